This design comes from an exercise in tuning for small area on the open sky130 flow, not from production work.
RTL that was checked went through simulation tests only; none was proved equivalent to the original.
The runs stand in the order in which they began. Some may have run side by side, so a run need not build on the results above it, and the first need not be the original design.
Not every run is shown, and edits may drop behaviour that the tests do not exercise.
The RTL of runs 3 and 4 was laid out without a check of its function.
Power is estimated from default activity; no workload was simulated. No driver is modelled on the clock port, so clocking that relies on it looks cheaper here than on a real chip.

File: flow/design.v
module imem_loader #(
  parameter int DATA_WIDTH = 32,
  parameter int DEPTH      = 64,
  parameter int ADDR_W     = 6
) (
  input  logic          clk,
  input  logic          rst,
  input  logic          start,
  input  logic          byte_valid,
  input  logic [7:0]    byte_data,
  output logic          byte_ready,
  output logic          busy,
  output logic          cpu_hold,
  output logic          done,
  output logic          error,
  output logic [15:0]   load_count,
  input  logic [31:0]   address,
  output logic [31:0]   Instr
);
  typedef enum logic [2:0] {
    IDLE   = 3'd0,
    LEN_LO = 3'd1,
    LEN_HI = 3'd2,
    DATA   = 3'd3,
    DONE   = 3'd4
  } state_e;
  state_e state, next_state;
  logic [DATA_WIDTH-1:0] mem [DEPTH];
  logic [7:0]        len_lo;       
  logic [15:0]       n_words;      
  logic [1:0]        bidx;         
  logic [ADDR_W-1:0] widx;         
  logic [23:0]       shreg;        
  logic              error_q;
  logic [15:0]       load_count_q;
  logic        fire;               
  logic        wr_en;              
  logic [15:0] n_full;             
  logic        last_word;          
  assign byte_ready = (state == LEN_LO) || (state == LEN_HI) || (state == DATA);
  assign fire       = byte_valid && byte_ready;
  assign n_full     = {byte_data, len_lo};
  assign last_word  = (load_count_q + 16'd1) == n_words;
  assign busy       = (state != IDLE);
  assign cpu_hold   = busy;
  assign done       = (state == DONE);
  assign error      = error_q;
  assign load_count = load_count_q;
  always_ff @(posedge clk or posedge rst) begin
    if (rst) state <= IDLE;
    else     state <= next_state;
  end
  always_comb begin
    next_state = state;
    wr_en      = 1'b0;
    case (state)
      IDLE:   if (start) next_state = LEN_LO;
      LEN_LO: if (fire) next_state = LEN_HI;
      LEN_HI: begin
        if (fire) begin
          if (n_full == 16'd0)              next_state = DONE;
          else if (n_full > 16'(DEPTH))     next_state = IDLE;
          else                              next_state = DATA;
        end
      end
      DATA: begin
        if (fire && bidx == 2'd3) begin
          wr_en = 1'b1;
          if (last_word) next_state = DONE;
        end
      end
      DONE:    next_state = IDLE;
      default: next_state = IDLE;
    endcase
  end
  always_ff @(posedge clk or posedge rst) begin
    if (rst) begin
      len_lo       <= '0;
      n_words      <= '0;
      bidx         <= '0;
      widx         <= '0;
      shreg        <= '0;
      error_q      <= 1'b0;
      load_count_q <= '0;
    end else begin
      if (state == IDLE && start) begin
        error_q      <= 1'b0;
        load_count_q <= '0;
        bidx         <= '0;
        widx         <= '0;
      end
      if (state == LEN_LO && fire) len_lo <= byte_data;
      if (state == LEN_HI && fire) begin
        n_words <= n_full;
        if (n_full > 16'(DEPTH)) error_q <= 1'b1;
      end
      if (state == DATA && fire) begin
        if (bidx == 2'd3) begin
          bidx         <= '0;
          widx         <= widx + 1'b1;
          load_count_q <= load_count_q + 16'd1;
        end else begin
          shreg <= {byte_data, shreg[23:8]};
          bidx  <= bidx + 2'd1;
        end
      end
    end
  end
  always_ff @(posedge clk) begin
    if (wr_en) mem[widx] <= {byte_data, shreg};
  end
  assign Instr = mem[address[ADDR_W+1:2]];
  logic unused_addr_bits;
  assign unused_addr_bits = &{1'b0, address[31:ADDR_W+2], address[1:0]};
endmodule
File: flow/run.sh
#!/bin/bash
# synth_recipe.tcl (not shown) runs the flow's synth.tcl, then flattens the netlist and writes it again
# the make line also repeats each setting of config.mk as NAME=value (left out here)
make -C /OpenROAD-flow-scripts/flow DESIGN_CONFIG=/design/flow/config.mk WORK_HOME=/design/flow/orfs CLKGATE_MAP_FILE= SYNTH_SCRIPT=/design/flow/synth_recipe.tcl finish
File: flow/config.mk
export PLATFORM = sky130hd
export DESIGN_NAME = imem_loader
export DESIGN_NICKNAME = imem_loader
export VERILOG_FILES = /design/flow/design.v
export SDC_FILE = /design/flow/constraint.sdc
export NUM_CORES = 4
export LEC_CHECK = 0
export CAP_MARGIN = 20
export CORE_MARGIN = 2
export CORE_UTILIZATION = 40
export SLEW_MARGIN = 20
File: flow/constraint.sdc
create_clock -name core_clock -period 7.0 [get_ports {clk}]
set_input_delay 1.4000 -clock core_clock [delete_from_list [all_inputs] [get_ports {clk}]]
set_output_delay 1.4000 -clock core_clock [all_outputs]
set_load 0.01 [all_outputs]
==> results_dict.tcl, run 1 <==
set metrics [dict create \
    placement_rows 165 \
    timing_hold_violations_final 0 \
    buffers_plus_inverters_on_the_worst_setup_path 3 \
    yosysUniqueCellTypes 49 \
    timing.final.crit_share 0.8963 \
    start_kind "input port" \
    post-synth-top-count-cell "edfxtp_1" \
    routed_wirelength_um 196100 \
    vdd.ir_drop.worst_v 0.0002415 \
    cts_sinks 2124 \
    vias 37090 \
    timing.slew.headroom 0.2264 \
    netlist.top_cell.by_area "edfxtp_1" \
    fillers 16570 \
    share_of_synthesized_area_spent_on_multiplexers 0.1829 \
    outcome "finished clean" \
    yosys_warnings 1 \
    routed_wire_length_per_instance_um 29.99 \
    final.setup_skew_ns 0.02277 \
    timing.critical_path.to_type "primary output" \
    xor_xnor_fraction_of_synth_area 0.002577 \
    ctsRootBufferMaster "clkbuf_16" \
    start_util 0.4031 \
    critical_path.reg2reg.startpoint "state[2]" \
    detail_route.drc_violations 0 \
    viasPerCell 5.673 \
    synthesis.area_um2 81560 \
    critPathSlowestCell "a22oi_1" \
    grt_remaining_overflow 0 \
    synthAdderAreaFrac 0.0004602 \
    seq_area_um2 63480 \
    synthDominantCellAreaShare 0.7541 \
    dp.cells 6153 \
    io_pins 97 \
    dieArea_um2 207500 \
    timing.final.setup_violations 0 \
    cts_hold_repair.buffers 0 \
    slew_of_the_pin_with_the_lowest_slew_margin_ns 1.158 \
    worst-path-max-fanout 33 \
    max_slew_violation_count 0 \
    cts_post_setup_buffers_inserted 0 \
    max_clock_freq_ghz 0.1594 \
    numCtsBuffers 209 \
    clk_path_buf_depth 3 \
    worst_ep_required_time_ns 5.60 \
    setup.worst_path.class "in2out" \
    antenna_found_initial 5 \
    postSynth.topFlopCell "edfxtp_1" \
    synthSimpleGateAreaFrac 0.01387 \
    postPlaceCellArea_um2 86760 \
    synthToLayoutAreaGrowth_pct 14.42 \
    rsz_0062_raised_after_global_routing "false" \
    finish.instance_area_um2 93310 \
    finalSetupTns_ns 0 \
    detailed_place_hpwl_um 111300 \
    timing.critical_path.from "address[2]" \
    antenna_violating_nets_post_route 0 \
    netlist_top_cells_area "edfxtp_1 (75%), mux4_2 (17%), dfrtp_1 (2.3%)" \
    clock_insertion_delay_worst_skew_ns 0.84 \
    cp_data_arrival_time_ns 4.87 \
    hp_class "reg2reg" \
    clk_pin_slew_ns 0.06 \
    max_cap_violations 0 \
    number_of_instances_in_the_synthesized_netlist 3424 \
    first_pass_iters 6 \
    number_of_nets_in_the_final_layout 3739 \
    post_route_cells_drive_above_1_share 0.3209 \
    multi_input_area_um2 17710 \
    syn_area_per_cell_um2 23.82 \
    worst_hold_startpoint "bidx[0]" \
    chipHeight_um 455.5 \
    worst_path_most_repeated_cell "mux4_2" \
    die_width_um 455.5 \
    path_delay_family "buffers and inverters" \
    min_period_ns 6.274 \
    postCtsResizedCells 0 \
    cts_tree "built" \
    synth_comb_area_leader "multiplexers" \
    grt_util_all_layers 0.1878 \
    grt_pass1_wl_um 280300 \
    gp_congestion 0.7832 \
    r2r_setup_slack_ns 2.88 \
    layout.cells.non_filler 6538 \
    drt_first_iter_violations 4003 \
    synth-edff-count 2048 \
    synth-compound-area-share 0.01118 \
    synth.yosys.seq_area_share 0.7774 \
    timing.critical_path.cells "buf_8, buf_12, mux4_2, mux4_2, a22oi_1, nand2_1, clkdlybuf4s50_1" \
    cts_max_level 4 \
    seq_cells_post_synth 2124 \
    floorplan.core_area_um2 202300 \
    pwr_density_cell_nw_per_um2 306.9 \
    most_frequent_cells_after_synthesis "edfxtp_1 (2048), mux4_2 (628), nor2_1 (97)" \
    grt_max_degree 69 \
    grt_pass1_vias 37730 \
    port_bufs 70 \
    leakage_power_nw 28.87 \
    ys_async_sr_fraction 0.03578 \
    cp_slowest_stage_delay_ns 0.77 \
]
==> state kept, by name (all words and copies together), names as in the netlist <==
| register | cells |
|---|---|
| bidx | 2 |
| error_q | 1 |
| len_lo | 8 |
| load_count_q | 16 |
| mem | 2048 |
| n_words | 16 |
| shreg | 24 |
| state | 3 |
| widx | 6 |
==> worst paths after layout <==
path | to | cells past startpoint
setup / recovery | Instr[13] | 7
hold / removal | bidx[0] | 1
setup reg to reg | mem[48][4] | 7
min in group asynchronous | load_count_q[1] | 2
max in group asynchronous | shreg[8] | 3
hold reg to reg | bidx[0] | 1
==> kinds of logic (layout without fill, tap and decap cells) <==
family / count (synthesis) / after routing
other cells: 0 / 2
fa+ha+maj: 3 / 3
buf+inv: 188 / 628
compound gates: 140 / 140
xor+xnor: 24 / 24
mux: 699 / 699
simple gates: 246 / 246
flops: 2124 / 2124
==> where the power goes <==
group	internal (mW)	total (mW)	switching, mW
registers	15.3	16.4	1.07
clock network	6.00	10.7	4.70
logic	0.630	1.58	0.954
==> routing by layer <==
| metal | GRT usage | share of wire |
|---|---|---|
| met1 | 0.2613 | 0.42 |
| met2 | 0.3159 | 0.51 |
| met5 | 0 | 0 |
| met3 | 0.02641 | 0.057 |
| met4 | 0.04210 | 0.017 |
==> through the flow <==
step / utilization / hold WS [ns] / setup WS [ns] / total power, mW
after global placement: 0.4289 / 0.4791 / 0.8715 / 18.13
after CTS: 0.4609 / 0.4921 / 0.8634 / 28.88
after detailed placement: 0.4289 / 0.4777 / 0.8564 / 18.25
after floorplan: - / 0.4578 / 2.342 / 17.04
after global routing: 0.4612 / 0.5244 / 0.6343 / 29.51
final: 0.4612 / 0.4972 / 0.7262 / 28.64
==> worst reg2reg max path, stage by stage, from the launching register on <==
cell	delay, ns
dfrtp_1	0.45
nand2b_1	0.24
nor2_1	0.18
nand2_1	0.54
nor2_1	0.43
nand2_1	0.67
nor2_4	0.89
buf_4	0.39
==> placed cells by master (no fill, tap or decap), drive strengths merged, types with 5 or more instances in the layout <==
cell type / instances
a31oi: 5
nor2: 97
mux2: 53
inv: 11
mux2i: 18
xnor2: 14
xor2: 10
bufinv: 10
nand3: 17
a211oi: 19
o22ai: 11
dfrtp: 76
buf: 181
o21ai: 34
nor4: 5
clkinvlp: 5
o31ai: 9
a22oi: 36
clkbuf: 268
nand2: 58
edfxtp: 2048
a21oi: 18
clkdlybuf4s50: 57
clkinv: 96
nand3b: 5
mux4: 628
nand4: 9
nor2b: 16
nor3: 21
==> layout make-up <==
cell class              count  share of cell area
clock inverters           115            0.009614
multi-input cells        1112              0.1898
repair buffers            238             0.02414
well taps                2672             0.03583
inverters                   7           0.0003486
diodes                      2          0.00005363
flip-flops and latches   2124              0.6803
clock buffers             268             0.05998
==> inputs of run 2 (changes only) <==
==> flow/design.v (replaced) <==
module imem_hold (
  input  logic q,
  input  logic e,
  input  logic en,
  input  logic w,
  output logic d
);
  assign d = (q | e) & (w | en);
endmodule
module imem_aoi3 (
  input  logic d0, d1, d2,
  input  logic s0, s1, s2,
  output logic y_n
);
  assign y_n = ~((d0 & s0) | (d1 & s1) | (d2 & s2));
endmodule
module imem_loader (
  input  logic          clk,
  input  logic          rst,
  input  logic          start,
  input  logic          byte_valid,
  input  logic [7:0]    byte_data,
  output logic          byte_ready,
  output logic          busy,
  output logic          cpu_hold,
  output logic          done,
  output logic          error,
  output logic [15:0]   load_count,
  input  logic [31:0]   address,
  output logic [31:0]   Instr
);
  localparam logic [2:0] IDLE   = 3'd0;
  localparam logic [2:0] LEN_LO = 3'd1;
  localparam logic [2:0] LEN_HI = 3'd2;
  localparam logic [2:0] DATA   = 3'd3;
  localparam logic [2:0] DONE   = 3'd4;
  logic [2:0]  state, next_state;
  logic [31:0] mem [64];
  logic [7:0]  len_lo;      
  logic [1:0]  bidx;        
  logic [23:0] shreg;       
  logic        error_q;
  logic [6:0]  cnt;         
  logic        fire, wr_en, len_big;
  logic [6:0]  cnt_inc;
  logic [31:0] wdata;
  assign byte_ready = (state == LEN_LO) || (state == LEN_HI) || (state == DATA);
  assign fire       = byte_valid && byte_ready;
  assign cnt_inc    = cnt + 7'd1;
  assign len_big    = (byte_data != 8'd0) || len_lo[7] || (len_lo[6] && (len_lo[5:0] != 6'd0));
  assign wr_en      = (state == DATA) && fire && (bidx == 2'd3);
  assign wdata      = {byte_data, shreg};
  assign busy       = (state != IDLE);
  assign cpu_hold   = busy;
  assign done       = (state == DONE);
  assign error      = error_q;
  assign load_count = {9'd0, cnt};
  always_comb begin
    next_state = state;
    case (state)
      IDLE:   if (start) next_state = LEN_LO;
      LEN_LO: if (fire) next_state = LEN_HI;
      LEN_HI: if (fire) begin
        if ({byte_data, len_lo} == 16'd0) next_state = DONE;
        else if (len_big)                 next_state = IDLE;
        else                              next_state = DATA;
      end
      DATA:   if (wr_en && cnt_inc == len_lo[6:0]) next_state = DONE;
      default: next_state = IDLE;
    endcase
  end
  always_ff @(posedge clk or posedge rst) begin
    if (rst) begin
      state   <= IDLE;
      error_q <= 1'b0;
      cnt     <= '0;
    end else begin
      state <= next_state;
      if (state == IDLE && start) begin
        error_q <= 1'b0;
        cnt     <= '0;
      end
      if (state == LEN_HI && fire && len_big) error_q <= 1'b1;
      if (wr_en) cnt <= cnt_inc;
    end
  end
  always_ff @(posedge clk) begin
    if (state == LEN_LO) len_lo <= byte_data;
    if (state != DATA)   bidx <= 2'd0;
    else if (fire)       bidx <= bidx + 2'd1;
    if (bidx == 2'd0) shreg[7:0]   <= byte_data;
    if (bidx == 2'd1) shreg[15:8]  <= byte_data;
    if (bidx == 2'd2) shreg[23:16] <= byte_data;
  end
  logic [63:0] we, we_n;
  logic [31:0] mem_d [64];
  always_comb begin
    we = '0;
    we[cnt[5:0]] = wr_en;
    we_n = ~we;
  end
  for (genvar k = 0; k < 64; k++) begin : g_word
    for (genvar j = 0; j < 32; j++) begin : g_bit
      imem_hold u_hold (.q(mem[k][j]), .e(we[k]), .en(we_n[k]), .w(wdata[j]), .d(mem_d[k][j]));
    end
    always_ff @(posedge clk) mem[k] <= mem_d[k];
  end
  logic [63:0] rsel;
  always_comb begin
    rsel = '0;
    rsel[address[7:2]] = 1'b1;
  end
  for (genvar j = 0; j < 32; j++) begin : g_rd
    logic [21:0] leg_n;
    for (genvar g = 0; g < 21; g++) begin : g_leg
      imem_aoi3 u_aoi (
        .d0(mem[3*g][j]), .d1(mem[3*g+1][j]), .d2(mem[3*g+2][j]),
        .s0(rsel[3*g]),   .s1(rsel[3*g+1]),   .s2(rsel[3*g+2]),
        .y_n(leg_n[g]));
    end
    assign leg_n[21] = ~(mem[63][j] & rsel[63]);
    assign Instr[j] = ~&leg_n;
  end
endmodule
--- a/flow/config.mk
+++ b/flow/config.mk
@@ -9,3 +9,7 @@
 export CORE_MARGIN = 2
-export CORE_UTILIZATION = 40
+export CORE_UTILIZATION = 60
+export CTS_BUF_LIST = sky130_fd_sc_hd__clkbuf_4 sky130_fd_sc_hd__clkbuf_8
+export CTS_CLUSTER_SIZE = 30
+export GPL_TIMING_DRIVEN = 0
 export SLEW_MARGIN = 20
+export SYNTH_HIERARCHICAL = 1
==> results_dict.tcl, run 2 <==
set metrics [dict create \
    rr_worst_depth 10 \
    vias 63410 \
    power.clock.fraction 0.445 \
    buffers_plus_inverters_on_the_worst_setup_path 4 \
    grt_pass1_wl_um 403500 \
    vdd.ir_drop.worst_v 0.0002024 \
    critPathSlowestCell "or4_4" \
    postSynth.topFlopCell "dfxtp_1" \
    timing.critical_path.to_type "primary output" \
    path_delay_family "simple AND/OR/NAND/NOR gates" \
    routed_wirelength_um 281000 \
    top_register "mem" \
    timing.final.crit_share 1.022 \
    largest_register_ff_count 2048 \
    most_frequent_cells_after_synthesis "dfxtp_1 (2050), o22a_1 (2048), a222oi_1 (672)" \
    timing_hold_violations_final 0 \
    cts_sinks 2093 \
    io_pins 97 \
    final_common_cell "dfxtp_1" \
    yosys_warnings 10 \
    r2r_setup_slack_ns 2.05 \
    max_slew_violation_count 0 \
    leakage_power_nw 32.73 \
    clock_insertion_delay_worst_skew_ns 1.03 \
    worst_hold_startpoint "mem[46][7]" \
    number_of_instances_in_the_synthesized_netlist 5505 \
    clk_pin_slew_ns 0.06 \
    number_of_nets_in_the_final_layout 6392 \
    highest_count_cells_in_the_layout_ignoring_fill_and_taps "dfxtp_1 (2050), o22a_1 (2048), a222oi_1 (672)" \
    antenna_found_initial 12 \
    routed_wire_length_per_instance_um 34.69 \
    gp_congestion 1.051 \
    detailed_place_hpwl_um 187000 \
    synth.yosys.seq_area_share 0.5964 \
    die_width_um 347.7 \
    final.setup_skew_ns 0.06412 \
    viasPerCell 7.826 \
    worst-path-max-fanout 7 \
    critical_path.reg2reg.startpoint "cnt[0]" \
    netSwitchingFraction 0.2337 \
    cp_data_arrival_time_ns 5.75 \
    clk_path_buf_depth 4 \
    min_delay_path_depth 1 \
    detail_route.drc_violations 0 \
    grt_util_all_layers 0.4454 \
    failed_layout_checks "negative setup slack" \
    ys_async_sr_fraction 0.005256 \
    finalCoreUtilization 0.7505 \
    max_cap_violations 0 \
    placement_rows 126 \
    netlist_top_cells_area "dfxtp_1 (58%), o22a_1 (25%), a222oi_1 (9.5%)" \
    share_seq_of_total_power 0.503 \
    min_period_ns 7.153 \
    ctsRootBufferMaster "clkbuf_8" \
    floorplan.core_area_um2 117600 \
    first_pass_iters 13 \
    finalSetupTns_ns -1.318 \
    numCtsBuffers 340 \
    cellInternalPower_mw 18.52 \
    pwr_density_cell_nw_per_um2 273.7 \
    netlist.top_cell.by_area "dfxtp_1" \
    synth-edff-count 32 \
    slew_of_the_pin_with_the_lowest_slew_margin_ns 1.171 \
    synthDominantCellAreaShare 0.5789 \
    timing.final.setup_violations 23 \
    grt_remaining_overflow 0 \
    port_bufs 59 \
    synthToLayoutAreaGrowth_pct 24.52 \
    setup_slack_ns -0.1531 \
    timing.slew.headroom 0.2154 \
    rsz_0062_raised_after_global_routing "true" \
    start_kind "input port" \
    drt_first_iter_violations 11000 \
    grt_pass1_vias 60800 \
    cts_tree "built" \
    chipHeight_um 347.7 \
    post-synth-top-count-cell "dfxtp_1" \
    synthesis.area_um2 70890 \
    syn_area_per_cell_um2 12.88 \
    largestRegisters "mem (2048), shreg (24), len_lo (8)" \
    seq_cells_post_synth 2093 \
    hp_class "reg2reg" \
    reg2reg_to "mem[7][12]" \
    cp_slowest_stage_delay_ns 0.72 \
    outcome "finished with violations" \
    cts_max_level 5 \
    start_util 0.6027 \
    antenna_violating_nets_post_route 0 \
    power.switching_mw 5.647 \
    grt_max_degree 50 \
    dieArea_um2 120900 \
    setup.worst_path.class "in2out" \
    timing.critical_path.cells "buf_12, or4_4, or3_4, nand2_4, or3_4, buf_8, nor2_4, clkbuf_16, a222oi_1, nand4_1, or4_4, a2111o_1, dlygate4sd2_1" \
    hold_end "mem[46][7]" \
    yosysUniqueCellTypes 49 \
    worst_ep_required_time_ns 5.60 \
    cts_hold_repair.buffers 0 \
    post_route_cells_drive_above_1_share 0.1980 \
    max_clock_freq_ghz 0.1398 \
    power.combinational.fraction 0.052 \
]
-- run 2: per-stage QoR --
| stage | hold slack [ns] | setup WS, ns | area, um2 | power, mW | instances |
|---|---|---|---|---|---|
| global placement | 0.4523 | -6.169 | 73430 | 13.28 | 7108 |
| CTS | 0.4737 | -0.03474 | 87910 | 24.10 | 8076 |
| global route | 0.4800 | -0.05501 | 88260 | 24.75 | 8100 |
| detailed placement | 0.4605 | -1.886 | 80220 | 13.54 | 7473 |
| floorplan | 0.4475 | 0.2137 | 70920 | 12.83 | 5513 |
| finish | 0.4705 | -0.1531 | 88270 | 24.16 | 8102 |
-- run 2: power groups by stage --
stage	Sequential, mW	Clock (mW)	Combinational [mW]
after floorplan	12.5	0	0.311
after global placement	12.8	0	0.521
after detailed placement	12.4	0	1.14
after CTS	12.1	10.8	1.19
after global routing	12.1	11.3	1.28
final	12.1	10.8	1.27
-- run 2: cell families (layout without fill, tap and decap cells) --
| logic type | Yosys count | in the layout | share of synthesized area |
|---|---|---|---|
| xor+xnor | 27 | 27 | 0.003336 |
| fa+ha+maj | 10 | 10 | 0.001765 |
| simple gates | 550 | 550 | 0.03925 |
| flops | 2093 | 2093 | 0.5964 |
| buf+inv | 44 | 1093 | 0.003548 |
| other cells | 1 | 13 | 0.00005290 |
| compound gates | 2777 | 2777 | 0.3552 |
| mux | 3 | 3 | 0.0004236 |
-- run 2: routing by layer --
metal | global-route usage | vias to the layer above | wire [um]
met3 | 0.1369 | 1196 | 36190
met4 | 0.3243 | 18 | 23140
met2 | 0.6639 | 4681 | 121600
met5 | 0 | - | 261
met1 | 0.5463 | 31510 | 99890
li1 | - | 26000 | -
-- run 2: timing repair --
action,in CTS,in global routing
resized for setup,181,42
setup buffers,35,20
pin swaps,122,78
setup endpoints to repair,32,32
gates cloned,4,5
-- run 2: modules after synthesis, one instance, submodules excluded --
module       area, um2  times used  flops+latches  cells inside
imem_hold        8.758        2048              0             1
imem_aoi3        10.01         672              0             1
imem_loader      46220           1           2093          2785
-- run 2: worst max path at each step --
stage	endpoint	start	cells past startpoint	slack, ns
floorplan	Instr[10]	address[3]	8	0.21
global placement	Instr[31]	address[3]	10	-6.17
detailed placement	Instr[25]	address[2]	16	-1.89
CTS	Instr[9]	address[3]	13	-0.03
global route	Instr[1]	address[2]	16	-0.06
finish	Instr[16]	address[4]	13	-0.15
-- run 2: worst reg2reg max path: stages, from the launching register on --
cell and delay, ns:
dfrtp_1 0.47, buf_2 0.24, inv_1 0.24, ha_1 0.29, nand2b_1 0.10, o21ai_1 0.43
nand4b_1 0.86, nor2_1 1.07, nand2_2 0.62, buf_16 0.35, o22a_1 0.19
-- run 2: final cells by class --
class / instances / area (um2)
Antenna cell: 4 / 10.01
Buffer: 33 / 260.3
Clock buffer: 532 / 6615
Clock inverter: 34 / 244.0
Fill cell: 7756 / 29340
Inverter: 10 / 40.04
Multi-Input combinational cell: 3376 / 29850
Sequential cell: 2093 / 42280
Tap cell: 1536 / 1922
Timing Repair Buffer: 484 / 7048
==> inputs of run 3 (changes only) <==
--- a/flow/design.v
+++ b/flow/design.v
@@ -15,2 +15,21 @@
   assign y_n = ~((d0 & s0) | (d1 & s1) | (d2 & s2));
+endmodule
+module imem_dec64 (
+  input  logic [5:0]  a,
+  output logic [63:0] y
+);
+  logic [7:0] lo, hi;
+  for (genvar i = 0; i < 8; i++) begin : g_pre
+    assign lo[i] = (a[2:0] == 3'(i));
+    assign hi[i] = (a[5:3] == 3'(i));
+  end
+  for (genvar k = 0; k < 64; k++) begin : g_y
+    assign y[k] = hi[k/8] & lo[k%8];
+  end
+endmodule
+module imem_or22n (
+  input  logic [21:0] x_n,
+  output logic        y
+);
+  assign y = ~&x_n;
 endmodule
@@ -108,6 +127,3 @@
   logic [63:0] rsel;
-  always_comb begin
-    rsel = '0;
-    rsel[address[7:2]] = 1'b1;
-  end
+  imem_dec64 u_rdec (.a(address[7:2]), .y(rsel));
   for (genvar j = 0; j < 32; j++) begin : g_rd
@@ -121,3 +137,3 @@
     assign leg_n[21] = ~(mem[63][j] & rsel[63]);
-    assign Instr[j] = ~&leg_n;
+    imem_or22n u_or (.x_n(leg_n), .y(Instr[j]));
   end
--- a/flow/config.mk
+++ b/flow/config.mk
@@ -9,6 +9,9 @@
 export CORE_MARGIN = 2
-export CORE_UTILIZATION = 60
-export CTS_BUF_LIST = sky130_fd_sc_hd__clkbuf_4 sky130_fd_sc_hd__clkbuf_8
-export CTS_CLUSTER_SIZE = 30
+export CORE_UTILIZATION = 55
+export CTS_BUF_LIST = sky130_fd_sc_hd__clkbuf_16
+export CTS_CLUSTER_DIAMETER = 150
+export CTS_CLUSTER_SIZE = 24
 export GPL_TIMING_DRIVEN = 0
+export PLACE_DENSITY = 0.7
+export SETUP_SLACK_MARGIN = 0.1
 export SLEW_MARGIN = 20
==> results_dict.tcl, run 3 <==
set metrics [dict create \
    rsz_0062_raised_after_global_routing "false" \
    yosys_warnings 10 \
    most_frequent_cells_after_synthesis "dfxtp_1 (2050), o22a_1 (2048), a222oi_1 (672)" \
    gp_congestion 1.069 \
    netlist.top_cell.by_area "dfxtp_1" \
    post-layout-total-power_mw 19.68 \
    synth_comb_area_leader "compound AO/OA/AOI/OAI gates" \
    largestRegisters "mem (2048), shreg (24), len_lo (8)" \
    failed_layout_checks "negative setup slack" \
    routed_wirelength_um 272400 \
    seq_cells_post_synth 2093 \
    timing.final.crit_share 1.023 \
    numCtsBuffers 97 \
    postSynth.topFlopCell "dfxtp_1" \
    antenna_found_initial 7 \
    detail_route.drc_violations 0 \
    number_of_instances_in_the_synthesized_netlist 5494 \
    grt_pass1_vias 58020 \
    largest_register_ff_count 2048 \
    timing_hold_violations_final 0 \
    timing.final.setup_violations 9 \
    share_of_synthesized_area_spent_on_multiplexers 0.0001413 \
    cp_data_arrival_time_ns 5.76 \
    synthesis.area_um2 70850 \
    timing.critical_path.cells "clkdlybuf4s15_2, buf_4, nand4b_1, buf_4, nor2_4, buf_12, a222oi_1, nand4_1, nor4_4, nand4_1, buf_2" \
    hp_class "reg2reg" \
    vdd.ir_drop.worst_v 0.0002191 \
    synth-edff-count 32 \
    fillers 9464 \
    ys_async_sr_fraction 0.005256 \
    highest_count_cells_in_the_layout_ignoring_fill_and_taps "dfxtp_1 (2050), o22a_1 (2048), a222oi_1 (672)" \
    reg2reg_to "mem[39][27]" \
    cts_tree "built" \
    yosysUniqueCellTypes 60 \
    slew_of_the_pin_with_the_lowest_slew_margin_ns 1.110 \
    grt_util_all_layers 0.3983 \
    setup_slack_ns -0.1631 \
    grt_pass1_wl_um 392700 \
    path_delay_family "simple AND/OR/NAND/NOR gates" \
    synth.yosys.seq_area_share 0.5967 \
    critPathSlowestCell "a222oi_1" \
    synthToLayoutAreaGrowth_pct 18.13 \
    top_register "mem" \
    synth-compound-area-share 0.3508 \
    vias 60870 \
    worst_hold_startpoint "mem[29][31]" \
    synthDominantCellAreaShare 0.5793 \
    min_period_ns 7.163 \
    post-synth-top-count-cell "dfxtp_1" \
    detailed_place_hpwl_um 183400 \
    cts_max_level 3 \
    floorplan.core_area_um2 127700 \
    xor_xnor_fraction_of_synth_area 0.002843 \
    critical_path.reg2reg.startpoint "cnt[0]" \
    cp_slowest_stage_delay_ns 0.96 \
    pwr_density_cell_nw_per_um2 235.1 \
    clk_path_buf_depth 3 \
    start_util 0.5549 \
    synthAdderAreaFrac 0.001060 \
    first_pass_iters 13 \
    synthSimpleGateAreaFrac 0.04503 \
    min_delay_path_depth 1 \
    final.setup_skew_ns 0.02886 \
    placement_rows 131 \
    max_slew_violation_count 0 \
    clock_insertion_delay_worst_skew_ns 0.78 \
    grt_max_degree 47 \
    setup.worst_path.class "in2out" \
    antenna_violating_nets_post_route 0 \
    die_width_um 362.9 \
    finalSetupTns_ns -0.6193 \
    leakage_power_nw 29.01 \
    max_clock_freq_ghz 0.1396 \
    rr_worst_depth 9 \
    cts_sinks 2093 \
    timing.slew.headroom 0.2576 \
    drt_first_iter_violations 11190 \
    start_kind "input port" \
    netlist_top_cells_area "dfxtp_1 (58%), o22a_1 (25%), a222oi_1 (9.5%)" \
    number_of_nets_in_the_final_layout 5995 \
    outcome "finished with violations" \
    chipHeight_um 362.9 \
    port_bufs 60 \
    clk_pin_slew_ns 0.07 \
    max_cap_violations 0 \
    final_common_cell "dfxtp_1" \
    routed_wire_length_per_instance_um 35.72 \
    cts_hold_repair.buffers 0 \
    r2r_setup_slack_ns 2.01 \
    ctsRootBufferMaster "clkbuf_16" \
    hold_end "mem[29][31]" \
    dieArea_um2 131700 \
    viasPerCell 7.982 \
    worst-path-max-fanout 26 \
    timing.critical_path.to_type "primary output" \
    worst_ep_required_time_ns 5.60 \
    grt_remaining_overflow 0 \
    io_pins 97 \
    syn_area_per_cell_um2 12.90 \
    post_route_cells_drive_above_1_share 0.1168 \
    buffers_plus_inverters_on_the_worst_setup_path 5 \
]
run 3: per-stage QoR:
step	hold slack [ns]	std cells	instance area (um2)	setup slack [ns]	util
5_1_grt	0.4837	7622	83680	0.1100	0.6554
3_5_place_dp	0.4612	7495	80650	-1.766	0.6317
6_report	0.4776	7626	83690	-0.1631	0.6555
3_3_place_gp	0.4525	7224	73560	-2.266	0.5761
4_1_cts	0.4816	7620	83650	0.07065	0.6551
2_1_floorplan	0.4475	5502	70880	1.996	-
run 3: cells by family (layout without fill, tap and decap cells):
logic type / after synthesis / after routing
buffers and inverters: 48 / 506
and+or+nand+nor: 580 / 580
DFF: 2093 / 2093
adders and majority gates: 6 / 6
AOI/OAI and AO/OA: 2745 / 2745
muxes: 1 / 1
other: 1 / 13
xor gates and xnor gates: 20 / 20
run 3: layout make-up:
type	count	area, um2	area share
clock inverters	15	123.9	0.001480
plain buffers	39	284.0	0.003394
multi-input cells	3361	29890	0.3571
diodes	4	10.01	0.0001196
well taps	1662	2079	0.02485
inverters	8	30.03	0.0003588
clock buffers	99	2477	0.02960
flip-flops and latches	2093	42280	0.5051
repair buffers	345	6524	0.07795
run 3: worst max-delay path by stage:
stage	start	to	slack, ns	cells past startpoint
final	address[2]	Instr[14]	-0.16	11
after global routing	address[4]	Instr[18]	0.11	12
after CTS	address[3]	Instr[10]	0.07	11
after detailed placement	address[4]	Instr[10]	-1.77	10
after global placement	address[3]	Instr[14]	-2.27	9
after floorplan	address[3]	Instr[0]	2.00	5
run 3: report_power, final:
part | internal [mW] | switching, mW
sequential | 12.0 | 0.112
combinational | 0.446 | 0.794
clock | 2.56 | 3.77
run 3: what timing repair did:
item,4_1_cts,5_1_grt
gates resized for setup,76,19
setup buffers,12,2
endpoints found under the setup margin,32,25
pin swaps,31,15
run 3: per-layer routing:
metal  routed length (um)  share of wire  global-route usage
met4                19370          0.071              0.2420
met1               100400           0.37              0.5076
met5                   50        0.00018                   0
met3                36050           0.13              0.1226
met2               116500           0.43              0.5922
run 3: Yosys stat by module (local to each module, per instance):
module,area (um2),times used,flops+latches,cells inside
imem_dec64,469.2,1,0,95
imem_hold,8.758,2048,0,1
imem_or22n,46.29,32,0,7
imem_loader,44230,1,2093,2455
imem_aoi3,10.01,672,0,1
==> inputs of run 4 (changes only) <==
--- a/flow/design.v
+++ b/flow/design.v
@@ -9,2 +9,25 @@
 endmodule
+module imem_and2 (
+  input  logic a,
+  input  logic b,
+  output logic y
+);
+  assign y = a & b;
+endmodule
+module imem_nand2 (
+  input  logic a,
+  input  logic b,
+  output logic y_n
+);
+  assign y_n = ~(a & b);
+endmodule
+module imem_dec8 (
+  input  logic [2:0] a,
+  input  logic       en,
+  output logic [7:0] y
+);
+  for (genvar i = 0; i < 8; i++) begin : g_y
+    assign y[i] = en && (a == 3'(i));
+  end
+endmodule
 module imem_aoi3 (
@@ -16,20 +39,9 @@
 endmodule
-module imem_dec64 (
-  input  logic [5:0]  a,
-  output logic [63:0] y
-);
-  logic [7:0] lo, hi;
-  for (genvar i = 0; i < 8; i++) begin : g_pre
-    assign lo[i] = (a[2:0] == 3'(i));
-    assign hi[i] = (a[5:3] == 3'(i));
-  end
-  for (genvar k = 0; k < 64; k++) begin : g_y
-    assign y[k] = hi[k/8] & lo[k%8];
-  end
-endmodule
-module imem_or22n (
-  input  logic [21:0] x_n,
+module imem_or22 (
+  input  logic [20:0] x_n,
+  input  logic        d,
+  input  logic        s,
   output logic        y
 );
-  assign y = ~&x_n;
+  assign y = ~&x_n | (d & s);
 endmodule
@@ -113,10 +125,10 @@
   end
+  logic [7:0]  wlo, whi;
   logic [63:0] we, we_n;
   logic [31:0] mem_d [64];
-  always_comb begin
-    we = '0;
-    we[cnt[5:0]] = wr_en;
-    we_n = ~we;
-  end
+  imem_dec8 u_wlo (.a(cnt[2:0]), .en(wr_en), .y(wlo));
+  imem_dec8 u_whi (.a(cnt[5:3]), .en(1'b1),  .y(whi));
   for (genvar k = 0; k < 64; k++) begin : g_word
+    imem_and2  u_we  (.a(wlo[k%8]), .b(whi[k/8]), .y(we[k]));
+    imem_nand2 u_wen (.a(wlo[k%8]), .b(whi[k/8]), .y_n(we_n[k]));
     for (genvar j = 0; j < 32; j++) begin : g_bit
@@ -126,6 +138,11 @@
   end
+  logic [7:0]  rlo, rhi;
   logic [63:0] rsel;
-  imem_dec64 u_rdec (.a(address[7:2]), .y(rsel));
+  imem_dec8 u_rlo (.a(address[4:2]), .en(1'b1), .y(rlo));
+  imem_dec8 u_rhi (.a(address[7:5]), .en(1'b1), .y(rhi));
+  for (genvar k = 0; k < 64; k++) begin : g_rsel
+    imem_and2 u_rs (.a(rlo[k%8]), .b(rhi[k/8]), .y(rsel[k]));
+  end
   for (genvar j = 0; j < 32; j++) begin : g_rd
-    logic [21:0] leg_n;
+    logic [20:0] leg_n;
     for (genvar g = 0; g < 21; g++) begin : g_leg
@@ -136,4 +153,3 @@
     end
-    assign leg_n[21] = ~(mem[63][j] & rsel[63]);
-    imem_or22n u_or (.x_n(leg_n), .y(Instr[j]));
+    imem_or22 u_or (.x_n(leg_n), .d(mem[63][j]), .s(rsel[63]), .y(Instr[j]));
   end
==> results_dict.tcl, run 4 <==
set metrics [dict create \
    grt_pass1_wl_um 367200 \
    syn_area_per_cell_um2 13.02 \
    number_of_nets_in_the_final_layout 5883 \
    routed_wire_length_per_instance_um 33.64 \
    grt_pass1_vias 56000 \
    failed_layout_checks "negative setup slack" \
    postSynth.topFlopCell "dfxtp_1" \
    timing.critical_path.from "address[3]" \
    top_register "mem" \
    cp_data_arrival_time_ns 5.71 \
    max_clock_freq_ghz 0.1407 \
    min_period_ns 7.107 \
    placement_rows 131 \
    netlist.top_cell.by_area "dfxtp_1" \
    cp-endpoint "Instr[24]" \
    timing.final.crit_share 1.015 \
    setup_slack_ns -0.1069 \
    power.switching_mw 4.332 \
    finish.instance_area_um2 81640 \
    detail_route.drc_violations 0 \
    clock_insertion_delay_worst_skew_ns 0.74 \
    outcome "finished with violations" \
    viasPerCell 7.868 \
    most_frequent_cells_after_synthesis "dfxtp_1 (2050), o22a_1 (2048), a222oi_1 (672)" \
    grt_max_degree 49 \
    yosysUniqueCellTypes 48 \
    timing.final.setup_violations 2 \
    number_of_instances_in_the_synthesized_netlist 5435 \
    max_slew_violation_count 0 \
    timing.critical_path.to_type "primary output" \
    cellInternalPower_mw 14.81 \
    numCtsBuffers 97 \
    finalCoreUtilization 0.6394 \
    clk_path_buf_depth 3 \
    cts_tree "built" \
    pwr_density_cell_nw_per_um2 234.4 \
    io_pins 97 \
    start_util 0.5544 \
    timing.slew.headroom 0.2432 \
    start_kind "input port" \
    grt_util_all_layers 0.3687 \
    rr_worst_depth 8 \
    final.setup_skew_ns 0.03462 \
    post-synth-top-count-cell "dfxtp_1" \
    share_seq_of_total_power 0.631 \
    postPlaceCellArea_um2 78710 \
    hp_class "reg2reg" \
    post_route_cells_drive_above_1_share 0.1038 \
    routed_wirelength_um 252700 \
    synth.yosys.seq_area_share 0.5972 \
    vdd.ir_drop.worst_v 0.0002224 \
    detailed_place_hpwl_um 169000 \
    yosys_warnings 10 \
    worst-path-max-fanout 16 \
    rsz_0062_raised_after_global_routing "false" \
    netSwitchingFraction 0.2263 \
    max_cap_violations 0 \
    port_bufs 60 \
    antenna_found_initial 10 \
    floorplan.core_area_um2 127700 \
    netlist_top_cells_area "dfxtp_1 (58%), o22a_1 (25%), a222oi_1 (9.5%)" \
    r2r_setup_slack_ns 3.73 \
    clk_pin_slew_ns 0.08 \
    gp_congestion 0.9468 \
    chipHeight_um 362.8 \
    slew_of_the_pin_with_the_lowest_slew_margin_ns 1.132 \
    vias 59100 \
    grt_remaining_overflow 0 \
    critical_path.reg2reg.startpoint "state[2]" \
    antenna_violating_nets_post_route 0 \
    synthesis.area_um2 70790 \
    drt_first_iter_violations 9484 \
    worst_ep_required_time_ns 5.60 \
    largestRegisters "mem (2048), shreg (24), len_lo (8)" \
    final_common_cell "dfxtp_1" \
    synthToLayoutAreaGrowth_pct 15.33 \
    die_width_um 362.8 \
    setup.worst_path.class "in2out" \
    first_pass_iters 13 \
    highest_count_cells_in_the_layout_ignoring_fill_and_taps "dfxtp_1 (2050), o22a_1 (2048), a222oi_1 (672)" \
    leakage_power_nw 29.14 \
    power.clock.fraction 0.326 \
    ctsRootBufferMaster "clkbuf_16" \
    reg2reg_to "mem[48][31]" \
    ys_async_sr_fraction 0.005256 \
    cts_hold_repair.buffers 0 \
    dieArea_um2 131600 \
    timing_hold_violations_final 0 \
    cts_sinks 2093 \
    power.combinational.fraction 0.043 \
    cts_max_level 3 \
    synthDominantCellAreaShare 0.5798 \
    largest_register_ff_count 2048 \
    cts_post_setup_buffers_inserted 0 \
    synth-edff-count 32 \
    seq_cells_post_synth 2093 \
]
[run 4: changes by cell type in the layout (fill, tap and decap cells not counted), sizes merged, moves of 7 or more]
cell and change:
and4bb +12, nor2 -143, conb +24, clkbuf -21, and4b +12, and2 +126
nand4bb -7, a211oi +32, nand3 +31, clkdlybuf4s50 +7, nand4 -35, buf -88
and4 -30
[run 4: how the worst min path moves through the flow]
stage	from	end	slack (ns)	cells past startpoint
after floorplan	mem[0][0]	mem[0][0]	0.45	1
after global placement	mem[33][26]	mem[33][26]	0.45	1
after detailed placement	mem[54][30]	mem[54][30]	0.46	1
after CTS	mem[14][11]	mem[14][11]	0.48	1
after global routing	mem[7][17]	mem[7][17]	0.49	1
final	mem[10][8]	mem[10][8]	0.48	1
[run 4: logic make-up after synthesis]
kind of cell,count (synthesis),synth area share
other,2,0.0001061
and+or+nand+nor,522,0.04368
DFF,2093,0.5972
xor gates and xnor gates,10,0.001237
buffers and inverters,23,0.002068
adders and majority gates,5,0.0008838
muxes,2,0.0002828
AOI/OAI and AO/OA,2778,0.3545
[run 4: area by class of cell]
class / count / area, um2
sequential: 2093 / 42280
clock buffer: 97 / 2427
antenna: 1 / 2.502
buffer: 14 / 112.6
multi-input combinational: 3350 / 29240
inverter: 9 / 33.78
tap: 1662 / 2079
timing repair buffer: 269 / 5336
fill: 9693 / 46040
clock inverter: 16 / 132.6
[run 4: repair_timing]
action,CTS,global route
pin swaps,26,7
resized for setup,54,7
setup endpoints to repair,30,23
[run 4: power by group through the flow]
stage | clock network (mW) | logic, mW | registers (mW)
finish | 6.24 | 0.819 | 12.1
CTS | 6.29 | 0.791 | 12.1
global route | 6.67 | 0.837 | 12.1
detailed placement | 0 | 0.790 | 12.4
global placement | 0 | 0.374 | 12.6
floorplan | 0 | 0.223 | 12.4
[run 4: per-stage QoR]
stage	TNS, ns	total power [mW]	std cells	setup slack (ns)	hold WS, ns
after detailed placement	-9.637	13.14	7396	-0.6413	0.4605
after CTS	0	19.15	7509	0.1019	0.4828
final	-0.1282	19.14	7511	-0.1069	0.4775
after global placement	-27.02	12.97	7188	-1.438	0.4527
after global routing	0	19.60	7510	0.1122	0.4901
after floorplan	0	12.66	5466	2.648	0.4475
[run 4: metal layers]
metal	global-route usage	share of wire	vias to the layer above
met5	0	0.00061	-
met4	0.1800	0.056	14
met3	0.1102	0.13	668
met2	0.5463	0.43	3824
met1	0.4907	0.38	29900
li1	-	-	24690
[run 4: critical path, stage by stage]
cell             delay (ns)
dlygate4sd2_1          0.41
and4b_2                0.40
and2_2                 0.42
a222oi_1               0.57
nand4_1                0.68
nor4_4                 0.82
nand2_1                0.38
clkdlybuf4s50_1        0.59
[run 4: modules after synthesis, one instance, submodules excluded]
module,flip-flops and latches,cells,copies in the design,cell area (um2)
imem_loader,2093,2203,1,43060
imem_dec8,0,8,4,96.34
imem_or22,0,9,32,51.30
imem_aoi3,0,1,672,10.01
imem_hold,0,1,2048,8.758
imem_and2,0,1,128,6.256
imem_nand2,0,1,64,3.754
==> inputs of run 5 (changes only) <==
--- a/flow/design.v
+++ b/flow/design.v
@@ -39,2 +39,20 @@
 endmodule
+module imem_nand4 (
+  input  logic a, b, c, d,
+  output logic y_n
+);
+  assign y_n = ~(a & b & c & d);
+endmodule
+module imem_nand3 (
+  input  logic a, b, c,
+  output logic y_n
+);
+  assign y_n = ~(a & b & c);
+endmodule
+module imem_nor2 (
+  input  logic a, b,
+  output logic y_n
+);
+  assign y_n = ~(a | b);
+endmodule
 module imem_or22 (
@@ -45,3 +63,15 @@
 );
-  assign y = ~&x_n | (d & s);
+  logic [21:0] l_n;
+  logic [5:0]  grp;
+  logic [2:0]  pair_n;
+  assign l_n[20:0] = x_n;
+  imem_nand2 u_last (.a(d), .b(s), .y_n(l_n[21]));
+  for (genvar i = 0; i < 5; i++) begin : g_n4
+    imem_nand4 u_n4 (.a(l_n[4*i]), .b(l_n[4*i+1]), .c(l_n[4*i+2]), .d(l_n[4*i+3]), .y_n(grp[i]));
+  end
+  imem_nand2 u_n2 (.a(l_n[20]), .b(l_n[21]), .y_n(grp[5]));
+  for (genvar i = 0; i < 3; i++) begin : g_o2
+    imem_nor2 u_o2 (.a(grp[2*i]), .b(grp[2*i+1]), .y_n(pair_n[i]));
+  end
+  imem_nand3 u_out (.a(pair_n[0]), .b(pair_n[1]), .c(pair_n[2]), .y_n(y));
 endmodule
==> flow/flow/run.sh (new file) <==
#!/bin/bash
# Layout flow for imem_loader: the standard synthesis unchanged, then the
# standard ORFS steps with three changes:
#  - ports are buffered with buf_2 instead of the default delay-cell buffer,
#  - the repair steps may not use the largest buffers (buf_8/12/16),
#  - clock tree: clkbuf_16 only, larger sink clusters, no dummy loads.
# Each tool's output goes to its own log file in this folder.
set -uo pipefail

PLATFORM_DONT_USE="sky130_fd_sc_hd__probe_p_8 sky130_fd_sc_hd__probec_p_8 \
 sky130_fd_sc_hd__lpflow_bleeder_1 sky130_fd_sc_hd__lpflow_clkbufkapwr_1 \
 sky130_fd_sc_hd__lpflow_clkbufkapwr_16 sky130_fd_sc_hd__lpflow_clkbufkapwr_2 \
 sky130_fd_sc_hd__lpflow_clkbufkapwr_4 sky130_fd_sc_hd__lpflow_clkbufkapwr_8 \
 sky130_fd_sc_hd__lpflow_clkinvkapwr_1 sky130_fd_sc_hd__lpflow_clkinvkapwr_16 \
 sky130_fd_sc_hd__lpflow_clkinvkapwr_2 sky130_fd_sc_hd__lpflow_clkinvkapwr_4 \
 sky130_fd_sc_hd__lpflow_clkinvkapwr_8 sky130_fd_sc_hd__lpflow_decapkapwr_12 \
 sky130_fd_sc_hd__lpflow_decapkapwr_3 sky130_fd_sc_hd__lpflow_decapkapwr_4 \
 sky130_fd_sc_hd__lpflow_decapkapwr_6 sky130_fd_sc_hd__lpflow_decapkapwr_8 \
 sky130_fd_sc_hd__lpflow_inputiso0n_1 sky130_fd_sc_hd__lpflow_inputiso0p_1 \
 sky130_fd_sc_hd__lpflow_inputiso1n_1 sky130_fd_sc_hd__lpflow_inputiso1p_1 \
 sky130_fd_sc_hd__lpflow_inputisolatch_1 sky130_fd_sc_hd__lpflow_isobufsrc_1 \
 sky130_fd_sc_hd__lpflow_isobufsrc_16 sky130_fd_sc_hd__lpflow_isobufsrc_2 \
 sky130_fd_sc_hd__lpflow_isobufsrc_4 sky130_fd_sc_hd__lpflow_isobufsrc_8 \
 sky130_fd_sc_hd__lpflow_isobufsrckapwr_16 \
 sky130_fd_sc_hd__lpflow_lsbuf_lh_hl_isowell_tap_1 \
 sky130_fd_sc_hd__lpflow_lsbuf_lh_hl_isowell_tap_2 \
 sky130_fd_sc_hd__lpflow_lsbuf_lh_hl_isowell_tap_4 \
 sky130_fd_sc_hd__lpflow_lsbuf_lh_isowell_4 \
 sky130_fd_sc_hd__lpflow_lsbuf_lh_isowell_tap_1 \
 sky130_fd_sc_hd__lpflow_lsbuf_lh_isowell_tap_2 \
 sky130_fd_sc_hd__lpflow_lsbuf_lh_isowell_tap_4"
EXTRA_DONT_USE="sky130_fd_sc_hd__buf_8 sky130_fd_sc_hd__buf_12 sky130_fd_sc_hd__buf_16 \
 sky130_fd_sc_hd__bufbuf_8 sky130_fd_sc_hd__bufbuf_16 sky130_fd_sc_hd__bufinv_8 \
 sky130_fd_sc_hd__bufinv_16 sky130_fd_sc_hd__clkdlybuf4s15_1 sky130_fd_sc_hd__clkdlybuf4s15_2 \
 sky130_fd_sc_hd__clkdlybuf4s18_1 sky130_fd_sc_hd__clkdlybuf4s18_2 \
 sky130_fd_sc_hd__clkdlybuf4s25_1 sky130_fd_sc_hd__clkdlybuf4s25_2 \
 sky130_fd_sc_hd__clkdlybuf4s50_1 sky130_fd_sc_hd__clkdlybuf4s50_2"

# 1. Standard synthesis, unchanged.
bash standard.sh synth > synth.log 2>&1 || { echo "synthesis failed; see synth.log"; exit 1; }

# 2. Floorplan to final layout.
bash standard.sh finish \
  "DONT_USE_CELLS=$PLATFORM_DONT_USE $EXTRA_DONT_USE" \
  "BUFFER_PORTS_ARGS=-buffer_cell sky130_fd_sc_hd__buf_2" \
  "CTS_ARGS=-sink_clustering_enable -repair_clock_nets -buf_list sky130_fd_sc_hd__clkbuf_16 -sink_clustering_size 24 -sink_clustering_max_diameter 150 -dont_use_dummy_load" \
  > layout.log 2>&1 || { echo "layout failed; see layout.log"; tail -30 layout.log; exit 1; }

test -f out/final.def || { echo "no out/final.def"; exit 1; }
==> flow/standard.sh (new file) <==
#!/bin/bash
# synth_recipe.tcl (not shown) runs the flow's synth.tcl, then flattens the netlist and writes it again
# the make line also repeats each setting of config.mk as NAME=value (left out here)
make -C /OpenROAD-flow-scripts/flow DESIGN_CONFIG=/design/flow/config.mk WORK_HOME=/design/flow/orfs CLKGATE_MAP_FILE= SYNTH_SCRIPT=/design/flow/synth_recipe.tcl "${@:-finish}"
==> flow/config.mk (replaced) <==
export PLATFORM = sky130hd
export DESIGN_NAME = imem_loader
export DESIGN_NICKNAME = imem_loader
export VERILOG_FILES = /design/flow/design.v
export SDC_FILE = /design/flow/constraint.sdc
export NUM_CORES = 4
export LEC_CHECK = 0
export CAP_MARGIN = 5
export CORE_MARGIN = 2
export CORE_UTILIZATION = 55
export GPL_TIMING_DRIVEN = 0
export PLACE_DENSITY = 0.7
export SETUP_SLACK_MARGIN = 0.2
export SLEW_MARGIN = 5
export SYNTH_HIERARCHICAL = 1
removed: flow/run.sh
==> results_dict.tcl, run 5 <==
set metrics [dict create \
    outcome "finished clean" \
    antenna_found_initial 10 \
    synthDominantCellAreaShare 0.5793 \
    power.clock.fraction 0.324 \
    max_clock_freq_ghz 0.1482 \
    post_route_cells_drive_above_1_share 0.08140 \
    worst_path_most_repeated_cell "buf_2" \
    vdd.ir_drop.worst_v 0.0002044 \
    pwr_density_cell_nw_per_um2 246.0 \
    setup_slack_ns 0.2531 \
    viasPerCell 7.797 \
    synthesis.area_um2 70850 \
    netlist_top_cells_area "dfxtp_1 (58%), o22a_1 (25%), a222oi_1 (9.5%)" \
    largest_register_ff_count 2048 \
    floorplan.core_area_um2 127700 \
    clk_path_buf_depth 3 \
    timing.critical_path.cells "buf_2, and4bb_2, and2_1, a222oi_1, nand4_1, nor2_1, nand3_1, buf_2" \
    drt_first_iter_violations 8904 \
    cellInternalPower_mw 14.69 \
    grt_pass1_wl_um 353200 \
    dieArea_um2 131700 \
    clock_insertion_delay_worst_skew_ns 0.76 \
    fin_hold_ws_ns 0.4772 \
    postCtsResizedCells 0 \
    most_frequent_cells_after_synthesis "dfxtp_1 (2050), o22a_1 (2048), a222oi_1 (672)" \
    timing.slew.headroom 0.07220 \
    worst_ep_required_time_ns 5.60 \
    yosys_warnings 10 \
    synth-edff-count 32 \
    power.combinational.fraction 0.038 \
    yosysUniqueCellTypes 46 \
    clk_pin_slew_ns 0.04 \
    first_pass_iters 13 \
    timing.final.crit_share 0.9638 \
    setup.worst_path.class "in2out" \
    port_bufs 60 \
    max_cap_violations 0 \
    r2r_setup_slack_ns 3.34 \
    hold_end "mem[7][24]" \
    largestRegisters "mem (2048), shreg (24), len_lo (8)" \
    highest_count_cells_in_the_layout_ignoring_fill_and_taps "dfxtp_1 (2050), o22a_1 (2048), a222oi_1 (672)" \
    vias 58010 \
    numCtsBuffers 97 \
    number_of_instances_in_the_synthesized_netlist 5498 \
    finalSetupTns_ns 0 \
    max_slew_violation_count 0 \
    grt_util_all_layers 0.3546 \
    grt_max_degree 50 \
    cp_data_arrival_time_ns 5.35 \
    netSwitchingFraction 0.2258 \
    rr_worst_depth 8 \
    cts_post_setup_buffers_inserted 0 \
    rsz_0062_raised_after_global_routing "false" \
    leakage_power_nw 27.21 \
    netlist.top_cell.by_area "dfxtp_1" \
    slew_of_the_pin_with_the_lowest_slew_margin_ns 1.392 \
    timing_hold_violations_final 0 \
    antenna_violating_nets_post_route 0 \
    buffers_plus_inverters_on_the_worst_setup_path 2 \
    finish.instance_area_um2 77100 \
    start_kind "input port" \
    gp_congestion 0.8693 \
    detailed_place_hpwl_um 142000 \
    reg2reg_to "mem[40][14]" \
    worst-path-max-fanout 32 \
    chipHeight_um 362.9 \
    hp_class "reg2reg" \
    grt_remaining_overflow 0 \
    share_seq_of_total_power 0.638 \
    cts_hold_repair.buffers 0 \
    path_delay_family "simple AND/OR/NAND/NOR gates" \
    number_of_nets_in_the_final_layout 5825 \
    timing.critical_path.to_type "primary output" \
    cts_max_level 3 \
    detail_route.drc_violations 0 \
    placement_rows 131 \
    io_pins 97 \
    top_register "mem" \
    ctsRootBufferMaster "clkbuf_16" \
    final_common_cell "dfxtp_1" \
    routed_wire_length_per_instance_um 32.92 \
    final.setup_skew_ns 0.06822 \
    die_width_um 362.9 \
    power.switching_mw 4.283 \
    postSynth.topFlopCell "dfxtp_1" \
    post-layout-total-power_mw 18.97 \
    critical_path.reg2reg.startpoint "state[2]" \
    cts_sinks 2093 \
    post-place-ws_ns 0.7253 \
    ys_async_sr_fraction 0.005256 \
    syn_area_per_cell_um2 12.89 \
    timing.final.setup_violations 0 \
    synthToLayoutAreaGrowth_pct 8.832 \
    min_delay_path_depth 1 \
    cp_slowest_stage_delay_ns 0.90 \
    min_period_ns 6.747 \
    start_util 0.5549 \
    postPlaceCellArea_um2 74550 \
    cts_tree "built" \
    critPathSlowestCell "a222oi_1" \
    routed_wirelength_um 244900 \
    grt_pass1_vias 54190 \
    synth.yosys.seq_area_share 0.5967 \
    seq_cells_post_synth 2093 \
    worst_hold_startpoint "mem[7][24]" \
    post-synth-top-count-cell "dfxtp_1" \
]
run 5: cell count changes after synthesis, sizes merged, moves of 29 or more:
cell and change:
nand4 +29, nor2 +99, a211oi -32, nor4 -31
run 5: kinds of logic after synthesis:
logic type / Yosys count / share of synthesized area
AOI/OAI and AO/OA: 2744 / 0.3502
DFF: 2093 / 0.5967
and+or+nand+nor: 622 / 0.04867
buffers and inverters: 19 / 0.001819
xor gates and xnor gates: 11 / 0.001360
adders and majority gates: 5 / 0.0008830
other: 2 / 0.0001060
muxes: 2 / 0.0002826
run 5: power groups by stage:
stage	registers, mW	clock network (mW)	logic, mW
global placement	12.6	0	0.343
floorplan	12.5	0	0.211
global route	12.1	6.59	0.747
finish	12.1	6.14	0.727
CTS	12.1	6.19	0.705
detailed placement	12.4	0	0.704
run 5: cell type report:
cell class                 count  area (um2)
antenna                        3       7.507
buffer                        12       90.09
clock buffer                  97        2427
fill                       10350       50580
inverter                       7       38.79
multi-input combinational   3417       28860
sequential                  2093       42280
tap                         1662        2079
timing repair buffer         148        1321
run 5: metrics by stage:
stage | utilization | std cells
floorplan | - | 5529
finish | 0.6039 | 7439
CTS | 0.6029 | 7432
detailed placement | 0.5839 | 7335
global placement | 0.5744 | 7251
global route | 0.6038 | 7438
run 5: per-module statistics from Yosys (local to each module, per instance), excerpt:
module       cell area (um2)  cells  flip-flops and latches
imem_nor2              3.754      1                       0
imem_nand3             5.005      1                       0
imem_and2              6.256      1                       0
imem_nand2             3.754      1                       0
imem_aoi3              10.01      1                       0
imem_dec8              96.34      8                       0
imem_hold              8.758      1                       0
imem_nand4             6.256      1                       0
imem_loader            42990   2202                    2093
run 5: worst max path at each step:
stage	startpoint	end	slack, ns	cells after the start
after floorplan	address[3]	Instr[0]	2.65	6
after global placement	address[3]	Instr[27]	0.17	8
after detailed placement	address[3]	Instr[13]	0.73	8
after CTS	address[3]	Instr[13]	0.72	8
after global routing	address[4]	Instr[16]	0.41	8
final	address[2]	Instr[16]	0.25	8
run 5: per-layer routing:
layer	global-route usage	part of all wire	vias up
met5	0	0.00016	-
li1	-	-	24530
met3	0.08991	0.12	551
met2	0.5287	0.43	3411
met1	0.4779	0.39	29510
met4	0.1784	0.054	6
==> inputs of run 6 (changes only) <==
--- a/flow/design.v
+++ b/flow/design.v
@@ -23,3 +23,3 @@
 endmodule
-module imem_dec8 (
+module imem_dec8e (
   input  logic [2:0] a,
@@ -30,2 +30,10 @@
     assign y[i] = en && (a == 3'(i));
+  end
+endmodule
+module imem_dec8 (
+  input  logic [2:0] a,
+  output logic [7:0] y
+);
+  for (genvar i = 0; i < 8; i++) begin : g_y
+    assign y[i] = (a == 3'(i));
   end
@@ -158,4 +166,4 @@
   logic [31:0] mem_d [64];
-  imem_dec8 u_wlo (.a(cnt[2:0]), .en(wr_en), .y(wlo));
-  imem_dec8 u_whi (.a(cnt[5:3]), .en(1'b1),  .y(whi));
+  imem_dec8e u_wlo (.a(cnt[2:0]), .en(wr_en), .y(wlo));
+  imem_dec8 u_whi (.a(cnt[5:3]), .y(whi));
   for (genvar k = 0; k < 64; k++) begin : g_word
@@ -170,4 +178,4 @@
   logic [63:0] rsel;
-  imem_dec8 u_rlo (.a(address[4:2]), .en(1'b1), .y(rlo));
-  imem_dec8 u_rhi (.a(address[7:5]), .en(1'b1), .y(rhi));
+  imem_dec8 u_rlo (.a(address[4:2]), .y(rlo));
+  imem_dec8 u_rhi (.a(address[7:5]), .y(rhi));
   for (genvar k = 0; k < 64; k++) begin : g_rsel
--- a/flow/flow/run.sh
+++ b/flow/flow/run.sh
@@ -4,3 +4,3 @@
 #  - ports are buffered with buf_2 instead of the default delay-cell buffer,
-#  - the repair steps may not use the largest buffers (buf_8/12/16),
+#  - the repair steps may not use the largest buffers (buf_6 and up),
 #  - clock tree: clkbuf_16 only, larger sink clusters, no dummy loads.
@@ -31,3 +31,3 @@
  sky130_fd_sc_hd__lpflow_lsbuf_lh_isowell_tap_4"
-EXTRA_DONT_USE="sky130_fd_sc_hd__buf_8 sky130_fd_sc_hd__buf_12 sky130_fd_sc_hd__buf_16 \
+EXTRA_DONT_USE="sky130_fd_sc_hd__buf_6 sky130_fd_sc_hd__buf_8 sky130_fd_sc_hd__buf_12 sky130_fd_sc_hd__buf_16 \
  sky130_fd_sc_hd__bufbuf_8 sky130_fd_sc_hd__bufbuf_16 sky130_fd_sc_hd__bufinv_8 \
@@ -45,3 +45,3 @@
   "BUFFER_PORTS_ARGS=-buffer_cell sky130_fd_sc_hd__buf_2" \
-  "CTS_ARGS=-sink_clustering_enable -repair_clock_nets -buf_list sky130_fd_sc_hd__clkbuf_16 -sink_clustering_size 24 -sink_clustering_max_diameter 150 -dont_use_dummy_load" \
+  "CTS_ARGS=-sink_clustering_enable -repair_clock_nets -buf_list sky130_fd_sc_hd__clkbuf_16 -sink_clustering_size 30 -sink_clustering_max_diameter 200 -dont_use_dummy_load" \
   > layout.log 2>&1 || { echo "layout failed; see layout.log"; tail -30 layout.log; exit 1; }
--- a/flow/config.mk
+++ b/flow/config.mk
@@ -7,3 +7,3 @@
 export LEC_CHECK = 0
-export CAP_MARGIN = 5
+export CAP_MARGIN = 10
 export CORE_MARGIN = 2
@@ -12,4 +12,4 @@
 export PLACE_DENSITY = 0.7
-export SETUP_SLACK_MARGIN = 0.2
-export SLEW_MARGIN = 5
+export SETUP_SLACK_MARGIN = 0.1
+export SLEW_MARGIN = 10
 export SYNTH_HIERARCHICAL = 1
==> results_dict.tcl, run 6 <==
set metrics [dict create \
    first_pass_iters 14 \
    slew_of_the_pin_with_the_lowest_slew_margin_ns 1.245 \
    placement_rows 131 \
    cellInternalPower_mw 14.26 \
    floorplan.core_area_um2 127700 \
    numCtsBuffers 79 \
    dieArea_um2 131500 \
    netlist.top_cell.by_area "dfxtp_1" \
    timing.slew.headroom 0.1681 \
    cts_post_setup_buffers_inserted 0 \
    most_frequent_cells_after_synthesis "dfxtp_1 (2050), o22a_1 (2048), a222oi_1 (672)" \
    routed_wire_length_per_instance_um 32.62 \
    number_of_instances_in_the_synthesized_netlist 5497 \
    grt_pass1_vias 53790 \
    cts_max_level 3 \
    max_clock_freq_ghz 0.1576 \
    ys_async_sr_fraction 0.005256 \
    syn_area_per_cell_um2 12.87 \
    post-layout-total-power_mw 18.47 \
    top_register "mem" \
    yosys_warnings 10 \
    number_of_nets_in_the_final_layout 5848 \
    antenna_found_initial 12 \
    seq_cells_post_synth 2093 \
    grt_max_degree 58 \
    timing.final.crit_share 0.9065 \
    hp_class "reg2reg" \
    grt_util_all_layers 0.3537 \
    rsz_0062_raised_after_global_routing "false" \
    worst_path_most_repeated_cell "buf_2" \
    postCtsResizedCells 0 \
    post_route_cells_drive_above_1_share 0.09056 \
    power.combinational.fraction 0.042 \
    clk_path_buf_depth 3 \
    setup_slack_ns 0.6545 \
    min_period_ns 6.346 \
    synth-edff-count 32 \
    critPathSlowestCell "nor3b_1" \
    outcome "finished clean" \
    die_width_um 362.7 \
    routed_wirelength_um 243300 \
    worst-path-max-fanout 32 \
    cp_data_arrival_time_ns 4.95 \
    clk_pin_slew_ns 0.10 \
    timing_hold_violations_final 0 \
    detailed_place_hpwl_um 151100 \
    max_slew_violation_count 0 \
    timing.critical_path.to_type "primary output" \
    grt_remaining_overflow 0 \
    worst_ep_required_time_ns 5.60 \
    start_util 0.5541 \
    cts_hold_repair.buffers 0 \
    synthesis.area_um2 70750 \
    start_kind "input port" \
    yosysUniqueCellTypes 48 \
    highest_count_cells_in_the_layout_ignoring_fill_and_taps "dfxtp_1 (2050), o22a_1 (2048), a222oi_1 (672)" \
    power.clock.fraction 0.304 \
    synthToLayoutAreaGrowth_pct 8.363 \
    post-synth-top-count-cell "dfxtp_1" \
    final_common_cell "dfxtp_1" \
    synth.yosys.seq_area_share 0.5975 \
    synthDominantCellAreaShare 0.5801 \
    port_bufs 60 \
    final.setup_skew_ns 0.05412 \
    ctsRootBufferMaster "clkbuf_16" \
    timing.critical_path.cells "buf_2, nor3b_1, and2_2, a222oi_1, nand4_1, nor2_1, nand3_1, buf_2" \
    clock_insertion_delay_worst_skew_ns 0.71 \
    chipHeight_um 362.7 \
    leakage_power_nw 27.16 \
    antenna_violating_nets_post_route 0 \
    vdd.ir_drop.worst_v 0.0002423 \
    cts_sinks 2093 \
    vias 58150 \
    grt_pass1_wl_um 353900 \
    detail_route.drc_violations 0 \
    cp_slowest_stage_delay_ns 0.92 \
    viasPerCell 7.794 \
    share_seq_of_total_power 0.654 \
    finalSetupTns_ns 0 \
    max_cap_violations 0 \
    postSynth.topFlopCell "dfxtp_1" \
    netlist_top_cells_area "dfxtp_1 (58%), o22a_1 (25%), a222oi_1 (9.5%)" \
    pwr_density_cell_nw_per_um2 240.9 \
    post-place-ws_ns 0.8479 \
    drt_first_iter_violations 9368 \
    cts_tree "built" \
    setup.worst_path.class "in2out" \
    netSwitchingFraction 0.2282 \
    largestRegisters "mem (2048), shreg (24), len_lo (8)" \
    io_pins 97 \
    largest_register_ff_count 2048 \
    gp_congestion 0.8678 \
    timing.final.setup_violations 0 \
    power.switching_mw 4.215 \
]
-- run 6: power groups by stage --
stage          sequential [mW]  clock [mW]  combinational [mW]
2_1_floorplan             12.5           0               0.228
3_3_place_gp              12.6           0               0.380
3_5_place_dp              12.3           0               0.753
4_1_cts                   12.1        5.66               0.755
5_1_grt                   12.1        6.03               0.803
6_report                  12.1        5.61               0.781
-- run 6: layout make-up --
class	count	area (um2)
tap	1662	2079
timing repair buffer	213	1461
inverter	7	38.79
clock buffer	79	1977
sequential	2093	42280
antenna	2	5.005
multi-input combinational	3393	28740
buffer	12	90.09
fill	10360	51020
-- run 6: per-layer routing --
| metal | share of wire | track usage | routed length [um] |
|---|---|---|---|
| met5 | 0.00047 | 0.003700 | 114 |
| met4 | 0.051 | 0.1721 | 12350 |
| met3 | 0.12 | 0.08799 | 28930 |
| met2 | 0.42 | 0.5155 | 103300 |
| met1 | 0.41 | 0.4895 | 98610 |
-- run 6: modules after synthesis (local to each module, per instance), excerpt --
module / cell area, um2 / cells inside
imem_dec8e: 96.34 / 8
imem_dec8: 65.06 / 8
imem_nor2: 3.754 / 1
imem_and2: 6.256 / 1
imem_nand4: 6.256 / 1
imem_loader: 42990 / 2201
-- run 6: worst max-delay path: cells and delay by family --
kind,cells,cell delay (ns)
AOI/OAI and AO/OA,1,0.34
and+or+nand+nor,5,2.82
buffers and inverters,2,0.35
-- run 6: path summary, 6_finish.rpt --
kind,startpoint,end,slack (ns),cells after the start
min,mem[4][26],mem[4][26],0.48,1
min in group asynchronous,rst,cnt[6],0.70,2
min reg2reg,mem[4][26],mem[4][26],0.48,1
max in group asynchronous,rst,state[1],5.97,2
max reg2reg,state[2],mem[32][1],3.48,8
max,address[5],Instr[31],0.65,8
-- run 6: logic make-up after synthesis --
group,after synthesis,synth area share
AND/OR/NAND/NOR,622,0.04741
XOR/XNOR,11,0.001362
multiplexers,2,0.0002830
adder cells (fa/ha/maj),5,0.0008843
other,1,0.00005300
flip-flops,2093,0.5975
AO/OA/AOI/OAI,2744,0.3506
buffers and inverters,19,0.001822
-- run 6: stage by stage --
step | utilization | area (um2) | hold slack (ns) | std cells
2_1_floorplan | - | 70780 | 0.4475 | 5505
3_3_place_gp | 0.5730 | 73160 | 0.4525 | 7227
4_1_cts | 0.6000 | 76610 | 0.4841 | 7459
3_5_place_dp | 0.5845 | 74630 | 0.4605 | 7380
5_1_grt | 0.6004 | 76670 | 0.4949 | 7461
6_report | 0.6004 | 76670 | 0.4819 | 7461
==> inputs of run 7 (changes only) <==
--- a/flow/config.mk
+++ b/flow/config.mk
@@ -9,5 +9,5 @@
 export CORE_MARGIN = 2
-export CORE_UTILIZATION = 55
+export CORE_UTILIZATION = 65
 export GPL_TIMING_DRIVEN = 0
-export PLACE_DENSITY = 0.7
+export PLACE_DENSITY = 0.8
 export SETUP_SLACK_MARGIN = 0.1
==> results_dict.tcl, run 7 <==
set metrics [dict create \
    start_kind "input port" \
    seq_cells_post_synth 2093 \
    io_pins 97 \
    port_bufs 60 \
    seq_area_um2 42280 \
    slew_of_the_pin_with_the_lowest_slew_margin_ns 1.289 \
    post_route_cells_drive_above_1_share 0.08089 \
    cts_post_setup_buffers_inserted 0 \
    postSynth.topFlopCell "dfxtp_1" \
    timing.critical_path.to_type "primary output" \
    start_util 0.6527 \
    cts_sinks 2093 \
    placement_rows 121 \
    synthesis.area_um2 70750 \
    cp_data_arrival_time_ns 4.90 \
    gp_congestion 0.9141 \
    chipHeight_um 333.9 \
    dieArea_um2 111500 \
    timing.final.setup_violations 0 \
    die_width_um 333.9 \
    timing.final.crit_share 0.8996 \
    number_of_instances_in_the_synthesized_netlist 5497 \
    post-place-ws_ns 0.7201 \
    ctsRootBufferMaster "clkbuf_16" \
    fillers 7912 \
    grt_util_met3 0.1257 \
    ys_async_sr_fraction 0.005256 \
    floorplan.core_area_um2 108400 \
    largestRegisters "mem (2048), shreg (24), len_lo (8)" \
    routed_wire_length_per_instance_um 32.80 \
    number_of_nets_in_the_final_layout 5787 \
    grt.met1_usage 0.5164 \
    gr_peak_layer "met2" \
    rsz_0062_raised_after_global_routing "false" \
    clock_insertion_delay_worst_skew_ns 0.72 \
    drt_first_iter_violations 9316 \
    pwr_density_cell_nw_per_um2 242.2 \
    cts_tree "built" \
    leakage_power_nw 26.85 \
    detail_route.drc_violations 0 \
    grt_pass1_vias 55150 \
    highest_count_cells_in_the_layout_ignoring_fill_and_taps "dfxtp_1 (2050), o22a_1 (2048), a222oi_1 (672)" \
    viasPerCell 8.138 \
    vias 58220 \
    post-layout-total-power_mw 18.39 \
    multi_input_area_um2 28740 \
    postCtsResizedCells 0 \
    post-synth-top-count-cell "dfxtp_1" \
    routed_wirelength_um 234700 \
    numCtsBuffers 79 \
    setup.worst_path.class "in2out" \
    netlist.top_cell.by_area "dfxtp_1" \
    synth.yosys.seq_area_share 0.5975 \
    finalSetupTns_ns 0 \
    yosysUniqueCellTypes 48 \
    grt_util_all_layers 0.4007 \
    min_period_ns 6.297 \
    synthDominantCellAreaShare 0.5801 \
    setup_slack_ns 0.7026 \
    timing.slew.headroom 0.1385 \
    netlist_top_cells_area "dfxtp_1 (58%), o22a_1 (25%), a222oi_1 (9.5%)" \
    worst-path-max-fanout 32 \
    synthToLayoutAreaGrowth_pct 7.295 \
    top_register "mem" \
    detailed_place_hpwl_um 138000 \
    timing_hold_violations_final 0 \
    outcome "finished clean" \
    vdd.ir_drop.worst_v 0.0002370 \
    max_cap_violations 0 \
    hp_class "reg2reg" \
    antenna_violating_nets_post_route 0 \
    max_slew_violation_count 0 \
    largest_register_ff_count 2048 \
    layout.cells.non_filler 7154 \
    cts_hold_repair.buffers 0 \
    syn_area_per_cell_um2 12.87 \
    synth-edff-count 32 \
    first_pass_iters 13 \
    grt_remaining_overflow 0 \
    grt_pass1_wl_um 342000 \
    worst_ep_required_time_ns 5.60 \
    grt_max_degree 65 \
    clk_pin_slew_ns 0.10 \
    antenna_found_initial 8 \
    most_frequent_cells_after_synthesis "dfxtp_1 (2050), o22a_1 (2048), a222oi_1 (672)" \
    final_common_cell "dfxtp_1" \
    dp.cells 7070 \
    grt_use_met2 0.5960 \
    final.setup_skew_ns 0.03150 \
    yosys_warnings 10 \
    max_clock_freq_ghz 0.1588 \
    clk_path_buf_depth 3 \
    cts_max_level 3 \
]
[run 7: worst max-delay path, stage by stage]
cell      delay, ns
buf_2          0.19
nor3b_1        0.97
and2_2         0.94
a222oi_1       0.28
nand4_1        0.36
nor2_1         0.26
nand3_1        0.28
buf_2          0.19
[run 7: modules after synthesis (local to each module, per instance), a selection]
module / flops+latches / cells / area, um2 / times used
imem_dec8e: 0 / 8 / 96.34 / 1
imem_and2: 0 / 1 / 6.256 / 128
imem_dec8: 0 / 8 / 65.06 / 3
imem_nor2: 0 / 1 / 3.754 / 96
imem_nand4: 0 / 1 / 6.256 / 160
imem_aoi3: 0 / 1 / 10.01 / 672
imem_loader: 2093 / 2201 / 42990 / 1
imem_nand3: 0 / 1 / 5.005 / 32
imem_nand2: 0 / 1 / 3.754 / 128
imem_hold: 0 / 1 / 8.758 / 2048
[run 7: final cells by class]
class                      count  area share
sequential                  2093      0.5569
multi-input combinational   3393      0.3785
clock buffer                  79     0.02604
tap                         1414     0.02331
timing repair buffer         152     0.01337
buffer                        12    0.001187
inverter                       7   0.0005110
antenna                        4   0.0001319
[run 7: kinds of logic after synthesis]
logic type | after synthesis | synth area share
multiplexers | 2 | 0.0002830
adder cells (fa/ha/maj) | 5 | 0.0008843
XOR/XNOR | 11 | 0.001362
buffers and inverters | 19 | 0.001822
AND/OR/NAND/NOR | 622 | 0.04741
AO/OA/AOI/OAI | 2744 | 0.3506
flip-flops | 2093 | 0.5975
other | 1 | 0.00005300
[run 7: final timing paths]
path,startpoint,endpoint,slack (ns),cells after the start
max reg2reg,state[2],mem[40][13],3.37,8
min,mem[58][0],mem[58][0],0.48,1
max in group asynchronous,rst,cnt[1],6.02,2
min in group asynchronous,rst,cnt[0],0.68,2
min reg2reg,mem[58][0],mem[58][0],0.48,1
max,address[7],Instr[11],0.70,8
[run 7: routing by layer]
layer,vias up,share of wire
met3,647,0.14
met1,29130,0.37
li1,24460,-
met5,-,0.00098
met4,8,0.060
met2,3987,0.43
[run 7: power by group]
group / internal (mW) / leakage, nW / total (mW) / switching (mW)
sequential: 12.0 / 17.0 / 12.1 / 0.102
combinational: 0.211 / 8.92 / 0.751 / 0.540
clock: 2.05 / 0.974 / 5.55 / 3.50
total: 14.2 / 26.9 / 18.4 / 4.14
[run 7: stage by stage]
| step | hold slack, ns | util | cell area (um2) |
|---|---|---|---|
| 3_3_place_gp | 0.4530 | 0.6720 | 72850 |
| 2_1_floorplan | 0.4475 | - | 70780 |
| 3_5_place_dp | 0.4606 | 0.6814 | 73860 |
| 4_1_cts | 0.4848 | 0.6997 | 75840 |
| 5_1_grt | 0.4918 | 0.7003 | 75910 |
| 6_report | 0.4815 | 0.7003 | 75910 |
==> inputs of run 8 (changes only) <==
--- a/flow/design.v
+++ b/flow/design.v
@@ -7,3 +7,10 @@
 );
-  assign d = (q | e) & (w | en);
+  assign d = ~((q | e) & (w | en));
+endmodule
+module imem_xor2 (
+  input  logic a,
+  input  logic b,
+  output logic y
+);
+  assign y = a ^ b;
 endmodule
@@ -114,3 +121,3 @@
   logic [6:0]  cnt_inc;
-  logic [31:0] wdata;
+  logic [31:0] wdata;       
   assign byte_ready = (state == LEN_LO) || (state == LEN_HI) || (state == DATA);
@@ -120,3 +127,3 @@
   assign wr_en      = (state == DATA) && fire && (bidx == 2'd3);
-  assign wdata      = {byte_data, shreg};
+  assign wdata      = {byte_p, shreg};   
   assign busy       = (state != IDLE);
@@ -159,6 +166,19 @@
     else if (fire)       bidx <= bidx + 2'd1;
-    if (bidx == 2'd0) shreg[7:0]   <= byte_data;
-    if (bidx == 2'd1) shreg[15:8]  <= byte_data;
-    if (bidx == 2'd2) shreg[23:16] <= byte_data;
-  end
+  end
+  logic p;
+  always_ff @(posedge clk) p <= ~p;
+  logic [7:0] byte_p;
+  for (genvar b = 0; b < 8; b++) begin : g_bp
+    imem_xor2 u_x (.a(byte_data[b]), .b(p), .y(byte_p[b]));
+  end
+  logic [2:0]  ld, ld_n;
+  logic [23:0] shreg_d;
+  assign ld[0] = (bidx == 2'd0);
+  assign ld[1] = (bidx == 2'd1);
+  assign ld[2] = (bidx == 2'd2);
+  assign ld_n  = ~ld;
+  for (genvar j = 0; j < 24; j++) begin : g_sh
+    imem_hold u_hold (.q(shreg[j]), .e(ld[j/8]), .en(ld_n[j/8]), .w(byte_p[j%8]), .d(shreg_d[j]));
+  end
+  always_ff @(posedge clk) shreg <= shreg_d;
   logic [7:0]  wlo, whi;
@@ -191,4 +211,6 @@
     end
-    imem_or22 u_or (.x_n(leg_n), .d(mem[63][j]), .s(rsel[63]), .y(Instr[j]));
-  end
-endmodule
+    logic rd_p;
+    imem_or22 u_or (.x_n(leg_n), .d(mem[63][j]), .s(rsel[63]), .y(rd_p));
+    imem_xor2 u_x (.a(rd_p), .b(p), .y(Instr[j]));
+  end
+endmodule
==> results_dict.tcl, run 8 <==
set metrics [dict create \
    setup.worst_path.class "in2out" \
    ys_async_sr_fraction 0.005253 \
    synthesis.area_um2 65920 \
    worst-path-max-fanout 32 \
    netlist_top_cells_area "dfxtp_1 (63%), o22ai_1 (20%), a222oi_1 (10%)" \
    routed_wirelength_um 228100 \
    timing.critical_path.from "address[2]" \
    hp_class "reg2reg" \
    final_common_cell "o22ai_1" \
    yosys_warnings 10 \
    synth_comb_area_leader "compound AO/OA/AOI/OAI gates" \
    setup_slack_ns 0.1439 \
    timing.final.setup_violations 0 \
    grt_pass1_vias 53710 \
    viasPerCell 8.237 \
    finish.instance_area_um2 70920 \
    critPathSlowestCell "a222oi_1" \
    cts_max_level 3 \
    timing.slew.headroom 0.08187 \
    antenna_found_initial 9 \
    synth-edff-count 8 \
    seq_cells_post_synth 2094 \
    synth-compound-area-share 0.3009 \
    clk_pin_slew_ns 0.11 \
    grt_pass1_wl_um 334100 \
    share_of_synthesized_area_spent_on_multiplexers 0.0003037 \
    postPlaceCellArea_um2 68670 \
    most_frequent_cells_after_synthesis "dfxtp_1 (2075), o22ai_1 (2073), a222oi_1 (672)" \
    dp.cells 7028 \
    worst_path_most_repeated_cell "buf_2" \
    post_route_cells_drive_above_1_share 0.07201 \
    syn_area_per_cell_um2 11.84 \
    fillers 7189 \
    floorplan.core_area_um2 100300 \
    reg2reg_to "mem[32][24]" \
    synthSimpleGateAreaFrac 0.05089 \
    cts_post_setup_buffers_inserted 0 \
    post-synth-top-count-cell "dfxtp_1" \
    worst_ep_required_time_ns 5.60 \
    cp_slowest_stage_delay_ns 0.96 \
    io_pins 97 \
    rsz_0062_raised_after_global_routing "false" \
    grt_remaining_overflow 0 \
    timing.critical_path.cells "buf_2, and3_2, and2_1, a222oi_1, nand4_1, nor2_1, nand3_1, xor2_1, buf_2" \
    r2r_setup_slack_ns 3.13 \
    port_bufs 60 \
    numCtsBuffers 79 \
    cts_hold_repair.buffers 0 \
    start_kind "input port" \
    slew_of_the_pin_with_the_lowest_slew_margin_ns 1.377 \
    synth.yosys.seq_area_share 0.6380 \
    critical_path.reg2reg.startpoint "state[2]" \
    yosysUniqueCellTypes 47 \
    timing.critical_path.to_type "primary output" \
    clock_insertion_delay_worst_skew_ns 0.72 \
    clk_path_buf_depth 3 \
    drt_first_iter_violations 11650 \
    pwr_density_cell_nw_per_um2 280.2 \
    grt_util_all_layers 0.4174 \
    number_of_instances_in_the_synthesized_netlist 5566 \
    buffers_plus_inverters_on_the_worst_setup_path 2 \
    leakage_power_nw 25.18 \
    gp_congestion 0.9578 \
    detailed_place_hpwl_um 133500 \
    min_period_ns 6.856 \
    postSynth.topFlopCell "dfxtp_1" \
    cts_tree "built" \
    detail_route.drc_violations 0 \
    largestRegisters "mem (2048), shreg (24), len_lo (8)" \
    synthDominantCellAreaShare 0.6302 \
    max_cap_violations 0 \
    routed_wire_length_per_instance_um 32.01 \
    synthToLayoutAreaGrowth_pct 7.587 \
    top_register "mem" \
    largest_register_ff_count 2048 \
    timing_hold_violations_final 0 \
    xor_xnor_fraction_of_synth_area 0.006776 \
    rr_worst_depth 8 \
    final.setup_skew_ns 0.04924 \
    netlist.top_cell.by_area "dfxtp_1" \
    number_of_nets_in_the_final_layout 5814 \
    first_pass_iters 14 \
    synthAdderAreaFrac 0.0009490 \
    chipHeight_um 322.5 \
    die_width_um 322.5 \
    max_slew_violation_count 0 \
    antenna_violating_nets_post_route 0 \
    cts_sinks 2094 \
    placement_rows 116 \
    cp-endpoint "Instr[9]" \
    grt_max_degree 66 \
    worst_hold_startpoint "mem[63][7]" \
    postCtsResizedCells 0 \
    cp_data_arrival_time_ns 5.46 \
    layout.cells.non_filler 7126 \
    start_util 0.6573 \
    finalCoreUtilization 0.7071 \
    ctsRootBufferMaster "clkbuf_16" \
    post-place-ws_ns 0.3807 \
    outcome "finished clean" \
    max_clock_freq_ghz 0.1459 \
    vdd.ir_drop.worst_v 0.0003823 \
    highest_count_cells_in_the_layout_ignoring_fill_and_taps "o22ai_1 (2073), dfxtp_1 (2050), a222oi_1 (672)" \
    timing.final.crit_share 0.9794 \
    cp_num_cells 9 \
    path_delay_family "simple AND/OR/NAND/NOR gates" \
    vias 58700 \
    dieArea_um2 104000 \
]
-- run 8: power breakdown --
part	internal [mW]	switching, mW	leakage, nW	total, mW
Sequential	12.0	1.22	19.3	13.3
Clock	2.05	3.49	0.974	5.54
Combinational	0.459	0.602	4.95	1.06
-- run 8: cell type report --
class                           instances  area, um2  share of cell area
Antenna cell                            6      15.01           0.0002117
Buffer                                 12      90.09            0.001270
Clock buffer                           79       1977             0.02787
Inverter                               11      53.80           0.0007586
Multi-Input combinational cell       3457      24190              0.3411
Sequential cell                      2094      42150              0.5943
Tap cell                             1357       1698             0.02394
Timing Repair Buffer                  110      749.5             0.01057
-- run 8: layer usage --
layer  track usage  part of all wire  vias up
li1              -                 -    24730
met1        0.5720              0.37    28680
met2        0.5731              0.41     4597
met3        0.1518              0.16      690
met4        0.2238             0.060        6
met5             0           0.00018        -
-- run 8: per-module statistics from Yosys, one instance, submodules excluded, excerpt --
module | flip-flops and latches | copies in the design | cells inside | cell area (um2)
imem_loader | 2094 | 1 | 2206 | 42790
imem_nand4 | 0 | 160 | 1 | 6.256
imem_hold | 0 | 2072 | 1 | 6.256
imem_dec8e | 0 | 1 | 8 | 96.34
imem_aoi3 | 0 | 672 | 1 | 10.01
imem_and2 | 0 | 128 | 1 | 6.256
imem_nor2 | 0 | 96 | 1 | 3.754
imem_xor2 | 0 | 40 | 1 | 8.758
imem_nand3 | 0 | 32 | 1 | 5.005
imem_nand2 | 0 | 128 | 1 | 3.754
imem_dec8 | 0 | 3 | 8 | 65.06
-- run 8: stage by stage --
step | power [mW] | hold WS [ns] | setup TNS (ns)
floorplan | 13.57 | 0.4213 | 0
global placement | 14.38 | 0.4287 | -1.109
detailed placement | 14.46 | 0.4363 | 0
CTS | 19.71 | 0.4505 | 0
global route | 20.28 | 0.4596 | 0
finish | 19.87 | 0.4501 | 0
-- run 8: cells by family (layout without fill, tap and decap cells) --
kind of cell             after synthesis  after routing
buffers and inverters                 23            212
flip-flops                          2094           2094
XOR/XNOR                              51             51
AND/OR/NAND/NOR                      622            622
multiplexers                           2              2
adder cells (fa/ha/maj)                5              5
AO/OA/AOI/OAI                       2768           2768
other                                  1             15
-- run 8: how the worst min path moves through the flow --
stage	endpoint	slack, ns	cells after the start
finish	mem[63][7]	0.45	1
global route	mem[9][10]	0.46	1
floorplan	mem[0][0]	0.42	1
CTS	mem[11][31]	0.45	1
detailed placement	mem[54][9]	0.44	1
global placement	mem[39][17]	0.43	1
==> inputs of run 9 (changes only) <==
--- a/flow/config.mk
+++ b/flow/config.mk
@@ -9,5 +9,5 @@
 export CORE_MARGIN = 2
-export CORE_UTILIZATION = 65
+export CORE_UTILIZATION = 70
 export GPL_TIMING_DRIVEN = 0
-export PLACE_DENSITY = 0.8
+export PLACE_DENSITY = 0.82
 export SETUP_SLACK_MARGIN = 0.1
==> results_dict.tcl, run 9 <==
set metrics [dict create \
    outcome "finished clean" \
    final.setup_skew_ns 0.04860 \
    slew_of_the_pin_with_the_lowest_slew_margin_ns 1.374 \
    timing.critical_path.cells "buf_2, and3_2, and2_2, a222oi_1, nand4_1, nor2_1, nand3_1, xor2_1, buf_2" \
    postSynth.topFlopCell "dfxtp_1" \
    first_pass_iters 15 \
    worst_path_most_repeated_cell "buf_2" \
    antenna_violating_nets_post_route 0 \
    worst_ep_required_time_ns 5.60 \
    hp_class "reg2reg" \
    seq_cells_post_synth 2094 \
    synthesis.area_um2 65920 \
    grt_util_all_layers 0.4520 \
    netlist.top_cell.by_area "dfxtp_1" \
    drt_first_iter_violations 12340 \
    clk_path_buf_depth 3 \
    timing.slew.headroom 0.08422 \
    synth.yosys.seq_area_share 0.6380 \
    highest_count_cells_in_the_layout_ignoring_fill_and_taps "o22ai_1 (2073), dfxtp_1 (2050), a222oi_1 (672)" \
    syn_area_per_cell_um2 11.84 \
    yosys_warnings 10 \
    max_cap_violations 0 \
    synth-edff-count 8 \
    timing.critical_path.to_type "primary output" \
    cts_sinks 2094 \
    ys_async_sr_fraction 0.005253 \
    grt_remaining_overflow 0 \
    cts_tree "built" \
    netlist_top_cells_area "dfxtp_1 (63%), o22ai_1 (20%), a222oi_1 (10%)" \
    cts_max_level 3 \
    largest_register_ff_count 2048 \
    top_register "mem" \
    min_period_ns 6.736 \
    largestRegisters "mem (2048), shreg (24), len_lo (8)" \
    critPathSlowestCell "a222oi_1" \
    routed_wire_length_per_instance_um 33.00 \
    routed_wirelength_um 231900 \
    timing_hold_violations_final 0 \
    detailed_place_hpwl_um 133700 \
    chipHeight_um 310.9 \
    timing.final.setup_violations 0 \
    die_width_um 310.9 \
    grt_max_degree 66 \
    most_frequent_cells_after_synthesis "dfxtp_1 (2075), o22ai_1 (2073), a222oi_1 (672)" \
    numCtsBuffers 79 \
    start_util 0.7063 \
    setup_slack_ns 0.2639 \
    cp_data_arrival_time_ns 5.34 \
    synthDominantCellAreaShare 0.6302 \
    vias 59830 \
    postPlaceCellArea_um2 68660 \
    clk_pin_slew_ns 0.09 \
    cp_slowest_stage_delay_ns 0.87 \
    rsz_0062_raised_after_global_routing "false" \
    setup.worst_path.class "in2out" \
    ctsRootBufferMaster "clkbuf_16" \
    max_slew_violation_count 0 \
    clock_insertion_delay_worst_skew_ns 0.72 \
    number_of_nets_in_the_final_layout 5820 \
    grt_pass1_wl_um 339100 \
    dieArea_um2 96640 \
    number_of_instances_in_the_synthesized_netlist 5566 \
    vdd.ir_drop.worst_v 0.0003884 \
    finish.instance_area_um2 70830 \
    buffers_plus_inverters_on_the_worst_setup_path 2 \
    leakage_power_nw 25.21 \
    port_bufs 60 \
    postCtsResizedCells 0 \
    floorplan.core_area_um2 93330 \
    max_clock_freq_ghz 0.1485 \
    post-synth-top-count-cell "dfxtp_1" \
    synthToLayoutAreaGrowth_pct 7.454 \
    viasPerCell 8.514 \
    grt_pass1_vias 55000 \
    path_delay_family "simple AND/OR/NAND/NOR gates" \
    io_pins 97 \
    final_common_cell "o22ai_1" \
    worst-path-max-fanout 32 \
    cts_hold_repair.buffers 0 \
    yosysUniqueCellTypes 47 \
    post-place-ws_ns 0.7112 \
    cts_post_setup_buffers_inserted 0 \
    start_kind "input port" \
    finalCoreUtilization 0.7590 \
    post_route_cells_drive_above_1_share 0.07523 \
    timing.final.crit_share 0.9623 \
    placement_rows 112 \
    detail_route.drc_violations 0 \
    antenna_found_initial 12 \
    pwr_density_cell_nw_per_um2 280.8 \
    gp_congestion 0.9137 \
]
run 9: cell types whose count changed in the layout (fill, tap and decap cells not counted), moves of 2 or more:
cell | previous run | this run
diode_2 | 6 | 4
buf_4 | 44 | 52
clkbuf_8 | 13 | 10
nand2_2 | 41 | 49
nand2_1 | 97 | 89
and2_1 | 24 | 18
and2_2 | 106 | 112
run 9: final timing paths:
check	to	startpoint	cells past startpoint	slack (ns)
worst min-delay path	mem[6][24]	mem[6][24]	1	0.45
worst max register to register	mem[56][9]	state[2]	8	3.37
min in group asynchronous	error_q	rst	2	0.67
max in group asynchronous	cnt[2]	rst	2	6.01
worst min register to register	mem[6][24]	mem[6][24]	1	0.45
worst max-delay path	Instr[1]	address[2]	9	0.26
run 9: logic make-up after synthesis:
| family | Yosys count | synth area share |
|---|---|---|
| compound gates | 2768 | 0.3009 |
| flops | 2094 | 0.6380 |
| simple gates | 622 | 0.05089 |
| xor+xnor | 51 | 0.006776 |
| buf+inv | 23 | 0.002183 |
| fa+ha+maj | 5 | 0.0009490 |
| mux | 2 | 0.0003037 |
| other cells | 1 | 0.00005689 |
run 9: layout make-up:
type                    count  area [um2]
clock buffers              79        1977
flip-flops and latches   2094       42150
repair buffers            116       773.2
inverters                  11       53.80
diodes                      4       10.01
well taps                1254        1569
multi-input cells        3457       24210
plain buffers              12       90.09
fillers                  6368       22500
run 9: stage by stage:
step | TNS (ns) | instances | power, mW | hold slack [ns]
detailed placement | 0 | 6934 | 14.47 | 0.4363
CTS | 0 | 7013 | 19.70 | 0.4503
finish | 0 | 7027 | 19.89 | 0.4492
floorplan | 0 | 5574 | 13.57 | 0.4213
global placement | -1.866 | 6888 | 14.37 | 0.4290
global route | 0 | 7026 | 20.26 | 0.4601
run 9: Yosys stat by module, one instance, submodules excluded, excerpt:
module | copies in the design | flip-flops and latches
imem_nand4 | 160 | 0
imem_nand3 | 32 | 0
imem_nand2 | 128 | 0
imem_hold | 2072 | 0
imem_nor2 | 96 | 0
imem_and2 | 128 | 0
imem_dec8e | 1 | 0
imem_dec8 | 3 | 0
imem_aoi3 | 672 | 0
imem_loader | 1 | 2094
imem_xor2 | 40 | 0
run 9: per-layer routing:
metal / vias to the layer above / GRT usage / wire length, um
met2: 5191 / 0.6253 / 94040
met4: 8 / 0.2721 / 16770
met5: - / 0 / 51
met1: 28950 / 0.5959 / 81380
met3: 939 / 0.1782 / 39660
li1: 24740 / - / -
run 9: worst reg2reg max path, cell delays in order (launching register included):
cell and delay [ns]:
dfrtp_1 0.47, nand3b_2 0.29, or2_1 0.27, buf_6 0.15, clkinv_8 0.09, nor4b_4 0.68
buf_4 0.38, and2_2 0.87, o22ai_1 0.23
run 9: where the power goes:
part	switching, mW	internal [mW]	total (mW)
clock network	3.48	2.05	5.53
logic	0.714	0.468	1.18
registers	1.13	12.0	13.2

port drivers added, routing unchanged:
In the flow no input, the clock included, has a driving cell. The finished layouts below were timed again as built, in two steps. Step 1 sets driving cells, clkbuf_16 on the clock port and buf_2 on the other inputs (assumed; they add their load-dependent delay and slew). Step 2 times the ports against the registers' clock, not the clock port: input delays grow and output delays shrink by t, the midpoint of the rising clock arrivals with the driver on. a / b / c = no drivers / after step 1 / after step 2; a / b = the first two.
run	t (ns)	setup slack, ns	hold slack, ns	slew at the worst register clock pin (ns)
run 1	0.919	0.726 / 0.670 / 0.670	0.497 / 0.497 / 0.497	0.07 / 0.07
run 2	1.086	-0.153 / -0.208 / -0.208	0.470 / 0.470 / 0.470	0.08 / 0.08
run 3	0.835	-0.163 / -0.184 / -0.184	0.478 / 0.478 / 0.478	0.11 / 0.11
run 4	0.812	-0.107 / -0.208 / -0.208	0.478 / 0.478 / 0.478	0.11 / 0.11
run 5	0.812	0.253 / 0.116 / 0.116	0.477 / 0.477 / 0.477	0.10 / 0.10
run 6	0.784	0.654 / 0.490 / 0.490	0.482 / 0.482 / 0.482	0.12 / 0.12
run 7	0.780	0.703 / 0.564 / 0.564	0.482 / 0.482 / 0.482	0.11 / 0.11
run 8	0.771	0.144 / 0.009 / 0.009	0.450 / 0.450 / 0.450	0.12 / 0.12
run 9	0.778	0.264 / 0.185 / 0.185	0.449 / 0.449 / 0.449	0.12 / 0.12
The setup slack of run 6, which loses most, moves by -0.164 ns with the drivers and by -0.164 ns with both steps.
